Context: an optimization exercise on an open-source flow, tuned for small area. The choices shown serve that exercise and are no tape-out recipe.
Where RTL was checked, it was by simulation tests only, not by an equivalence proof against the original.
The runs stand in the order in which they began. Some may have run side by side, so a run need not build on the results above it, and the first need not be the original design.
Some runs may be left out. An edit can pass the tests and still lose a function that they never use.
Only the layout flow was run in runs 7 and 8; the RTL was not checked for function there. The flow treats the clock pin as an ideal source, which a real chip does not have.

==> design/flow/design.v <==
`default_nettype none
module rotate_points_about_centroid_core #(
  parameter int MaxVertices = 64
) (
  input  wire logic               clk,
  input  wire logic               rst,
  input  wire logic               cfg_we,
  input  wire logic               cfg_idx,
  input  wire logic [15:0]        cfg_data,
  input  wire logic               in_valid,
  output logic                    in_stall,
  input  wire logic signed [15:0] x_in,
  input  wire logic signed [15:0] y_in,
  input  wire logic               last_in,
  output logic                    out_valid,
  input  wire logic               out_stall,
  output logic signed [21:0]      x_out,
  output logic signed [21:0]      y_out,
  output logic                    last_out,
  output logic                    overflow
);
  typedef enum logic [2:0] {
    S_LOAD0, S_LOAD, S_SUM, S_CHK, S_DIV, S_STORE, S_WAIT, S_RUN
  } st_t;
  st_t               st;
  logic [63:0][31:0] ring;
  logic [5:0]        ph;
  logic [6:0]        cnt;
  logic              dropped;
  logic [15:0]       cos_r, sin_r;
  logic [33:0]       P;
  logic [15:0]       mx, my;
  logic              sx, sy;
  logic [21:0]       y_q;
  logic [6:0]        e1;
  logic [6:0]        o;
  logic              axis, neg, ov;
  logic full, acc, wr;
  assign full = cnt[6];
  always_comb begin
    in_stall = 1'b1;
    if (st == S_LOAD0) in_stall = 1'b0;
    else if (st == S_LOAD) in_stall = !(full || ph == cnt[5:0]);
  end
  assign acc = in_valid && !in_stall;
  assign wr = acc && (st == S_LOAD0 || !full);
  always_ff @(posedge clk) begin
    ring <= {ring[62:0], wr ? {y_in, x_in} : ring[63]};
    ph <= (st == S_LOAD0 && acc) ? 6'd1 : ph + 6'd1;
  end
  always_ff @(posedge clk) begin
    if (rst) begin
      cos_r <= 16'sd16384;
      sin_r <= '0;
    end else if (cfg_we) begin
      if (cfg_idx) sin_r <= cfg_data;
      else cos_r <= cfg_data;
    end
  end
  logic [3:0]  t;
  logic [1:0]  u;
  logic        r;
  logic [15:0] xtap, ytap;
  assign t = o[5:2];
  assign u = o[1:0];
  assign r = o[6];
  for (genvar k = 0; k < 16; k++) begin : g_tap
    assign xtap[k] = ring[4*k+1][15-k];
    assign ytap[k] = ring[4*k+2][31-k];
  end
  logic xb, yb, cxb, cyb, top;
  assign top = (t == 4'd0);
  assign xb = xtap[t];
  assign yb = ytap[t];
  assign cxb = mx[4'd15 - t] ^ sx;
  assign cyb = my[4'd15 - t] ^ sy;
  logic [15:0] src;
  logic        inv, cin, shl;
  logic [33:0] sum, opv;
  assign opv = {{18{src[15]}}, src} ^ {34{inv}};
  assign sum = (shl ? {P[32:0], 1'b0} : P) + opv + 34'(cin);
  logic [33:0] dsh, dnext;
  logic [7:0]  rtry;
  assign dsh = {P[32:0], 1'b0};
  assign rtry = {1'b0, dsh[28:22]} - {1'b0, cnt};
  assign dnext = rtry[7] ? dsh : {dsh[33:29], rtry[6:0], dsh[21:1], 1'b1};
  logic [23:0] q24;
  logic [21:0] satq;
  assign q24 = P[33:10];
  assign satq = (q24[23:21] == 3'b000 || q24[23:21] == 3'b111) ? q24[21:0]
              : {q24[23], {21{~q24[23]}}};
  logic svalid;
  assign svalid = {1'b0, ph} < cnt;
  logic padd;
  always_comb begin
    src = '0;
    inv = 1'b0;
    cin = 1'b0;
    shl = 1'b0;
    padd = 1'b0;
    if (st == S_SUM) begin
      src = axis ? ring[63][31:16] : ring[63][15:0];
      inv = neg;
      padd = svalid;
    end else if (st == S_RUN) begin
      unique case (u)
        2'd1: begin
          src = r ? cos_r : sin_r;
          shl = 1'b1;
          padd = 1'b1;
          if (xb == cxb) src = '0;
          else begin
            inv = (~xb ^ top);
            cin = inv;
          end
        end
        2'd2: begin
          src = r ? sin_r : cos_r;
          padd = 1'b1;
          if (yb == cyb) src = '0;
          else begin
            inv = (~yb ^ top) ^ r;
            cin = inv;
          end
        end
        2'd3: begin
          src = {1'b0, (r ? cxb : cyb), 13'd0, (t == 4'd6)};
          padd = 1'b1;
          inv = top && (r ? cxb : cyb);
          cin = inv;
        end
        default: ;
      endcase
    end
  end
  always_ff @(posedge clk) begin
    if (rst) begin
      st <= S_LOAD0;
      ov <= 1'b0;
    end else begin
      unique case (st)
        S_LOAD0: begin
          if (acc) begin
            cnt <= 7'd1;
            dropped <= 1'b0;
            if (last_in) begin
              st <= S_SUM;
              axis <= 1'b0;
              neg <= 1'b0;
              o <= '0;
            end else st <= S_LOAD;
          end
        end
        S_LOAD: begin
          if (acc) begin
            if (full) dropped <= 1'b1;
            else cnt <= cnt + 7'd1;
            if (last_in) begin
              st <= S_SUM;
              axis <= 1'b0;
              neg <= 1'b0;
              o <= '0;
            end
          end
        end
        S_SUM: begin
          o <= o + 7'd1;
          if (o[5:0] == 6'd63) st <= S_CHK;
        end
        S_CHK: begin
          o <= '0;
          if (!neg && P[33]) begin
            neg <= 1'b1;
            st <= S_SUM;
          end else begin
            if (axis) sy <= neg && !P[33];
            else sx <= neg && !P[33];
            st <= S_DIV;
          end
        end
        S_DIV: begin
          o <= o + 7'd1;
          if (o == 7'd21) st <= S_STORE;
        end
        S_STORE: begin
          o <= '0;
          neg <= 1'b0;
          if (!axis) begin
            mx <= P[15:0];
            axis <= 1'b1;
            st <= S_SUM;
          end else begin
            my <= P[15:0];
            e1 <= 7'd1;
            st <= S_WAIT;
          end
        end
        S_WAIT: begin
          if (ov) begin
            if (!out_stall) begin
              ov <= 1'b0;
              e1 <= e1 + 7'd1;
              if (e1 == cnt) st <= S_LOAD0;
            end
          end else if (ph == e1[5:0]) begin
            o <= 7'd1;
            st <= S_RUN;
          end
        end
        S_RUN: begin
          o <= o + 7'd1;
          if (o == 7'd127) begin
            ov <= 1'b1;
            st <= S_WAIT;
          end
        end
        default: st <= S_LOAD0;
      endcase
    end
  end
  always_ff @(posedge clk) begin
    if (st == S_LOAD0 || st == S_LOAD || st == S_STORE) P <= '0;
    else if (st == S_CHK) begin
      if (P[33]) P <= '0;
    end else if (st == S_DIV) P <= dnext;
    else if (st == S_WAIT) begin
      if (ov && !out_stall) P <= '0;
    end else if (st == S_RUN && o == 7'd64) P <= '0;
    else if (padd) P <= sum;
  end
  always_ff @(posedge clk) begin
    if (st == S_RUN && o == 7'd64) y_q <= satq;
  end
  assign out_valid = ov;
  assign x_out = satq;
  assign y_out = y_q;
  assign last_out = (e1 == cnt);
  assign overflow = dropped;
endmodule
`default_nettype wire
==> design/flow/run.sh <==
#!/bin/bash
# synth_recipe.tcl (not shown) runs the flow's synth.tcl, then flattens the netlist and writes it again
# the make line also repeats each setting of config.mk as NAME=value (left out here)
make -C /OpenROAD-flow-scripts/flow DESIGN_CONFIG=/design/flow/config.mk WORK_HOME=/design/flow/orfs CLKGATE_MAP_FILE= SYNTH_SCRIPT=/design/flow/synth_recipe.tcl finish
==> design/flow/config.mk <==
export PLATFORM = sky130hd
export DESIGN_NAME = rotate_points_about_centroid_core
export DESIGN_NICKNAME = rotate_points_about_centroid_core
export VERILOG_FILES = /design/flow/design.v
export SDC_FILE = /design/flow/constraint.sdc
export NUM_CORES = 4
export LEC_CHECK = 0
export CAP_MARGIN = 20
export CORE_MARGIN = 2
export CORE_UTILIZATION = 40
export SLEW_MARGIN = 20
==> design/flow/constraint.sdc <==
create_clock -name core_clock -period 12.0 [get_ports {clk}]
set_input_delay 2.4000 -clock core_clock [delete_from_list [all_inputs] [get_ports {clk}]]
set_output_delay 2.4000 -clock core_clock [all_outputs]
set_load 0.01 [all_outputs]
==> results of run 1 <==
## per-stage QoR
stage | hold WS (ns) | util [%] | instance area, µm²
detailed placement | 0.312 | 42.6 | 54400
finish | 0.283 | 48.0 | 61300
floorplan | 0.310 | - | 51500
global route | 0.291 | 48.0 | 61300
global placement | 0.310 | 42.6 | 54400
CTS | 0.294 | 48.0 | 61300
## layout make-up
cell class	instances	area, µm²
repair buffers	112	1100
flip-flops and latches	2204	44900
multi-input cells	873	6200
diodes	1	2.50
clock inverters	66	1040
clock buffers	289	5770
fillers	10800	66400
inverters	37	139
well taps	1662	2080
## sequential cells by signal, indices dropped and copies added (netlist names)
register	cells
my	16
cos_r	16
axis	1
y_q	22
sy	1
st	3
e1	7
sx	1
neg	1
ring	2048
dropped	1
mx	16
ov	1
cnt	7
sin_r	16
ph	6
o	7
P	34
## layout by cell type, fill, tap and decap left out, drive strengths merged, types with 6 or more instances in the layout
cell type,synthesis,routed
dfxtp,2124,2124
clkbuf,51,289
nand2,136,136
nor2,119,119
clkdlybuf4s50,0,102
edfxtp,80,80
a21oi,75,75
mux2,61,61
ha,53,53
o21ai,50,50
inv,37,46
xor2,43,43
xnor2,42,42
clkinv,0,39
a22oi,34,34
mux2i,26,26
nand3,24,24
nor2b,21,21
o22ai,20,20
mux4,17,17
bufinv,0,17
a21o,15,15
nor3,11,11
buf,12,10
nand2b,9,9
and2,9,9
and3,8,8
a211oi,8,8
a31oi,7,7
o21a,6,6
a22o,6,6
## cells by family after synthesis
logic type	Yosys count	share of synthesized area [%]
flops	2204	87.3
simple gates	359	3.07
compound gates	268	3.39
mux	104	2.58
buf+inv	100	0.768
xor+xnor	86	1.50
fa+ha+maj	56	1.41
## metal layers
metal	GRT usage, %	wire length, µm	vias to the layer above
met5	0	0	-
met4	4.92	2290	0
met3	3.33	4400	162
met2	16.9	31500	508
met1	17.2	39700	10400
li1	-	-	10900
## how the worst max path moves through the flow
stage               start  endpoint  slack, ns  cells after the start
floorplan            o[4]     P[29]       6.17                     24
global placement     o[4]     P[32]       5.13                     23
detailed placement   o[2]     P[32]       5.08                     23
CTS                  o[2]     P[32]       5.06                     23
global route         o[2]     P[30]       4.14                     24
finish               o[2]     P[32]       4.96                     23
==> flow_summary.yaml, run 1 <==
status:
  outcome: "finished clean"
drt:
  routed_wl_um: 77900
  avgRoutedWirePerCell_um: 14.9
  drc_errors: 0
  vias: 22000
  dr.pass1.iters: 5
  ant_nets: 0
  vias_per_cell: 4.19
  dr.first_iter.drc_count: 1331
synthesis:
  ys_types: 68
  synthFlopType: "dfxtp_1"
  synth_top_area_share_pct: 82.6
  synth_top_cell_by_area: "dfxtp_1"
  yosysWarnings: 1
  synthTopCellsByCount: "dfxtp_1, nand2_1, nor2_1, edfxtp_1, a21oi_1"
  synth_area_leaders: "dfxtp_1, edfxtp_1, mux2_2"
  avgSynthCellArea_um2: 16.2
  synth_seq_area_share_pct: 87.3
  synthCells: 3177
  synth.most_common_cell: "dfxtp_1"
  syn_nets: 3288
  netlist_area_mm2: 0.0515
  async_flop_share_pct: 0
  ys_ff_latch: 2204
  synth_edf_count: 80
sta:
  tightest_slew_ns: 1.06
  timing.slew.headroom_pct: 29.4
  period_share_pct: 58.6
  slew_violations: 0
  rsz0062_at_grt: "false"
  setup_viol: 0
  skew_ns: 0.0441
  finalHoldViolations: 0
  tns_ns: 0
  fmax_ghz: 0.142
  setup_ws_ns: 4.96
  final.min_clock_period_ns: 7.04
grt:
  overflow: 0
  first_global_vias: 21700
  grt_max_degree: 43
  grt.total_usage_pct: 12.0
  grt_pass1_wl_um: 122000
  antenna_found_initial: 8
floorplan:
  start_util_pct: 40.3
  die_w_um: 363
  fp.dieH_um: 363
  ios: 103
  rows: 131
  core_mm2: 0.128
  die_area_mm2: 0.132
clock_tree:
  clk_pin_slew_ns: 0.06
  cts_sinks: 2204
  cts_tree: "built"
  cts_made_buffers: 194
  cts_root_buf: "clkbuf_16"
  cts_hold_buffers: 0
  cts_buffer_depth: 3
  post-cts-setup-buffers: 0
  cts_htree_levels: 4
  insertion_delay_ns: 0.78
  cts_resized: 0
cells_and_area:
  layoutNonFillerInstCount: 5244
  area_growth_pct: 19.0
  drive_gt1_share_pct: 11.6
  num-nets-final: 3533
critical_path:
  r2r_start: "o[2]"
  crit_fanout: 18
  cp_slowest_stage_delay_ns: 0.98
  crit_buf_inv: 1
  r2r-end: "P[32]"
  critPathSlowestCell: "edfxtp_1"
  worstPathArrival_ns: 7.70
  critPathTopFamily: "compound AO/OA/AOI/OAI gates"
  crit_path_end_kind: "flop"
  rrSetupSlack_ns: 4.96
  path_cells: "mux4_2 > mux2i_1 > mux2i_1 > xnor2_1 > nor4b_1 > a221oi_2 > a21oi_2 > a21o_1 > xor2_1 > fa_1 > inv_1 > fa_1 > nor2b_1 > o21ai_0 > a21boi_0 > o211ai_1 > a2111oi_0 > or3_1 > a41o_1 > o21ai_0 > xnor2_1 > a222oi_1 > nor2_1"
  cp.required_ns: 12.67
  ff2ff_path_depth: 23
  critical_path.startpoint_type: "flop"
  critical_path_class: "flop to flop"
min_path:
  hold_path.class: "flop to flop"
  whs_endpoint: "ring[176]"
  holdPathStages: 0
  hold_start: "ring[144]"
place:
  io_buffers: 102
  pre_cts_ws_ns: 5.08
  dp_cells: 4888
  post-dp-hpwl_um: 47300
  gp_congestion: 0.843
job:
  drv_cap: 0
Power of run 1 is not shown: the default activity estimate is doubtful for this run.
==> run 2, diff against run 1 <==
--- a/design/flow/config.mk
+++ b/design/flow/config.mk
@@ -8,4 +8,5 @@
 export CAP_MARGIN = 20
 export CORE_MARGIN = 2
 export CORE_UTILIZATION = 40
+export CTS_BUF_LIST = sky130_fd_sc_hd__clkbuf_8
 export SLEW_MARGIN = 20
==> flow_summary.yaml, run 2 <==
job:
  drv_cap: 0
cells_and_area:
  drive_gt1_share_pct: 15.2
  reg_top3: "ring: 2048 flops, P: 34 flops, y_q: 22 flops"
  area_growth_pct: 18.6
  largest_reg_flops: 2048
  regMostFlops: "ring"
  num-nets-final: 3670
  final_common_cell: "dfxtp_1"
  fillCellCount: 10900
  mostFrequentLayoutCells: "dfxtp_1, clkbuf_8, nand2_1, inv_1, nor2_1"
synthesis:
  synthCells: 3177
  synth_edf_count: 80
  synth_top_area_share_pct: 82.6
  async_flop_share_pct: 0
  avgSynthCellArea_um2: 16.2
  synth_top_cell_by_area: "dfxtp_1"
  synthFlopType: "dfxtp_1"
  synth.most_common_cell: "dfxtp_1"
  ys_types: 68
  syn_nets: 3288
  ys_ff_latch: 2204
  yosysWarnings: 1
  synthTopCellsByCount: "dfxtp_1, nand2_1, nor2_1, edfxtp_1, a21oi_1"
  synth_area_leaders: "dfxtp_1, edfxtp_1, mux2_2"
  netlist_area_mm2: 0.0515
  synth_seq_area_share_pct: 87.3
clock_tree:
  cts_hold_buffers: 0
  post-cts-setup-buffers: 0
  cts_htree_levels: 5
  clk_pin_slew_ns: 0.06
  cts_root_buf: "clkbuf_8"
  cts_sinks: 2204
  cts_resized: 0
  insertion_delay_ns: 0.94
  cts_made_buffers: 331
  cts_tree: "built"
  cts_buffer_depth: 4
critical_path:
  critical_path.startpoint_type: "flop"
  path_cells: "mux4_2 > mux2i_1 > mux2i_1 > xnor2_1 > nor4b_1 > a221oi_2 > a21oi_2 > a21o_1 > xor2_1 > fa_1 > inv_1 > fa_1 > nor2b_1 > o21ai_0 > a21boi_0 > o211ai_1 > a2111oi_0 > or3_1 > a41o_1 > o21ai_0 > xnor2_1 > a222oi_1 > nor2_1"
  crit_path_end_kind: "flop"
  worstPathArrival_ns: 7.74
  critical_path_class: "flop to flop"
  r2r-end: "P[32]"
  cp.required_ns: 12.81
  r2r_start: "o[2]"
  cp_slowest_stage_delay_ns: 0.95
  crit_fanout: 18
  critPathSlowestCell: "edfxtp_1"
  ff2ff_path_depth: 23
  rrSetupSlack_ns: 5.07
sta:
  skew_ns: 0.0726
  period_share_pct: 57.7
  fmax_ghz: 0.144
  slew_violations: 0
  timing.slew.headroom_pct: 29.0
  tns_ns: 0
  rsz0062_at_grt: "false"
  finalHoldViolations: 0
  final.min_clock_period_ns: 6.93
  setup_viol: 0
  tightest_slew_ns: 1.07
grt:
  grt.total_usage_pct: 12.1
  grt_pass1_wl_um: 123000
  overflow: 0
  first_global_vias: 22800
  antenna_found_initial: 7
  grt_max_degree: 43
floorplan:
  die_area_mm2: 0.132
  core_mm2: 0.128
  start_util_pct: 40.3
  ios: 103
  die_w_um: 363
  rows: 131
  fp.dieH_um: 363
drt:
  dr.pass1.iters: 5
  avgRoutedWirePerCell_um: 14.4
  routed_wl_um: 78600
  vias: 22800
  ant_nets: 0
  vias_per_cell: 4.18
  dr.first_iter.drc_count: 1359
  drc_errors: 0
min_path:
  hold_path.class: "flop to flop"
  whs_endpoint: "ring[934]"
  hold_start: "ring[902]"
  holdPathStages: 0
place:
  io_buffers: 102
  gp_congestion: 0.843
  post-dp-hpwl_um: 47300
status:
  outcome: "finished clean"
==> run 2: cells by family (layout without fill, tap and decap cells) <==
group | count (synthesis) | after routing | synth area share (%)
flip-flops | 2204 | 2204 | 87.3
AND/OR/NAND/NOR | 359 | 359 | 3.07
AO/OA/AOI/OAI | 268 | 268 | 3.39
multiplexers | 104 | 104 | 2.58
buffers and inverters | 100 | 705 | 0.768
XOR/XNOR | 86 | 86 | 1.50
adder cells (fa/ha/maj) | 56 | 56 | 1.41
other | 0 | 6 | 0
==> run 2: routing by layer <==
metal  share of wire [%]  global-route usage (%)  vias to the layer above
met4                 3.1                    5.64                        2
met5               0.014                       0                        -
li1                    -                       -                    11200
met3                 6.1                    3.97                      189
met1                  50                    16.8                    10800
met2                  41                    16.8                      583
==> run 2: per-stage QoR <==
step | util [%] | std cells | worst slack [ns] | hold slack, ns | area (µm²)
floorplan | - | 3177 | 6.17 | 0.310 | 51500
global placement | 42.6 | 4888 | 5.13 | 0.310 | 54400
detailed placement | 42.6 | 4888 | 5.08 | 0.312 | 54400
CTS | 47.8 | 5444 | 5.10 | 0.253 | 61000
global route | 47.8 | 5445 | 4.17 | 0.255 | 61000
finish | 47.8 | 5450 | 5.07 | 0.261 | 61000
==> run 2: worst max path at each step <==
stage / depth (start not counted) / startpoint / endpoint
floorplan: 24 / o[4] / P[29]
global placement: 23 / o[4] / P[32]
detailed placement: 23 / o[2] / P[32]
CTS: 23 / o[2] / P[32]
global route: 23 / o[2] / P[30]
finish: 23 / o[2] / P[32]
==> run 2: cell type report <==
cell class | count | area, µm² | area share (%)
antenna | 6 | 15.0 | 0.0246
clock buffer | 418 | 5750 | 9.43
clock inverter | 138 | 828 | 1.36
inverter | 37 | 139 | 0.228
multi-input combinational | 873 | 6200 | 10.2
sequential | 2204 | 44900 | 73.6
tap | 1662 | 2080 | 3.41
timing repair buffer | 112 | 1100 | 1.80
==> run 2: worst max-delay path: cells and delay by family, from the launching register on <==
kind / cells / cell delay [ns]
flip-flops: 1 / 0.95
XOR/XNOR: 3 / 0.64
multiplexers: 3 / 0.85
AO/OA/AOI/OAI: 10 / 2.84
buffers and inverters: 1 / 0.06
adder cells (fa/ha/maj): 2 / 0.66
AND/OR/NAND/NOR: 4 / 0.84
Power of run 2 is not shown: the default activity estimate is doubtful for this run.
==> run 3, diff against run 2 <==
--- a/design/flow/config.mk
+++ b/design/flow/config.mk
@@ -8,5 +8,5 @@
 export CAP_MARGIN = 20
 export CORE_MARGIN = 2
 export CORE_UTILIZATION = 40
-export CTS_BUF_LIST = sky130_fd_sc_hd__clkbuf_8
+export CTS_BUF_LIST = sky130_fd_sc_hd__clkbuf_4
 export SLEW_MARGIN = 20
==> flow_summary.yaml, run 3 <==
grt:
  first_global_vias: 24800
  overflow: 0
  grt.total_usage_pct: 12.4
  grt_pass1_wl_um: 128000
  antenna_found_initial: 9
  grt_max_degree: 43
critical_path:
  critPathTopFamily: "compound AO/OA/AOI/OAI gates"
  critPathSlowestCell: "edfxtp_1"
  ff2ff_path_depth: 23
  path_cells: "mux4_2 > mux2i_1 > mux2i_1 > xnor2_1 > nor4b_1 > a221oi_2 > a21oi_2 > a21o_1 > xor2_1 > fa_1 > inv_1 > fa_1 > nor2b_1 > o21ai_0 > a21boi_0 > o211ai_1 > a2111oi_0 > or3_1 > a41o_1 > o21ai_0 > xnor2_1 > a222oi_1 > nor2_1"
  cp.required_ns: 13.00
  crit_path_end_kind: "flop"
  crit_fanout: 18
  crit_end: "P[32]"
  cp.depth: 23
  r2r_start: "o[2]"
  crit_buf_inv: 1
  critical_path.startpoint_type: "flop"
  worstPathArrival_ns: 8.01
  cp_slowest_stage_delay_ns: 0.97
  crit_start: "o[2]"
  critical_path_class: "flop to flop"
  r2r-end: "P[32]"
  rrSetupSlack_ns: 4.99
synthesis:
  synth.most_common_cell: "dfxtp_1"
  synth_xor_area_share_pct: 1.50
  ys_types: 68
  ys_ff_latch: 2204
  synth_edf_count: 80
  synthTopCellsByCount: "dfxtp_1, nand2_1, nor2_1, edfxtp_1, a21oi_1"
  yosys.area_share.simple_pct: 3.07
  synthFlopType: "dfxtp_1"
  synthCells: 3177
  async_flop_share_pct: 0
  synth_fa_ha_area_share_pct: 1.41
  netlist_area_mm2: 0.0515
  synth.area.mux_share_pct: 2.58
  syn_nets: 3288
  synth_top_cell_by_area: "dfxtp_1"
  synth_seq_area_share_pct: 87.3
  yosysWarnings: 1
  synth-compound-area-share_pct: 3.39
  synth_comb_area_leader: "compound AO/OA/AOI/OAI gates"
  synth_top_area_share_pct: 82.6
  avgSynthCellArea_um2: 16.2
  synth_area_leaders: "dfxtp_1, edfxtp_1, mux2_2"
clock_tree:
  cts_hold_buffers: 0
  cts_tree: "built"
  post-cts-setup-buffers: 0
  clk_pin_slew_ns: 0.07
  cts_sinks: 2204
  insertion_delay_ns: 1.21
  cts_buffer_depth: 4
  cts_made_buffers: 534
  cts_htree_levels: 6
  cts_root_buf: "clkbuf_4"
  cts_resized: 0
place:
  post-dp-hpwl_um: 47300
  gp_congestion: 0.843
  io_buffers: 102
sta:
  final.min_clock_period_ns: 7.01
  rsz0062_at_grt: "false"
  skew_ns: 0.115
  tightest_slew_ns: 1.03
  timing.slew.headroom_pct: 31.0
  finalHoldViolations: 0
  slew_violations: 0
  period_share_pct: 58.4
  setup_viol: 0
  fmax_ghz: 0.143
  tns_ns: 0
drt:
  vias: 24000
  dr.first_iter.drc_count: 1126
  dr.pass1.iters: 5
  vias_per_cell: 4.17
  avgRoutedWirePerCell_um: 14.0
  ant_nets: 0
  drc_errors: 0
  routed_wl_um: 80200
cells_and_area:
  final_common_cell: "dfxtp_1"
  reg_top3: "ring: 2048 flops, P: 34 flops, y_q: 22 flops"
  regMostFlops: "ring"
  largest_reg_flops: 2048
  fillCellCount: 11100
  area_growth_pct: 18.2
  regArea_mm2: 0.0449
  drive_gt1_share_pct: 22.3
  mostFrequentLayoutCells: "dfxtp_1, clkbuf_4, nand2_1, nor2_1, clkdlybuf4s50_1"
  num-nets-final: 3873
  multi_input_area_mm2: 0.00620
floorplan:
  start_util_pct: 40.3
  rows: 131
  die_area_mm2: 0.132
  fp.dieH_um: 363
  die_w_um: 363
  core_mm2: 0.128
  ios: 103
status:
  outcome: "finished clean"
min_path:
  hold_path.class: "flop to flop"
job:
  drv_cap: 0
[run 3: area by class of cell]
| type | instances | share of cell area, % |
|---|---|---|
| clock inverter | 85 | 1.07 |
| timing repair buffer | 112 | 1.80 |
| inverter | 37 | 0.228 |
| sequential | 2204 | 73.8 |
| tap | 1662 | 3.42 |
| clock buffer | 764 | 9.43 |
| multi-input combinational | 873 | 10.2 |
| antenna | 11 | 0.0452 |
[run 3: logic make-up (layout without fill, tap and decap cells)]
group,after synthesis,after routing
flops,2204,2204
simple gates,359,359
compound gates,268,268
mux,104,104
buf+inv,100,998
xor+xnor,86,86
fa+ha+maj,56,56
other cells,0,11
[run 3: through the flow]
step           instances  instance area (µm²)  worst slack, ns  hold WS [ns]  utilization, %
6_report            5748                60900             4.99         0.246            47.7
2_1_floorplan       3177                51500             6.17         0.310               -
3_3_place_gp        4888                54400             5.13         0.310            42.6
4_1_cts             5737                60800             5.03         0.238            47.6
3_5_place_dp        4888                54400             5.08         0.312            42.6
5_1_grt             5743                60800             4.15         0.227            47.6
[run 3: worst register-to-register path, delay by kind of cell, from the launching register on]
kind                     cells  cell delay, ns
adder cells (fa/ha/maj)      2            0.65
AO/OA/AOI/OAI               10            2.86
AND/OR/NAND/NOR              4            0.86
XOR/XNOR                     3            0.63
buffers and inverters        1            0.06
flip-flops                   1            0.97
multiplexers                 3            0.85
[run 3: worst min-delay path by stage]
stage                     startpoint         end  slack (ns)  depth (start not counted)
after floorplan            ring[968]  ring[1000]        0.31                          0
after global placement    ring[1287]  ring[1319]        0.31                          0
after detailed placement  ring[1245]  ring[1277]        0.31                          0
after CTS                  ring[303]   ring[335]        0.24                          0
after global routing      ring[1651]  ring[1683]        0.23                          0
final                      ring[762]   ring[794]        0.25                          0
[run 3: metal layers]
layer / global-route usage, % / part of all wire, %
met1: 16.8 / 49
met2: 17.2 / 41
met3: 4.50 / 6.2
met4: 6.90 / 3.3
met5: 0 / 0
Power of run 3 is not shown: the default activity estimate is doubtful for this run.
==> run 4, diff against run 3 <==
==> design/flow/design.v (replaced) <==
`default_nettype none
module rotate_points_about_centroid_core #(
  parameter int MaxVertices = 64
) (
  input  wire logic               clk,
  input  wire logic               rst,
  input  wire logic               cfg_we,
  input  wire logic               cfg_idx,
  input  wire logic [15:0]        cfg_data,
  input  wire logic               in_valid,
  output logic                    in_stall,
  input  wire logic signed [15:0] x_in,
  input  wire logic signed [15:0] y_in,
  input  wire logic               last_in,
  output logic                    out_valid,
  input  wire logic               out_stall,
  output logic signed [21:0]      x_out,
  output logic signed [21:0]      y_out,
  output logic                    last_out,
  output logic                    overflow
);
  typedef enum logic [3:0] {
    S_LOAD0, S_LOAD, S_SUMW, S_SUM, S_CHK, S_DIV, S_STORE, S_WAIT, S_RUN
  } st_t;
  st_t               st;
  logic [63:0][31:0] ring;
  logic [5:0]        ph;
  logic [6:0]        cnt;
  logic              dropped;
  logic [15:0]       cos_r, sin_r;
  logic [33:0]       P;
  logic [15:0]       mx, my;
  logic              sx, sy;
  logic [21:0]       y_q;
  logic              axis, neg, r, ov;
  logic full, acc, wr;
  assign full = cnt[6];
  always_comb begin
    in_stall = 1'b1;
    if (st == S_LOAD0) in_stall = 1'b0;
    else if (st == S_LOAD) in_stall = !(full || ph == cnt[5:0]);
  end
  assign acc = in_valid && !in_stall;
  assign wr = acc && (st == S_LOAD0 || !full);
  logic start, skip;
  assign start = (st == S_WAIT) && !ov && (ph == 6'd2);
  assign skip = (st == S_STORE) && axis;
  always_ff @(posedge clk) begin
    ring <= {ring[62:0], wr ? {y_in, x_in} : ring[63]};
    if (st == S_LOAD0 && acc) ph <= 6'd1;
    else ph <= ph + {4'd0, skip, !start && !skip};
  end
  always_ff @(posedge clk) begin
    if (rst) begin
      cos_r <= 16'sd16384;
      sin_r <= '0;
    end else if (cfg_we) begin
      if (cfg_idx) sin_r <= cfg_data;
      else cos_r <= cfg_data;
    end
  end
  logic [3:0]  t;
  logic [1:0]  u;
  logic [15:0] xtap, ytap;
  assign t = ph[5:2];
  assign u = ph[1:0];
  for (genvar k = 0; k < 16; k++) begin : g_tap
    assign xtap[k] = ring[4*k+1][15-k];
    assign ytap[k] = ring[4*k+2][31-k];
  end
  logic xb, yb, cxb, cyb, cdb, top;
  assign top = (t == 4'd0);
  assign xb = xtap[t];
  assign yb = ytap[t];
  assign cxb = mx[4'd15 - t] ^ sx;
  assign cyb = my[4'd15 - t] ^ sy;
  assign cdb = r ? cxb : cyb;
  logic [15:0] src;
  logic [11:0] dsub;
  logic        inv, cin, shl, padd;
  logic [33:0] sum, opv;
  assign opv = {{18{src[15]}}, src} ^ {34{inv}};
  assign sum = (shl ? {P[32:0], 1'b0} : P) + {opv[33:22] | dsub, opv[21:0]} + 34'(cin);
  logic ge;
  assign ge = P[27:21] >= cnt;
  logic [23:0] q24;
  logic [21:0] satq;
  assign q24 = P[33:10];
  assign satq = (q24[23:21] == 3'b000 || q24[23:21] == 3'b111) ? q24[21:0]
              : {q24[23], {21{~q24[23]}}};
  logic svalid;
  assign svalid = {1'b0, ph} < cnt;
  always_comb begin
    src = '0;
    inv = 1'b0;
    cin = 1'b0;
    shl = 1'b0;
    padd = 1'b0;
    dsub = '0;
    if (st == S_DIV) begin
      shl = 1'b1;
      padd = 1'b1;
      if (ge) begin
        dsub = -{5'd0, cnt};
        src = 16'd1;
      end
    end else if (st == S_SUM) begin
      src = axis ? ring[63][31:16] : ring[63][15:0];
      inv = neg;
      padd = svalid;
    end else if (st == S_RUN) begin
      unique case (u)
        2'd1: begin
          src = {1'b0, cdb, 13'd0, (t == 4'd6)};
          shl = 1'b1;
          padd = !top;
        end
        2'd2: begin
          src = r ? cos_r : sin_r;
          padd = 1'b1;
          if (xb == cxb) src = '0;
          else begin
            inv = ~xb ^ top;
            cin = inv;
          end
        end
        2'd3: begin
          src = r ? sin_r : cos_r;
          padd = 1'b1;
          if (yb == cyb) src = '0;
          else begin
            inv = ~yb ^ top ^ r;
            cin = inv;
          end
        end
        default: ;
      endcase
    end
  end
  logic pload, pbit;
  always_comb begin
    pload = 1'b0;
    pbit = 1'b0;
    if (st == S_LOAD0 || st == S_LOAD || st == S_STORE) pload = 1'b1;
    else if (st == S_CHK) pload = P[33];
    else if (start) begin
      pload = 1'b1;
      pbit = my[15] ^ sy;
    end else if (st == S_RUN && !r && ph == 6'd1) begin
      pload = 1'b1;
      pbit = mx[15] ^ sx;
    end
  end
  always_ff @(posedge clk) begin
    if (pload) P <= {{20{pbit}}, 14'd0};
    else if (padd) P <= sum;
  end
  always_ff @(posedge clk) begin
    if (st == S_RUN && !r && ph == 6'd1) y_q <= satq;
  end
  always_ff @(posedge clk) begin
    if (rst) begin
      st <= S_LOAD0;
      ov <= 1'b0;
    end else begin
      unique case (st)
        S_LOAD0: begin
          if (acc) begin
            cnt <= 7'd1;
            dropped <= 1'b0;
            axis <= 1'b0;
            neg <= 1'b0;
            st <= last_in ? S_SUMW : S_LOAD;
          end
        end
        S_LOAD: begin
          if (acc) begin
            if (full) dropped <= 1'b1;
            else cnt <= cnt + 7'd1;
            if (last_in) st <= S_SUMW;
          end
        end
        S_SUMW: if (ph == 6'd63) st <= S_SUM;
        S_SUM: if (ph == 6'd63) st <= S_CHK;
        S_CHK: begin
          if (!neg && P[33]) begin
            neg <= 1'b1;
            st <= S_SUMW;
          end else begin
            if (axis) sy <= neg && !P[33];
            else sx <= neg && !P[33];
            st <= S_DIV;
          end
        end
        S_DIV: if (ph == 6'd22) st <= S_STORE;
        S_STORE: begin
          neg <= 1'b0;
          axis <= 1'b1;
          if (!axis) begin
            mx <= P[15:0];
            st <= S_SUMW;
          end else begin
            my <= P[15:0];
            st <= S_WAIT;
          end
        end
        S_WAIT: begin
          if (ov) begin
            if (!out_stall) begin
              ov <= 1'b0;
              cnt <= cnt - 7'd1;
              if (cnt == 7'd1) st <= S_LOAD0;
            end
          end else if (start) begin
            r <= 1'b0;
            st <= S_RUN;
          end
        end
        S_RUN: begin
          if (ph == 6'd1) r <= 1'b1;
          if (r && ph == 6'd63) begin
            ov <= 1'b1;
            st <= S_WAIT;
          end
        end
        default: st <= S_LOAD0;
      endcase
    end
  end
  assign out_valid = ov;
  assign x_out = satq;
  assign y_out = y_q;
  assign last_out = (cnt == 7'd1);
  assign overflow = dropped;
endmodule
`default_nettype wire
==> design/flow/flow/run.sh (new file) <==
#!/bin/bash
# Standard ORFS layout (standard.sh), with two changes to how the layout is made:
#  - clock tree synthesis without dummy loads, from clkbuf_8 buffers in larger clusters;
#  - port buffers made of buf_1 cells.
set -euo pipefail
export CTS_ARGS="-sink_clustering_enable -repair_clock_nets -dont_use_dummy_load -buf_list sky130_fd_sc_hd__clkbuf_8"
export BUFFER_PORTS_ARGS="-buffer_cell sky130_fd_sc_hd__buf_1"
bash standard.sh > standard.log 2>&1
==> design/flow/standard.sh (new file) <==
#!/bin/bash
# synth_recipe.tcl (not shown) runs the flow's synth.tcl, then flattens the netlist and writes it again
# the make line also repeats each setting of config.mk as NAME=value (left out here)
make -C /OpenROAD-flow-scripts/flow DESIGN_CONFIG=/design/flow/config.mk WORK_HOME=/design/flow/orfs CLKGATE_MAP_FILE= SYNTH_SCRIPT=/design/flow/synth_recipe.tcl "${@:-finish}"
--- a/design/flow/config.mk
+++ b/design/flow/config.mk
@@ -8,5 +8,4 @@
 export CAP_MARGIN = 20
 export CORE_MARGIN = 2
 export CORE_UTILIZATION = 40
-export CTS_BUF_LIST = sky130_fd_sc_hd__clkbuf_4
 export SLEW_MARGIN = 20
removed: design/flow/run.sh
==> flow_summary.yaml, run 4 <==
status:
  outcome: "finished clean"
critical_path:
  critical_path_class: "flop to flop"
  worstPathArrival_ns: 7.68
  crit_fanout: 25
  cp.required_ns: 12.63
  critical_path.startpoint_type: "flop"
  crit_path_end_kind: "flop"
synthesis:
  synth.most_common_cell: "dfxtp_1"
  ys_types: 66
  async_flop_share_pct: 0
  synth_seq_area_share_pct: 88.0
  netlist_area_mm2: 0.0509
  ys_ff_latch: 2192
  synthCells: 3089
  synth_top_area_share_pct: 82.8
  yosysWarnings: 1
  synth_area_leaders: "dfxtp_1, edfxtp_1, mux2_2"
  synth_edf_count: 87
  synthTopCellsByCount: "dfxtp_1, nand2_1, nor2_1, a21oi_1, edfxtp_1"
  syn_nets: 3197
  avgSynthCellArea_um2: 16.5
  synth_top_cell_by_area: "dfxtp_1"
  synthFlopType: "dfxtp_1"
floorplan:
  ios: 103
  fp.dieH_um: 361
  start_util_pct: 40.4
  die_area_mm2: 0.130
  rows: 130
  die_w_um: 361
  core_mm2: 0.126
cells_and_area:
  regArea_mm2: 0.0448
  multi_input_area_mm2: 0.00584
  drive_gt1_share_pct: 12.9
  mostFrequentLayoutCells: "dfxtp_1, clkbuf_8, nand2_1, nor2_1, buf_1"
  regMostFlops: "ring"
  largest_reg_flops: 2048
  final_common_cell: "dfxtp_1"
  reg_top3: "ring: 2048 flops, P: 34 flops, y_q: 22 flops"
  fillCellCount: 11000
  num-nets-final: 3592
  area_growth_pct: 13.7
drt:
  dr.first_iter.drc_count: 1261
  vias: 21800
  drc_errors: 0
  dr.pass1.iters: 6
  avgRoutedWirePerCell_um: 14.5
  routed_wl_um: 74800
  vias_per_cell: 4.24
  ant_nets: 0
sta:
  final.min_clock_period_ns: 7.05
  finalHoldViolations: 0
  tightest_slew_ns: 1.10
  tns_ns: 0
  setup_viol: 0
  timing.slew.headroom_pct: 26.9
  skew_ns: 0.0905
  period_share_pct: 58.7
  rsz0062_at_grt: "false"
  fmax_ghz: 0.142
  slew_violations: 0
min_path:
  hold_path.class: "flop to flop"
grt:
  grt.total_usage_pct: 11.7
  antenna_found_initial: 13
  first_global_vias: 21800
  grt_pass1_wl_um: 118000
  overflow: 0
  grt_max_degree: 46
place:
  post-dp-hpwl_um: 45300
  io_buffers: 102
  gp_congestion: 0.846
clock_tree:
  cts_buffer_depth: 4
  cts_made_buffers: 331
  cts_resized: 0
  cts_hold_buffers: 0
  cts_root_buf: "clkbuf_8"
  cts_sinks: 2192
  insertion_delay_ns: 0.95
  clk_pin_slew_ns: 0.06
  post-cts-setup-buffers: 0
  cts_htree_levels: 5
  cts_tree: "built"
job:
  drv_cap: 0
## run 4: cell count changes in the layout (fill, tap and decap cells not counted), moves of 12 or more
cell             delta
a22oi_1            -29
clkbuf_4          -764
nand3_1            -12
clkdlybuf4s50_1   -102
buf_1             +101
o22ai_1            -15
a21oi_1            +23
xor2_1             -13
dfxtp_1            -19
clkinv_1           -45
clkbuf_8          +331
nand2_1            -16
xnor2_1            -17
## run 4: path summary, 6_finish.rpt
path | slack, ns | cells after the start | end | start
hold / removal | 0.24 | 0 | ring[964] | ring[932]
setup / recovery | 4.95 | 22 | P[32] | ph[2]
hold reg to reg | 0.24 | 0 | ring[964] | ring[932]
setup reg to reg | 4.95 | 22 | P[32] | ph[2]
## run 4: layer usage
layer	vias up	track usage (%)	wire length, µm
li1	10800	-	-
met3	208	3.86	5340
met4	8	6.00	2340
met1	10200	17.2	38500
met2	583	15.1	28500
met5	-	0	52
## run 4: cells by family (layout without fill, tap and decap cells)
logic type / count (synthesis) / count (layout) / share of synthesized area, %
DFF: 2192 / 2192 / 88.0
and+or+nand+nor: 341 / 341 / 3.05
AOI/OAI and AO/OA: 261 / 261 / 3.35
muxes: 103 / 103 / 2.63
buffers and inverters: 83 / 476 / 0.664
xor gates and xnor gates: 56 / 56 / 0.994
adders and majority gates: 53 / 53 / 1.35
other: 0 / 9 / 0
## run 4: area by class of cell
class,count,share of cell area [%]
Antenna cell,9,0.0389
Clock buffer,331,7.88
Inverter,31,0.201
Multi-Input combinational cell,814,10.1
Sequential cell,2192,77.4
Tap cell,1650,3.57
Timing Repair Buffer,114,0.820
## run 4: per-stage QoR
step	cells	area, µm²	hold slack, ns	util [%]	setup slack, ns
global placement	4801	53200	0.310	42.3	5.04
CTS	5132	57800	0.224	45.9	5.04
global route	5137	57800	0.233	45.9	4.60
detailed placement	4801	53200	0.312	42.3	5.07
floorplan	3089	50900	0.310	-	6.06
finish	5141	57800	0.235	45.9	4.95
## run 4: critical path, cell delays in order, from the launching register on
cell	delay [ns]
dfxtp_1	0.30
buf_4	0.37
mux4_2	0.57
mux4_2	0.52
xnor2_2	0.30
mux2i_1	0.12
a31o_2	0.35
a221o_1	0.39
a221oi_1	0.32
xnor2_1	0.21
fa_1	0.24
inv_1	0.06
fa_1	0.39
a21o_1	0.19
a21oi_1	0.27
o21ai_0	0.27
a41o_1	0.33
a21oi_1	0.49
o221ai_1	0.25
and3_1	0.24
o31ai_1	0.29
mux2i_1	0.22
nand3_1	0.08
Power of run 4 is not shown: the default activity estimate is doubtful for this run.
==> run 5, diff against run 4 <==
==> design/flow/flow/run.sh (replaced) <==
#!/bin/bash
# Standard ORFS layout (standard.sh), with two changes to how the layout is made:
#  - clock tree synthesis without dummy loads, from clkbuf_8 buffers in larger clusters;
#  - port buffers made of buf_1 cells.
set -euo pipefail
export CTS_ARGS="-sink_clustering_enable -repair_clock_nets -dont_use_dummy_load -buf_list sky130_fd_sc_hd__clkbuf_8 -sink_clustering_size 20 -sink_clustering_max_diameter 40"
export BUFFER_PORTS_ARGS="-buffer_cell sky130_fd_sc_hd__buf_1"
bash standard.sh > standard.log 2>&1
--- a/design/flow/config.mk
+++ b/design/flow/config.mk
@@ -7,5 +7,5 @@
 export LEC_CHECK = 0
 export CAP_MARGIN = 20
 export CORE_MARGIN = 2
-export CORE_UTILIZATION = 40
+export CORE_UTILIZATION = 70
 export SLEW_MARGIN = 20
==> flow_summary.yaml, run 5 <==
synthesis:
  synth_edf_count: 87
  synth_top_cell_by_area: "dfxtp_1"
  synth_seq_area_share_pct: 88.0
  synthCells: 3089
  yosysWarnings: 1
  synth.most_common_cell: "dfxtp_1"
  ys_types: 66
  synthFlopType: "dfxtp_1"
  netlist_area_mm2: 0.0509
  synthTopCellsByCount: "dfxtp_1, nand2_1, nor2_1, a21oi_1, edfxtp_1"
  avgSynthCellArea_um2: 16.5
  synth_area_leaders: "dfxtp_1, edfxtp_1, mux2_2"
  syn_nets: 3197
  synth_top_area_share_pct: 82.8
  async_flop_share_pct: 0
  ys_ff_latch: 2192
job:
  drv_cap: 0
place:
  dp_cells: 4106
  io_buffers: 102
  gp_congestion: 0.808
  post-dp-hpwl_um: 56700
cells_and_area:
  layoutNonFillerInstCount: 4263
  reg_top3: "ring: 2048 flops, P: 34 flops, y_q: 22 flops"
  fillCellCount: 3634
  regMostFlops: "ring"
  largest_reg_flops: 2048
  mostFrequentLayoutCells: "dfxtp_1, clkbuf_8, nand2_1, nor2_1, buf_1"
  num-nets-final: 3420
  final_common_cell: "dfxtp_1"
  fin_util_pct: 76.0
  area_growth_pct: 7.18
  drive_gt1_share_pct: 8.34
sta:
  fmax_ghz: 0.139
  tns_ns: 0
  period_share_pct: 59.9
  setup_viol: 0
  rsz0062_at_grt: "false"
  slew_violations: 0
  tightest_slew_ns: 1.13
  final.min_clock_period_ns: 7.19
  timing.slew.headroom_pct: 23.8
  whs_ns: 0.243
  finalHoldViolations: 0
  skew_ns: 0.134
critical_path:
  crit_start: "ph[2]"
  cp.required_ns: 12.50
  crit_fanout: 16
  crit_path_end_kind: "flop"
  r2r_start: "ph[2]"
  critical_path.startpoint_type: "flop"
  ff2ff_path_depth: 21
  worstPathArrival_ns: 7.69
  critical_path_class: "flop to flop"
clock_tree:
  cts_made_buffers: 154
  cts_buffer_depth: 3
  cts_hold_buffers: 0
  post-cts-setup-buffers: 0
  cts_resized: 0
  insertion_delay_ns: 0.82
  clk_pin_slew_ns: 0.10
  cts_tree: "built"
  cts_htree_levels: 4
  cts_sinks: 2192
  cts_root_buf: "clkbuf_8"
drt:
  ant_nets: 0
  vias_per_cell: 5.09
  vias: 21700
  dr.pass1.iters: 5
  avgRoutedWirePerCell_um: 20.2
  routed_wl_um: 86200
  drc_errors: 0
  dr.first_iter.drc_count: 1645
grt:
  grt.total_usage_pct: 23.8
  grt_pass1_wl_um: 133000
  antenna_found_initial: 14
  grt_max_degree: 46
  first_global_vias: 22600
  overflow: 0
floorplan:
  core_mm2: 0.0717
  die_w_um: 274
  start_util_pct: 70.9
  ios: 103
  fp.dieH_um: 274
  rows: 98
  die_area_mm2: 0.0748
min_path:
  hold_path.class: "flop to flop"
  hold_start: "ring[1239]"
  holdPathStages: 0
status:
  outcome: "finished clean"
## run 5: cell types whose count changed in the layout (fill, tap and decap cells not counted), sizes merged
cell and change:
diode -6, clkbuf -177, buf +5
## run 5: critical path: stages, from the launching register on
cell and delay (ns):
dfxtp_1 0.83, mux4_2 0.58, mux4_2 0.52, xnor2_2 0.33, mux2i_1 0.14, a31o_2 0.39
a221o_1 0.40, a221oi_1 0.32, xnor2_1 0.20, fa_1 0.23, inv_1 0.06, fa_1 0.40
a21o_1 0.20, a21oi_1 0.28, o21ai_0 0.24, a41o_1 0.31, a21oi_1 0.45, o221ai_1 0.25
and3_1 0.24, o31ai_1 0.30, mux2i_1 0.23, nand3_1 0.10
## run 5: stage by stage
| stage | area, µm² | setup slack, ns |
|---|---|---|
| 4_1_cts | 54500 | 4.82 |
| 3_3_place_gp | 52400 | 4.86 |
| 2_1_floorplan | 50900 | 6.06 |
| 3_5_place_dp | 52400 | 4.76 |
| 6_report | 54500 | 4.81 |
| 5_1_grt | 54500 | 4.31 |
## run 5: layout make-up
| class | count | area (µm²) | share of cell area, % |
|---|---|---|---|
| sequential | 2192 | 44800 | 82.1 |
| inverter | 31 | 116 | 0.213 |
| clock buffer | 154 | 2120 | 3.89 |
| timing repair buffer | 119 | 512 | 0.939 |
| antenna | 3 | 7.51 | 0.0138 |
| tap | 950 | 1190 | 2.18 |
| multi-input combinational | 814 | 5830 | 10.7 |
## run 5: cells by family after synthesis
| kind of cell | Yosys count | share of synthesized area, % |
|---|---|---|
| flops | 2192 | 88.0 |
| simple gates | 341 | 3.05 |
| compound gates | 261 | 3.35 |
| mux | 103 | 2.63 |
| buf+inv | 83 | 0.664 |
| xor+xnor | 56 | 0.994 |
| fa+ha+maj | 53 | 1.35 |
## run 5: layer usage
metal / global-route usage [%] / vias to the layer above / share of wire [%] / routed length (µm)
li1: - / 10400 / - / -
met1: 32.2 / 10300 / 43 / 37300
met2: 37.9 / 722 / 47 / 40400
met3: 4.78 / 230 / 6.4 / 5520
met4: 9.58 / 12 / 3.4 / 2940
met5: 0 / - / 0.087 / 75
## run 5: path summary, 6_finish.rpt
path	to	slack, ns
worst min-delay path	ring[1271]	0.24
worst min register to register	ring[1271]	0.24
worst max-delay path	P[32]	4.81
worst max register to register	P[32]	4.81
Power of run 5 is not shown: the default activity estimate is doubtful for this run.
==> run 6, diff against run 5 <==
==> design/flow/flow/run.sh (replaced) <==
#!/bin/bash
# Standard ORFS layout (standard.sh), with two changes to how the layout is made:
#  - clock tree synthesis without dummy loads, from clkbuf_8 buffers in larger clusters;
#  - port buffers made of buf_1 cells.
set -euo pipefail
export CTS_ARGS="-sink_clustering_enable -repair_clock_nets -dont_use_dummy_load -buf_list sky130_fd_sc_hd__clkbuf_8 -sink_clustering_size 20 -sink_clustering_max_diameter 50"
export BUFFER_PORTS_ARGS="-buffer_cell sky130_fd_sc_hd__buf_1"
bash standard.sh > standard.log 2>&1
--- a/design/flow/config.mk
+++ b/design/flow/config.mk
@@ -7,5 +7,5 @@
 export LEC_CHECK = 0
 export CAP_MARGIN = 20
 export CORE_MARGIN = 2
-export CORE_UTILIZATION = 70
+export CORE_UTILIZATION = 60
 export SLEW_MARGIN = 20
==> flow_summary.yaml, run 6 <==
drt:
  drc_errors: 0
  dr.first_iter.drc_count: 1160
  dr.pass1.iters: 5
  vias_per_cell: 4.71
  avgRoutedWirePerCell_um: 16.7
  ant_nets: 0
  vias: 20900
  routed_wl_um: 74200
sta:
  slew_violations: 0
  fmax_ghz: 0.139
  finalHoldViolations: 0
  period_share_pct: 59.9
  skew_ns: 0.139
  timing.slew.headroom_pct: 29.6
  rsz0062_at_grt: "false"
  setup_ws_ns: 4.81
  tns_ns: 0
  final.min_clock_period_ns: 7.19
  setup_viol: 0
  tightest_slew_ns: 1.06
min_path:
  holdPathStages: 0
  hold_start: "ring[1715]"
  hold_path.class: "flop to flop"
grt:
  grt_pass1_wl_um: 117000
  overflow: 0
  first_global_vias: 20900
  antenna_found_initial: 15
  grt.total_usage_pct: 17.4
  grt_max_degree: 46
clock_tree:
  insertion_delay_ns: 0.82
  post-cts-setup-buffers: 0
  cts_htree_levels: 4
  clk_pin_slew_ns: 0.11
  cts_root_buf: "clkbuf_8"
  cts_tree: "built"
  cts_resized: 0
  cts_buffer_depth: 3
  cts_sinks: 2192
  cts_hold_buffers: 0
  cts_made_buffers: 138
synthesis:
  netlist_area_mm2: 0.0509
  synth_area_leaders: "dfxtp_1, edfxtp_1, mux2_2"
  synth_top_cell_by_area: "dfxtp_1"
  synth_top_area_share_pct: 82.8
  async_flop_share_pct: 0
  yosysWarnings: 1
  synth.most_common_cell: "dfxtp_1"
  syn_nets: 3197
  synth_edf_count: 87
  synthCells: 3089
  ys_ff_latch: 2192
  synthFlopType: "dfxtp_1"
  avgSynthCellArea_um2: 16.5
  ys_types: 66
  synthTopCellsByCount: "dfxtp_1, nand2_1, nor2_1, a21oi_1, edfxtp_1"
  synth_seq_area_share_pct: 88.0
cells_and_area:
  fillCellCount: 5940
  regMostFlops: "ring"
  drive_gt1_share_pct: 7.92
  final_common_cell: "dfxtp_1"
  area_growth_pct: 7.22
  mostFrequentLayoutCells: "dfxtp_1, clkbuf_8, nand2_1, nor2_1, buf_1"
  num-nets-final: 3404
  largest_reg_flops: 2048
  reg_top3: "ring: 2048 flops, P: 34 flops, y_q: 22 flops"
floorplan:
  ios: 103
  fp.dieH_um: 295
  die_area_mm2: 0.0871
  rows: 106
  start_util_pct: 60.7
  core_mm2: 0.0838
  die_w_um: 295
critical_path:
  critical_path_class: "flop to flop"
  critPathSlowestCell: "dfxtp_1"
  crit_buf_inv: 2
  cp.required_ns: 12.51
  ff2ff_path_depth: 22
  crit_fanout: 16
  crit_end: "P[32]"
  r2r_start: "ph[2]"
  critPathTopFamily: "compound AO/OA/AOI/OAI gates"
  r2r-end: "P[32]"
  crit_path_end_kind: "flop"
  critical_path.startpoint_type: "flop"
  rrSetupSlack_ns: 4.81
  worstPathArrival_ns: 7.70
  path_cells: "buf_4 > mux4_2 > a22oi_1 > a211o_1 > mux2i_1 > a31o_2 > a221o_1 > a221oi_1 > xnor2_1 > fa_1 > inv_1 > fa_1 > a21o_1 > a21oi_1 > o21ai_0 > a41o_1 > a21oi_1 > o221ai_1 > and3_1 > o31ai_1 > mux2i_1 > nand3_1"
  crit_start: "ph[2]"
  cp.depth: 22
  cp_slowest_stage_delay_ns: 0.72
place:
  gp_congestion: 0.845
  pre_cts_ws_ns: 4.70
  post-dp-hpwl_um: 47000
  io_buffers: 102
status:
  outcome: "finished clean"
job:
  drv_cap: 0
run 6: cell count changes in the layout (fill, tap and decap cells not counted), sizes merged:
cell    before  now
clkbuf     155  139
diode        3    5
run 6: layer usage:
layer / wire length, µm / GRT usage [%] / up-vias
met5: 93 / 0 / -
met4: 1440 / 5.62 / 14
li1: - / - / 10400
met1: 37500 / 25.5 / 9954
met2: 30900 / 25.4 / 411
met3: 4270 / 4.80 / 124
run 6: cell type report:
type / instances / area, µm² / share of cell area [%]
clock buffer: 138 / 1900 / 3.48
inverter: 31 / 116 / 0.213
timing repair buffer: 119 / 512 / 0.938
tap: 1134 / 1420 / 2.60
antenna: 5 / 12.5 / 0.0229
multi-input combinational: 814 / 5830 / 10.7
sequential: 2192 / 44800 / 82.0
run 6: cells by family after synthesis:
kind of cell	share of synthesized area (%)
and+or+nand+nor	3.05
DFF	88.0
AOI/OAI and AO/OA	3.35
buffers and inverters	0.664
adders and majority gates	1.35
xor gates and xnor gates	0.994
muxes	2.63
run 6: worst min-delay path by stage:
stage            endpoint  slack (ns)
2_1_floorplan  ring[1000]        0.31
3_3_place_gp   ring[1046]        0.31
3_5_place_dp   ring[1049]        0.31
4_1_cts        ring[1747]        0.29
5_1_grt        ring[1747]        0.28
6_report       ring[1747]        0.29
run 6: per-stage QoR:
| step | cells | util (%) | hold WS [ns] | instance area [µm²] |
|---|---|---|---|---|
| CTS | 4428 | 65.0 | 0.289 | 54500 |
| global placement | 4290 | 62.8 | 0.310 | 52600 |
| finish | 4433 | 65.1 | 0.290 | 54500 |
| global route | 4431 | 65.1 | 0.282 | 54500 |
| floorplan | 3089 | - | 0.310 | 50900 |
| detailed placement | 4290 | 62.8 | 0.312 | 52600 |
Power of run 6 is not shown: the default activity estimate is doubtful for this run.
==> run 7, diff against run 6 <==
--- a/design/flow/design.v
+++ b/design/flow/design.v
@@ -80,7 +80,15 @@
   logic        inv, cin, shl, padd;
   logic [33:0] sum, opv;
   assign opv = {{18{src[15]}}, src} ^ {34{inv}};
-  assign sum = (shl ? {P[32:0], 1'b0} : P) + {opv[33:22] | dsub, opv[21:0]} + 34'(cin);
+  logic [33:0] pa, ob;
+  logic [34:0] cy;
+  assign pa = shl ? {P[32:0], 1'b0} : P;
+  assign ob = {opv[33:22] | dsub, opv[21:0]};
+  assign cy[0] = cin;
+  for (genvar k = 0; k < 34; k++) begin : g_fa
+    assign sum[k] = pa[k] ^ ob[k] ^ cy[k];
+    assign cy[k+1] = (pa[k] & ob[k]) | (pa[k] & cy[k]) | (ob[k] & cy[k]);
+  end
   logic ge;
   assign ge = P[27:21] >= cnt;
   logic [23:0] q24;
==> flow_summary.yaml, run 7 <==
clock_tree:
  insertion_delay_ns: 0.83
  cts_made_buffers: 141
  clk_pin_slew_ns: 0.11
  cts_buffer_depth: 3
  cts_hold_buffers: 0
  cts_root_buf: "clkbuf_8"
  cts_sinks: 2192
  cts_htree_levels: 4
  cts_tree: "built"
critical_path:
  rrSetupSlack_ns: -1.51
  crit_fanout: 4
  critPathSlowestCell: "dfxtp_4"
  critPathTopFamily: "adder cells"
  critical_path_class: "flop to flop"
  cp.required_ns: 12.48
  critical_path.startpoint_type: "flop"
  cp_slowest_stage_delay_ns: 0.40
  ff2ff_path_depth: 51
  cp_common_cell: "fa_2"
  r2r_start: "ph[3]"
  r2r-end: "P[33]"
  crit_buf_inv: 6
  worstPathArrival_ns: 13.99
  crit_path_end_kind: "flop"
sta:
  setup_viol: 6
  timing.slew.headroom_pct: 25.9
  slew_violations: 0
  setup_ws_ns: -1.51
  period_share_pct: 113
  skew_ns: 0.133
  fmax_ghz: 0.0740
  final.min_clock_period_ns: 13.51
  rsz0062_at_grt: "true"
  tightest_slew_ns: 1.11
  finalHoldViolations: 0
job:
  drv_cap: 0
synthesis:
  async_flop_share_pct: 0
  synth_top_cell_by_area: "dfxtp_1"
  synth_seq_area_share_pct: 89.2
  synthFlopType: "dfxtp_1"
  synth_area_leaders: "dfxtp_1, edfxtp_1, mux2_2"
  synthTopCellsByCount: "dfxtp_1, nand2_1, edfxtp_1, mux2_2, nor2_1"
  ys_ff_latch: 2192
  synth.most_common_cell: "dfxtp_1"
  netlist_area_mm2: 0.0502
  yosysWarnings: 1
  ys_types: 70
  synthCells: 2947
  synth_edf_count: 87
  syn_nets: 3054
  synth_top_area_share_pct: 84.0
  avgSynthCellArea_um2: 17.0
cells_and_area:
  multi_input_area_mm2: 0.00532
  drive_gt1_share_pct: 13.1
  area_growth_pct: 9.55
  fin_util_pct: 66.0
  fillCellCount: 5819
  design_area_mm2: 0.0550
  regMostFlops: "ring"
  layoutNonFillerInstCount: 4355
  reg_top3: "ring: 2048 flops, P: 34 flops, y_q: 22 flops"
  largest_reg_flops: 2048
  mostFrequentLayoutCells: "dfxtp_1, clkbuf_8, buf_4, nand2_1, buf_1"
  num-nets-final: 3380
  final_common_cell: "dfxtp_1"
  regArea_mm2: 0.0448
floorplan:
  ios: 103
  rows: 106
  fp.dieH_um: 293
  core_mm2: 0.0833
  die_w_um: 293
  die_area_mm2: 0.0860
  start_util_pct: 60.2
status:
  outcome: "complete, but fails checks"
  so_faults: "setup timing"
place:
  pre_cts_ws_ns: -1.61
  gp_congestion: 0.786
  post-dp-hpwl_um: 47400
  io_buffers: 102
  dp_cells: 4201
  dpl-instance-area_mm2: 0.0528
drt:
  routed_wl_um: 73400
  drc_errors: 0
  vias_per_cell: 4.66
  ant_nets: 0
  vias: 20300
  dr.first_iter.drc_count: 908
  avgRoutedWirePerCell_um: 16.8
  dr.pass1.iters: 5
min_path:
  hold_path.class: "flop to flop"
  holdPathStages: 0
  whs_endpoint: "ring[524]"
  hold_start: "ring[492]"
grt:
  antenna_found_initial: 17
  first_global_vias: 20500
  grt.total_usage_pct: 17.5
  grt_max_degree: 47
  overflow: 0
  grt_pass1_wl_um: 115000
[run 7: changes by cell type in the layout (fill, tap and decap cells not counted), moves of 18 or more]
cell / change
a21oi_1: -45
buf_4: +113
fa_2: +32
ha_1: -32
nor2_1: -48
o21ai_0: -18
[run 7: final cells by class]
type	instances	area share, %
flip-flops and latches	2192	81.4
inverters	28	0.191
clock buffers	141	3.53
well taps	1080	2.46
diodes	4	0.0182
multi-input cells	671	9.68
repair buffers	239	2.70
[run 7: through the flow]
stage | hold slack (ns) | TNS, ns
3_3_place_gp | 0.310 | -5.45
2_1_floorplan | 0.310 | -3.50
5_1_grt | 0.283 | -7.57
6_report | 0.278 | -5.35
3_5_place_dp | 0.312 | -5.79
4_1_cts | 0.273 | -5.23
[run 7: worst reg2reg max path: cells and delay by family (launching register included)]
family / cells / cell delay [ns]
buf+inv: 6 / 0.54
mux: 1 / 0.30
flops: 1 / 0.40
compound gates: 8 / 1.33
fa+ha+maj: 33 / 10.17
xor+xnor: 1 / 0.09
simple gates: 2 / 0.43
[run 7: timing repair]
item / CTS / global route
endpoints found under the setup margin: 6 / 7
cloned: 1 / 0
gates resized for setup: 24 / 5
setup buffers: 7 / 3
endpoints found under the hold margin: 0 / 0
pin swaps: 17 / 7
[run 7: cells by family after synthesis]
logic type	synth area share, %
mux	2.48
simple gates	2.73
xor+xnor	0.471
flops	89.2
fa+ha+maj	1.81
buf+inv	0.681
compound gates	2.65
[run 7: how the worst max path moves through the flow]
stage | cells after the start | to | from
final | 51 | P[33] | ph[3]
after global routing | 48 | P[33] | ph[2]
after CTS | 51 | P[33] | ph[3]
after detailed placement | 51 | P[33] | ph[3]
after global placement | 51 | P[33] | ph[3]
after floorplan | 51 | P[33] | ph[2]
[run 7: per-layer routing]
layer	track usage, %	share of wire (%)
met3	4.11	4.7
met4	6.50	2.9
met1	25.6	50
met2	25.7	42
met5	0	0.057
Power of run 7 is not shown: the default activity estimate is doubtful for this run.
==> run 8, diff against run 7 <==
--- a/design/flow/design.v
+++ b/design/flow/design.v
@@ -77,18 +77,19 @@
   assign cdb = r ? cxb : cyb;
   logic [15:0] src;
   logic [11:0] dsub;
-  logic        inv, cin, shl, padd;
+  logic        inv, cin, shl;
   logic [33:0] sum, opv;
   assign opv = {{18{src[15]}}, src} ^ {34{inv}};
   logic [33:0] pa, ob;
-  logic [34:0] cy;
+  logic [24:0] cy;
   assign pa = shl ? {P[32:0], 1'b0} : P;
   assign ob = {opv[33:22] | dsub, opv[21:0]};
   assign cy[0] = cin;
-  for (genvar k = 0; k < 34; k++) begin : g_fa
+  for (genvar k = 0; k < 24; k++) begin : g_fa
     assign sum[k] = pa[k] ^ ob[k] ^ cy[k];
     assign cy[k+1] = (pa[k] & ob[k]) | (pa[k] & cy[k]) | (ob[k] & cy[k]);
   end
+  assign sum[33:24] = pa[33:24] + ob[33:24] + 10'(cy[24]);
   logic ge;
   assign ge = P[27:21] >= cnt;
   logic [23:0] q24;
@@ -103,29 +104,26 @@
     inv = 1'b0;
     cin = 1'b0;
     shl = 1'b0;
-    padd = 1'b0;
     dsub = '0;
     if (st == S_DIV) begin
       shl = 1'b1;
-      padd = 1'b1;
       if (ge) begin
         dsub = -{5'd0, cnt};
         src = 16'd1;
       end
     end else if (st == S_SUM) begin
-      src = axis ? ring[63][31:16] : ring[63][15:0];
-      inv = neg;
-      padd = svalid;
+      if (svalid) begin
+        src = axis ? ring[63][31:16] : ring[63][15:0];
+        inv = neg;
+      end
     end else if (st == S_RUN) begin
       unique case (u)
         2'd1: begin
           src = {1'b0, cdb, 13'd0, (t == 4'd6)};
           shl = 1'b1;
-          padd = !top;
         end
         2'd2: begin
           src = r ? cos_r : sin_r;
-          padd = 1'b1;
           if (xb == cxb) src = '0;
           else begin
             inv = ~xb ^ top;
@@ -134,7 +132,6 @@
         end
         2'd3: begin
           src = r ? sin_r : cos_r;
-          padd = 1'b1;
           if (yb == cyb) src = '0;
           else begin
             inv = ~yb ^ top ^ r;
@@ -161,7 +158,7 @@
   end
   always_ff @(posedge clk) begin
     if (pload) P <= {{20{pbit}}, 14'd0};
-    else if (padd) P <= sum;
+    else P <= sum;   
   end
   always_ff @(posedge clk) begin
     if (st == S_RUN && !r && ph == 6'd1) y_q <= satq;
==> flow_summary.yaml, run 8 <==
critical_path:
  r2r_start: "ph[2]"
  critical_path.startpoint_type: "flop"
  rrSetupSlack_ns: -0.83
  ff2ff_path_depth: 51
  crit_path_end_kind: "flop"
  critPathSlowestCell: "dfxtp_4"
  critical_path_class: "flop to flop"
  crit_fanout: 6
  cp_common_cell: "fa_2"
  cp_slowest_stage_delay_ns: 0.42
  worstPathArrival_ns: 13.44
  cp.required_ns: 12.61
  critPathTopFamily: "adder cells"
  crit_buf_inv: 6
  r2r-end: "P[32]"
sta:
  fmax_ghz: 0.0779
  setup_viol: 9
  final.min_clock_period_ns: 12.83
  tightest_slew_ns: 1.06
  rsz0062_at_grt: "true"
  timing.slew.headroom_pct: 29.1
  slew_violations: 0
  setup_ws_ns: -0.830
  skew_ns: 0.129
  period_share_pct: 107
  finalHoldViolations: 0
floorplan:
  rows: 105
  die_area_mm2: 0.0856
  ios: 103
  core_mm2: 0.0822
  fp.dieH_um: 293
  die_w_um: 293
  start_util_pct: 60.7
synthesis:
  netlist_area_mm2: 0.0499
  yosys.area_share.simple_pct: 2.79
  synthCells: 2980
  synth.most_common_cell: "dfxtp_1"
  yosysWarnings: 1
  ys_ff_latch: 2192
  synth_comb_area_leader: "simple AND/OR/NAND/NOR gates"
  synthTopCellsByCount: "dfxtp_1, nor2_1, nand2_1, edfxtp_1, a21oi_1"
  synth_xor_area_share_pct: 0.649
  async_flop_share_pct: 0
  syn_nets: 3088
  avgSynthCellArea_um2: 16.8
  synth.area.mux_share_pct: 2.50
  synth_edf_count: 67
  synth-compound-area-share_pct: 2.39
  synth_area_leaders: "dfxtp_1, edfxtp_1, fa_1"
  synth_fa_ha_area_share_pct: 1.73
  synth_top_cell_by_area: "dfxtp_1"
  synthFlopType: "dfxtp_1"
  synth_seq_area_share_pct: 89.2
  ys_types: 65
  synth_top_area_share_pct: 85.2
clock_tree:
  cts_root_buf: "clkbuf_8"
  cts_sinks: 2192
  insertion_delay_ns: 0.80
  clk_pin_slew_ns: 0.11
  cts_htree_levels: 4
  cts_tree: "built"
  cts_made_buffers: 140
  cts_hold_buffers: 0
  cts_buffer_depth: 3
cells_and_area:
  mostFrequentLayoutCells: "dfxtp_1, clkbuf_8, nor2_1, buf_4, buf_1"
  layoutNonFillerInstCount: 4365
  final_common_cell: "dfxtp_1"
  largest_reg_flops: 2048
  regArea_mm2: 0.0446
  num-nets-final: 3398
  reg_top3: "ring: 2048 flops, P: 34 flops, y_q: 22 flops"
  drive_gt1_share_pct: 12.0
  multi_input_area_mm2: 0.00527
  regMostFlops: "ring"
  area_growth_pct: 9.29
  fillCellCount: 5595
drt:
  dr.pass1.iters: 5
  ant_nets: 0
  drc_errors: 0
  dr.first_iter.drc_count: 837
  vias: 20200
  routed_wl_um: 71700
  avgRoutedWirePerCell_um: 16.4
  vias_per_cell: 4.62
grt:
  antenna_found_initial: 9
  grt_pass1_wl_um: 113000
  grt.total_usage_pct: 17.3
  grt_max_degree: 47
  overflow: 0
  first_global_vias: 20500
status:
  outcome: "complete, but fails checks"
  so_faults: "setup timing"
min_path:
  holdPathStages: 0
  hold_start: "ring[961]"
  hold_path.class: "flop to flop"
  whs_endpoint: "ring[993]"
place:
  post-dp-hpwl_um: 46700
  dp_cells: 4205
  gp_congestion: 0.831
  io_buffers: 102
job:
  drv_cap: 0
-- run 8: timing repair --
| item | CTS | global route |
|---|---|---|
| pin swaps | 10 | 8 |
| hold endpoints to repair | 0 | 0 |
| gates resized for setup | 12 | 27 |
| setup buffers | 2 | 10 |
| setup endpoints to repair | 10 | 10 |
| gates cloned | 0 | 1 |
-- run 8: metal layers --
| layer | track usage [%] | vias up | share of wire, % |
|---|---|---|---|
| li1 | - | 10100 | - |
| met5 | 0 | - | 0.052 |
| met1 | 24.5 | 9567 | 49 |
| met2 | 26.6 | 343 | 44 |
| met4 | 6.55 | 6 | 3.0 |
| met3 | 3.29 | 156 | 3.9 |
-- run 8: worst max path at each step --
stage	cells after the start	endpoint	from	slack [ns]
finish	51	P[32]	ph[2]	-0.83
global route	50	P[32]	ph[2]	-1.23
CTS	49	P[32]	ph[2]	-0.84
detailed placement	49	P[32]	ph[2]	-1.04
global placement	50	P[32]	ph[3]	-0.97
floorplan	52	P[32]	ph[2]	-0.41
-- run 8: layout make-up --
| cell class | count | share of cell area [%] |
|---|---|---|
| Inverter | 30 | 0.206 |
| Multi-Input combinational cell | 701 | 9.65 |
| Sequential cell | 2192 | 81.6 |
| Antenna cell | 7 | 0.0321 |
| Timing Repair Buffer | 225 | 2.49 |
| Tap cell | 1070 | 2.45 |
| Clock buffer | 140 | 3.53 |
-- run 8: kinds of logic after synthesis --
kind of cell | count (synthesis)
AO/OA/AOI/OAI | 190
AND/OR/NAND/NOR | 312
multiplexers | 109
buffers and inverters | 87
flip-flops | 2192
adder cells (fa/ha/maj) | 53
XOR/XNOR | 37
-- run 8: stage by stage --
stage          area [µm²]  setup TNS [ns]  utilization, %  setup WS [ns]  hold slack [ns]
6_report            54600           -4.00            66.4         -0.830            0.270
5_1_grt             54600           -7.52            66.4          -1.23            0.269
4_1_cts             54400           -3.54            66.1         -0.837            0.270
3_5_place_dp        52400           -5.23            63.7          -1.04            0.312
3_3_place_gp        52400           -4.73            63.7         -0.968            0.309
2_1_floorplan       50000          -0.920               -         -0.415            0.310
Power of run 8 is not shown: the default activity estimate is doubtful for this run.
==> run 9, diff against run 8 <==
--- a/design/flow/design.v
+++ b/design/flow/design.v
@@ -81,15 +81,15 @@
   logic [33:0] sum, opv;
   assign opv = {{18{src[15]}}, src} ^ {34{inv}};
   logic [33:0] pa, ob;
-  logic [24:0] cy;
+  logic [16:0] cy;
   assign pa = shl ? {P[32:0], 1'b0} : P;
   assign ob = {opv[33:22] | dsub, opv[21:0]};
   assign cy[0] = cin;
-  for (genvar k = 0; k < 24; k++) begin : g_fa
+  for (genvar k = 0; k < 16; k++) begin : g_fa
     assign sum[k] = pa[k] ^ ob[k] ^ cy[k];
     assign cy[k+1] = (pa[k] & ob[k]) | (pa[k] & cy[k]) | (ob[k] & cy[k]);
   end
-  assign sum[33:24] = pa[33:24] + ob[33:24] + 10'(cy[24]);
+  assign sum[33:16] = pa[33:16] + ob[33:16] + 18'(cy[16]);
   logic ge;
   assign ge = P[27:21] >= cnt;
   logic [23:0] q24;
==> flow_summary.yaml, run 9 <==
critical_path:
  cp.depth: 43
  critPathSlowestCell: "mux4_1"
  worstPathArrival_ns: 12.03
  ff2ff_path_depth: 43
  crit_buf_inv: 2
  crit_fanout: 7
  r2r_start: "ph[2]"
  cp_common_cell: "fa_1"
  crit_end: "P[32]"
  critical_path_class: "flop to flop"
  critPathTopFamily: "adder cells"
  rrSetupSlack_ns: 0.54
  crit_start: "ph[2]"
  r2r-end: "P[32]"
  cp_slowest_stage_delay_ns: 0.57
  critical_path.startpoint_type: "flop"
  cp.required_ns: 12.57
  crit_path_end_kind: "flop"
drt:
  drc_errors: 0
  ant_nets: 0
  dr.first_iter.drc_count: 965
  dr.pass1.iters: 5
  vias: 20000
  vias_per_cell: 4.65
  routed_wl_um: 71500
  avgRoutedWirePerCell_um: 16.6
cells_and_area:
  mostFrequentLayoutCells: "dfxtp_1, clkbuf_8, nand2_1, nor2_1, buf_1"
  final_common_cell: "dfxtp_1"
  num-nets-final: 3326
  area_growth_pct: 7.70
  reg_top3: "ring: 2048 flops, P: 34 flops, y_q: 22 flops"
  regMostFlops: "ring"
  fillCellCount: 5853
  multi_input_area_mm2: 0.00538
  regArea_mm2: 0.0446
  largest_reg_flops: 2048
  drive_gt1_share_pct: 8.89
clock_tree:
  cts_sinks: 2192
  cts_buffer_depth: 3
  cts_htree_levels: 4
  insertion_delay_ns: 0.81
  clk_pin_slew_ns: 0.11
  cts_root_buf: "clkbuf_8"
  cts_tree: "built"
  cts_hold_buffers: 0
  cts_made_buffers: 144
synthesis:
  ys_ff_latch: 2192
  syn_nets: 3102
  synth_fa_ha_area_share_pct: 1.61
  netlist_area_mm2: 0.0502
  avgSynthCellArea_um2: 16.8
  synthTopCellsByCount: "dfxtp_1, nand2_1, nor2_1, edfxtp_1, mux2_2"
  synth_comb_area_leader: "simple AND/OR/NAND/NOR gates"
  synth-compound-area-share_pct: 2.20
  synthCells: 2994
  yosysWarnings: 1
  synth_top_cell_by_area: "dfxtp_1"
  synth_seq_area_share_pct: 88.8
  synth.area.mux_share_pct: 2.84
  async_flop_share_pct: 0
  ys_types: 62
  synth.most_common_cell: "dfxtp_1"
  synth_edf_count: 67
  synth_area_leaders: "dfxtp_1, edfxtp_1, mux2_2"
  synthFlopType: "dfxtp_1"
  synth_xor_area_share_pct: 0.848
  synth_top_area_share_pct: 84.8
  yosys.area_share.simple_pct: 3.02
place:
  io_buffers: 102
  gp_congestion: 0.789
  pre_cts_ws_ns: -0.279
  post-dp-hpwl_um: 45500
sta:
  fmax_ghz: 0.0872
  tightest_slew_ns: 1.07
  finalHoldViolations: 0
  skew_ns: 0.115
  tns_ns: 0
  rsz0062_at_grt: "false"
  period_share_pct: 95.5
  slew_violations: 0
  setup_viol: 0
  final.min_clock_period_ns: 11.46
  setup_ws_ns: 0.538
  timing.slew.headroom_pct: 28.0
grt:
  grt_pass1_wl_um: 112000
  antenna_found_initial: 6
  grt_max_degree: 45
  first_global_vias: 20200
  grt.total_usage_pct: 17.1
  overflow: 0
min_path:
  hold_path.class: "flop to flop"
floorplan:
  ios: 103
  die_w_um: 293
  start_util_pct: 60.3
  rows: 106
  fp.dieH_um: 293
  die_area_mm2: 0.0859
  core_mm2: 0.0832
status:
  outcome: "finished clean"
job:
  drv_cap: 0
run 9: cell types whose count changed after synthesis, moves of 7 or more:
cell and delta:
fa_1 -8, a21o_1 +8, o21ai_0 -8, nor2_1 -24, xnor2_1 +9, mux2i_1 -30
nor3_1 +7, ha_1 +8, and2_1 +16, nand2_1 +29, mux2_2 +15
run 9: final cells by class:
class	count	share of cell area (%)
well taps	1080	2.50
clock buffers	144	3.67
diodes	5	0.0232
repair buffers	132	1.17
multi-input cells	720	9.96
flip-flops and latches	2192	82.5
inverters	28	0.195
run 9: metal layers:
metal	track usage (%)	routed length, µm	vias up
li1	-	-	9961
met1	23.2	33700	9512
met2	26.5	31900	332
met3	3.63	3090	171
met4	8.01	2750	6
met5	0	23	-
run 9: stage by stage:
step / instances / hold WS [ns] / util [%] / cell area [µm²]
2_1_floorplan: 2994 / 0.310 / - / 50200
3_3_place_gp: 4150 / 0.310 / 62.4 / 51900
3_5_place_dp: 4150 / 0.312 / 62.5 / 51900
4_1_cts: 4294 / 0.280 / 64.8 / 53900
5_1_grt: 4298 / 0.278 / 64.9 / 54000
6_report: 4301 / 0.282 / 65.0 / 54000
run 9: cell families (layout without fill, tap and decap cells):
logic type | after synthesis | count (layout)
DFF | 2192 | 2192
and+or+nand+nor | 338 | 338
AOI/OAI and AO/OA | 175 | 175
muxes | 108 | 108
buffers and inverters | 82 | 304
adders and majority gates | 53 | 53
xor gates and xnor gates | 46 | 46
other | 0 | 5
run 9: repair_timing:
item                       CTS  global route
resized for setup            3            19
setup endpoints to repair    2             6
pin swaps                    0             6
setup buffers                0             2
run 9: how the worst min path moves through the flow:
stage          startpoint          to  slack, ns  depth (start not counted)
2_1_floorplan   ring[968]  ring[1000]       0.31                          0
3_3_place_gp    ring[392]   ring[424]       0.31                          0
3_5_place_dp     ring[73]   ring[105]       0.31                          0
4_1_cts        ring[1080]  ring[1112]       0.28                          0
5_1_grt        ring[1080]  ring[1112]       0.28                          0
6_report       ring[1080]  ring[1112]       0.28                          0
run 9: worst reg2reg max path, delay by kind of cell (launching register included):
family,cells,cell delay (ns)
adder cells (fa/ha/maj),18,6.59
AO/OA/AOI/OAI,9,1.54
multiplexers,4,1.20
AND/OR/NAND/NOR,6,0.66
XOR/XNOR,4,0.64
flip-flops,1,0.42
buffers and inverters,2,0.26
Power of run 9 is not shown: the default activity estimate is doubtful for this run.
==> run 10, diff against run 9 <==
--- a/design/flow/design.v
+++ b/design/flow/design.v
@@ -90,8 +90,6 @@
     assign cy[k+1] = (pa[k] & ob[k]) | (pa[k] & cy[k]) | (ob[k] & cy[k]);
   end
   assign sum[33:16] = pa[33:16] + ob[33:16] + 18'(cy[16]);
-  logic ge;
-  assign ge = P[27:21] >= cnt;
   logic [23:0] q24;
   logic [21:0] satq;
   assign q24 = P[33:10];
@@ -107,10 +105,8 @@
     dsub = '0;
     if (st == S_DIV) begin
       shl = 1'b1;
-      if (ge) begin
-        dsub = -{5'd0, cnt};
-        src = 16'd1;
-      end
+      dsub = P[33] ? {5'd0, cnt} : -{5'd0, cnt};
+      src = {15'd0, !P[33]};
     end else if (st == S_SUM) begin
       if (svalid) begin
         src = axis ? ring[63][31:16] : ring[63][15:0];
@@ -202,10 +198,10 @@
           neg <= 1'b0;
           axis <= 1'b1;
           if (!axis) begin
-            mx <= P[15:0];
+            mx <= {P[14:0], !P[33]};
             st <= S_SUMW;
           end else begin
-            my <= P[15:0];
+            my <= {P[14:0], !P[33]};
             st <= S_WAIT;
           end
         end
==> flow_summary.yaml, run 10 <==
place:
  io_buffers: 102
  post-dp-hpwl_um: 46900
  gp_congestion: 0.841
  pre_cts_ws_ns: -0.289
cells_and_area:
  area_growth_pct: 7.75
  reg_top3: "ring: 2048 flops, P: 34 flops, y_q: 22 flops"
  mostFrequentLayoutCells: "dfxtp_1, nand2_1, clkbuf_8, buf_1, edfxtp_1"
  largest_reg_flops: 2048
  drive_gt1_share_pct: 9.18
  fillCellCount: 5717
  final_common_cell: "dfxtp_1"
  num-nets-final: 3284
  regMostFlops: "ring"
floorplan:
  fp.dieH_um: 292
  ios: 103
  rows: 105
  start_util_pct: 60.7
  die_area_mm2: 0.0855
  core_mm2: 0.0822
  die_w_um: 292
synthesis:
  yosysWarnings: 1
  syn_nets: 3058
  synthCells: 2957
  synth_top_area_share_pct: 85.3
  ys_ff_latch: 2192
  avgSynthCellArea_um2: 16.9
  synthTopCellsByCount: "dfxtp_1, nand2_1, edfxtp_1, mux2_2, a21oi_1"
  ys_types: 63
  synth_edf_count: 67
  synthFlopType: "dfxtp_1"
  synth_top_cell_by_area: "dfxtp_1"
  async_flop_share_pct: 0
  synth_area_leaders: "dfxtp_1, edfxtp_1, mux2_2"
  synth.most_common_cell: "dfxtp_1"
  synth_seq_area_share_pct: 89.3
  netlist_area_mm2: 0.0499
drt:
  dr.pass1.iters: 5
  routed_wl_um: 73700
  vias: 20000
  dr.first_iter.drc_count: 914
  ant_nets: 0
  drc_errors: 0
  vias_per_cell: 4.70
  avgRoutedWirePerCell_um: 17.3
critical_path:
  critPathTopFamily: "adder cells"
  cp.required_ns: 12.57
  cp_slowest_stage_delay_ns: 0.53
  crit_fanout: 6
  crit_path_end_kind: "flop"
  ff2ff_path_depth: 42
  critical_path_class: "flop to flop"
  worstPathArrival_ns: 12.07
  cp.depth: 42
  critical_path.startpoint_type: "flop"
  critPathSlowestCell: "mux4_2"
  crit_buf_inv: 3
clock_tree:
  clk_pin_slew_ns: 0.10
  insertion_delay_ns: 0.82
  cts_htree_levels: 4
  cts_made_buffers: 142
  cts_root_buf: "clkbuf_8"
  cts_sinks: 2192
  cts_buffer_depth: 3
  cts_tree: "built"
job:
  drv_cap: 0
sta:
  slew_violations: 0
  tns_ns: 0
  setup_viol: 0
  whs_ns: 0.229
  timing.slew.headroom_pct: 31.5
  finalHoldViolations: 0
  skew_ns: 0.120
  final.min_clock_period_ns: 11.50
  fmax_ghz: 0.0869
  period_share_pct: 95.8
  setup_ws_ns: 0.498
  tightest_slew_ns: 1.02
min_path:
  holdPathStages: 0
  hold_path.class: "flop to flop"
grt:
  first_global_vias: 20400
  grt_pass1_wl_um: 115000
  antenna_found_initial: 12
  grt_max_degree: 47
  grt.total_usage_pct: 17.7
  overflow: 0
status:
  outcome: "finished clean"
-- run 10: changes by cell type after synthesis, sizes merged, moves of 5 or more --
cell / change
nand2: +29
nor3: -9
nor2: -52
o21ai: +9
ha: -7
nand3: -8
xnor2: -5
mux2i: -6
a21o: -12
-- run 10: kinds of logic (layout without fill, tap and decap cells) --
logic type	count (synthesis)	in the layout	share of synthesized area (%)
flops	2192	2192	89.3
simple gates	297	297	2.67
compound gates	188	188	2.40
mux	105	105	2.72
buf+inv	84	308	0.655
fa+ha+maj	46	46	1.44
xor+xnor	45	45	0.820
other cells	0	3	0
-- run 10: final cells by class --
type                            instances  area [µm²]  area share (%)
Sequential cell                      2192       44600            82.9
Tap cell                             1070        1340            2.49
Multi-Input combinational cell        681        5150            9.58
Inverter                               29         109           0.202
Timing Repair Buffer                  137         644            1.20
Antenna cell                            3        7.51          0.0140
Clock buffer                          142        1950            3.64
-- run 10: worst register-to-register path, delay by kind of cell (launching register included) --
| kind | cells | cell delay [ns] |
|---|---|---|
| muxes | 3 | 0.84 |
| xor gates and xnor gates | 4 | 0.71 |
| DFF | 1 | 0.42 |
| AOI/OAI and AO/OA | 12 | 1.89 |
| buffers and inverters | 3 | 0.43 |
| and+or+nand+nor | 2 | 0.47 |
| adders and majority gates | 18 | 6.53 |
-- run 10: path summary, 6_finish.rpt --
path | start | end | slack [ns]
worst min-delay path | ring[651] | ring[683] | 0.23
worst min register to register | ring[651] | ring[683] | 0.23
worst max register to register | ph[3] | P[32] | 0.50
worst max-delay path | ph[3] | P[32] | 0.50
-- run 10: stage by stage --
step	area [µm²]	utilization, %	std cells
after floorplan	49900	-	2957
after detailed placement	51600	62.8	4102
after global placement	51600	62.8	4102
final	53800	65.4	4254
after global routing	53800	65.4	4253
after CTS	53700	65.3	4249
-- run 10: metal layers --
| layer | vias up | wire, µm | global-route usage, % | share of wire (%) |
|---|---|---|---|---|
| met4 | 6 | 2400 | 7.47 | 3.3 |
| met1 | 9561 | 36600 | 25.4 | 50 |
| met5 | - | 37 | 0 | 0.050 |
| li1 | 9875 | - | - | - |
| met3 | 154 | 3640 | 4.01 | 4.9 |
| met2 | 412 | 31000 | 26.1 | 42 |
-- run 10: what timing repair did --
item                       in CTS  in global routing
setup endpoints to repair       5                  6
hold buffers                    0                  0
pin swaps                       4                 10
gates resized for setup        13                 16
setup buffers                   5                  2
Power of run 10 is not shown: the default activity estimate is doubtful for this run.
==> run 11, diff against run 10 <==
==> design/flow/flow/run.sh (replaced) <==
#!/bin/bash
# Standard ORFS layout (standard.sh), with two changes to how the layout is made:
#  - clock tree synthesis without dummy loads, from clkbuf_8 buffers in larger clusters;
#  - port buffers made of buf_1 cells.
set -euo pipefail
export CTS_ARGS="-sink_clustering_enable -repair_clock_nets -dont_use_dummy_load -buf_list sky130_fd_sc_hd__clkbuf_16 -sink_clustering_size 36 -sink_clustering_max_diameter 70"
export BUFFER_PORTS_ARGS="-buffer_cell sky130_fd_sc_hd__buf_1"
bash standard.sh > standard.log 2>&1
==> flow_summary.yaml, run 11 <==
status:
  outcome: "finished clean"
floorplan:
  die_area_mm2: 0.0855
  start_util_pct: 60.7
  rows: 105
  core_mm2: 0.0822
  die_w_um: 292
  ios: 103
  fp.dieH_um: 292
synthesis:
  netlist_area_mm2: 0.0499
  synthCells: 2957
  async_flop_share_pct: 0
  synth_top_area_share_pct: 85.3
  synth_seq_area_share_pct: 89.3
  ys_ff_latch: 2192
  synthFlopType: "dfxtp_1"
  synth_top_cell_by_area: "dfxtp_1"
  ys_types: 63
  synth.most_common_cell: "dfxtp_1"
  yosysWarnings: 1
  syn_nets: 3058
  synth_edf_count: 67
  synthTopCellsByCount: "dfxtp_1, nand2_1, edfxtp_1, mux2_2, a21oi_1"
  avgSynthCellArea_um2: 16.9
  synth_area_leaders: "dfxtp_1, edfxtp_1, mux2_2"
critical_path:
  crit_fanout: 6
  cp.required_ns: 12.45
  cp_slowest_stage_delay_ns: 0.55
  cp.depth: 39
  crit_buf_inv: 2
  crit_path_end_kind: "flop"
  r2r_start: "ph[3]"
  ff2ff_path_depth: 39
  crit_start: "ph[3]"
  critPathSlowestCell: "mux4_2"
  worstPathArrival_ns: 11.93
  rrSetupSlack_ns: 0.52
  cp_common_cell: "fa_2"
  critical_path.startpoint_type: "flop"
  r2r-end: "P[32]"
  critPathTopFamily: "adder cells"
  critical_path_class: "flop to flop"
sta:
  rsz0062_at_grt: "false"
  slew_violations: 0
  skew_ns: 0.106
  setup_viol: 0
  tightest_slew_ns: 0.994
  fmax_ghz: 0.0871
  finalHoldViolations: 0
  timing.slew.headroom_pct: 33.3
  final.min_clock_period_ns: 11.48
  period_share_pct: 95.6
drt:
  dr.pass1.iters: 5
  drc_errors: 0
  vias: 19500
  vias_per_cell: 4.67
  ant_nets: 0
  dr.first_iter.drc_count: 966
  avgRoutedWirePerCell_um: 17.7
  routed_wl_um: 74200
place:
  post-dp-hpwl_um: 46900
  gp_congestion: 0.841
  io_buffers: 102
cells_and_area:
  largest_reg_flops: 2048
  mostFrequentLayoutCells: "dfxtp_1, nand2_1, buf_1, clkbuf_16, edfxtp_1"
  regMostFlops: "ring"
  reg_top3: "ring: 2048 flops, P: 34 flops, y_q: 22 flops"
  num-nets-final: 3217
  area_growth_pct: 7.60
  fin_util_pct: 65.3
  final_common_cell: "dfxtp_1"
  drive_gt1_share_pct: 7.19
  fillCellCount: 5682
clock_tree:
  cts_tree: "built"
  cts_sinks: 2192
  cts_hold_buffers: 0
  cts_htree_levels: 3
  cts_made_buffers: 77
  cts_buffer_depth: 3
  insertion_delay_ns: 0.67
  cts_root_buf: "clkbuf_16"
  clk_pin_slew_ns: 0.12
min_path:
  hold_path.class: "flop to flop"
  holdPathStages: 0
  whs_endpoint: "ring[683]"
  hold_start: "ring[651]"
grt:
  grt.total_usage_pct: 17.5
  overflow: 0
  grt_max_degree: 47
  first_global_vias: 19800
  antenna_found_initial: 12
  grt_pass1_wl_um: 114000
job:
  drv_cap: 0
-- run 11: cell families after synthesis --
logic type / synth area share [%]
AOI/OAI and AO/OA: 2.40
xor gates and xnor gates: 0.820
adders and majority gates: 1.44
buffers and inverters: 0.655
DFF: 89.3
muxes: 2.72
and+or+nand+nor: 2.67
-- run 11: area by class of cell --
| cell class | count | area, µm² | share of cell area (%) |
|---|---|---|---|
| clock buffers | 77 | 1930 | 3.59 |
| well taps | 1070 | 1340 | 2.49 |
| repair buffers | 135 | 632 | 1.18 |
| multi-input cells | 681 | 5120 | 9.54 |
| diodes | 1 | 2.50 | 0.00466 |
| inverters | 29 | 109 | 0.203 |
| flip-flops and latches | 2192 | 44600 | 83.0 |
-- run 11: worst reg2reg max path: cells and delay by family (launching register included) --
family / cells / cell delay (ns)
buffers and inverters: 2 / 0.23
AO/OA/AOI/OAI: 11 / 1.78
XOR/XNOR: 3 / 0.53
AND/OR/NAND/NOR: 3 / 0.84
multiplexers: 2 / 1.04
adder cells (fa/ha/maj): 18 / 6.41
flip-flops: 1 / 0.41
-- run 11: metrics by stage --
| stage | instances | setup slack (ns) | hold slack [ns] | TNS [ns] | instance area, µm² |
|---|---|---|---|---|---|
| 5_1_grt | 4184 | 0.00445 | 0.292 | 0 | 53700 |
| 3_3_place_gp | 4102 | -0.283 | 0.310 | -0.736 | 51600 |
| 3_5_place_dp | 4102 | -0.289 | 0.312 | -0.793 | 51600 |
| 2_1_floorplan | 2957 | 0.679 | 0.310 | 0 | 49900 |
| 4_1_cts | 4181 | 0.00520 | 0.291 | 0 | 53600 |
| 6_report | 4185 | 0.523 | 0.293 | 0 | 53700 |
-- run 11: layer usage --
layer	up-vias	part of all wire, %	global-route usage (%)	wire length (µm)
li1	9748	-	-	-
met1	9325	51	25.8	37500
met2	330	42	26.3	31200
met3	134	3.9	3.12	2900
met4	6	3.4	6.22	2520
met5	-	0.050	0	37
-- run 11: how the worst max path moves through the flow --
stage | to
floorplan | P[32]
global placement | P[33]
detailed placement | P[33]
CTS | P[32]
global route | P[32]
finish | P[32]
-- run 11: what timing repair did --
action	CTS	global route
pin swaps	0	7
resized for setup	8	18
endpoints found under the setup margin	5	7
endpoints found under the hold margin	0	0
setup buffers	2	3
Power of run 11 is not shown: the default activity estimate is doubtful for this run.

==> static timing again, ports no longer ideal <==
Ports are ideal in the flow. The routed layouts listed here were re-timed in OpenROAD.
Step 1 sets driving cells, clkbuf_16 on the clock port and buf_2 on the other inputs (assumed; they add their load-dependent delay and slew).
Step 2 times the ports against the registers' clock, not the clock port: input delays grow and output delays shrink by t, the midpoint of the rising clock arrivals with the driver on.
Three values: ideal, step 1, step 2; two values: the first two.
run | t (ns) | slack for setup (ns) | worst setup path at the end | worst register clock-pin slew, ns | cell pins on the clock port's net
run 1 | 0.827 | 4.963 / 4.963 / 4.963 | register to register | 0.07 / 0.07 | 1
run 2 | 0.969 | 5.070 / 5.070 / 5.070 | register to register | 0.07 / 0.07 | 1
run 3 | 1.198 | 4.987 / 4.987 / 4.987 | register to register | 0.08 / 0.08 | 1
run 4 | 0.972 | 4.951 / 4.951 / 4.951 | register to register | 0.07 / 0.07 | 1
run 5 | 0.812 | 4.810 / 4.810 / 4.810 | register to register | 0.12 / 0.12 | 1
run 6 | 0.809 | 4.809 / 4.809 / 4.809 | register to register | 0.11 / 0.11 | 1
run 7 | 0.826 | -1.507 / -1.507 / -1.507 | register to register | 0.11 / 0.11 | 1
run 8 | 0.809 | -0.830 / -0.830 / -0.830 | register to register | 0.11 / 0.11 | 1
run 9 | 0.815 | 0.538 / 0.538 / 0.538 | register to register | 0.11 / 0.11 | 1
run 10 | 0.823 | 0.498 / 0.498 / 0.498 | register to register | 0.11 / 0.11 | 1
run 11 | 0.682 | 0.523 / 0.523 / 0.523 | register to register | 0.12 / 0.12 | 1
